This is an optimization exercise on Yosys and OpenROAD, whose aim is small area, not a production implementation.
In this exercise RTL edits were held to simulation tests only and were not proved equivalent to the original.
Runs are listed by start time; runs that overlapped did not see each other's results, and the first one shown may already differ from the original design.
Not every run is shown, and edits may drop behaviour that the tests do not exercise.
The clock port is modelled as an ideal driver; clocking choices that lean on that would not hold on a real chip.

==> flow/design.v <==
package alu_issue_ctrl_pkg;
    localparam int DATA_WIDTH_DEF     = 32;
    localparam int ALU_OPRN_WIDTH_DEF = 6;
    localparam int REG_ADDR_WIDTH_DEF = 5;
    typedef enum logic [1:0] {
        CLR  = 2'd0,   
        RD1  = 2'd1,   
        RD2  = 2'd2,   
        DONE = 2'd3    
    } state_e;
endpackage
module alu_issue_ctrl_register_file
#(
    parameter int DATA_WIDTH     = alu_issue_ctrl_pkg::DATA_WIDTH_DEF,
    parameter int REG_ADDR_WIDTH = alu_issue_ctrl_pkg::REG_ADDR_WIDTH_DEF
) (
    input  logic                  clk_i,
    output logic [DATA_WIDTH-1:0] tap_o,
    input  logic                  we_i,
    input  logic [DATA_WIDTH-1:0] wdata_i
);
    localparam int NREG = (1 << REG_ADDR_WIDTH) - 1;
    logic [DATA_WIDTH-1:0] ring_q [NREG];
    always_ff @(posedge clk_i) begin
        ring_q[0] <= we_i ? wdata_i : ring_q[NREG-1];
        for (int i = 1; i < NREG; i++) begin
            ring_q[i] <= ring_q[i-1];
        end
    end
    assign tap_o = ring_q[NREG-1];
endmodule
module alu_issue_ctrl
#(
    parameter int DATA_WIDTH     = alu_issue_ctrl_pkg::DATA_WIDTH_DEF,
    parameter int ALU_OPRN_WIDTH = alu_issue_ctrl_pkg::ALU_OPRN_WIDTH_DEF,
    parameter int REG_ADDR_WIDTH = alu_issue_ctrl_pkg::REG_ADDR_WIDTH_DEF
) (
    input  logic                      CLK,
    input  logic                      RST,
    input  logic                      REQ_VALID,
    output logic                      REQ_READY,
    input  logic [ALU_OPRN_WIDTH-1:0] REQ_OPRN,
    input  logic [REG_ADDR_WIDTH-1:0] REQ_RS1,
    input  logic [REG_ADDR_WIDTH-1:0] REQ_RS2,
    input  logic [REG_ADDR_WIDTH-1:0] REQ_RD,
    input  logic                      REQ_IMM_SEL,
    input  logic [DATA_WIDTH-1:0]     REQ_IMM,
    output logic [DATA_WIDTH-1:0]     ALU_OP1,
    output logic [DATA_WIDTH-1:0]     ALU_OP2,
    output logic [ALU_OPRN_WIDTH-1:0] ALU_OPRN,
    input  logic [DATA_WIDTH-1:0]     ALU_RESULT,
    output logic                      RSP_VALID,
    input  logic                      RSP_READY,
    output logic [DATA_WIDTH-1:0]     RSP_DATA,
    output logic [REG_ADDR_WIDTH-1:0] RSP_RD
);
    localparam logic [REG_ADDR_WIDTH-1:0] TAG_LAST = '1;
    alu_issue_ctrl_pkg::state_e state_q, state_d;
    logic [REG_ADDR_WIDTH-1:0] tag_q, tag_d;
    logic                      rsp_valid_q, rsp_valid_d;
    logic                      wb_pend_q, wb_pend_d;
    logic [REG_ADDR_WIDTH-1:0] rd_q;
    logic [DATA_WIDTH-1:0]     x_q;
    logic [DATA_WIDTH-1:0] tap;
    logic                  rf_we;
    logic                  rs1_zero, rs2_zero;
    logic                  cap_a, cap_r, wb_now;
    assign rs1_zero = (REQ_RS1 == '0);
    assign rs2_zero = (REQ_RS2 == '0);
    assign cap_a  = (state_q == alu_issue_ctrl_pkg::RD1) && REQ_VALID &&
                    (rs1_zero || (tag_q == REQ_RS1));
    assign cap_r  = (state_q == alu_issue_ctrl_pkg::RD2) && REQ_VALID &&
                    (REQ_IMM_SEL || rs2_zero || (tag_q == REQ_RS2));
    assign wb_now = wb_pend_q && (tag_q == rd_q);
    assign rf_we  = (state_q == alu_issue_ctrl_pkg::CLR) || wb_now;
    alu_issue_ctrl_register_file #(
        .DATA_WIDTH     (DATA_WIDTH),
        .REG_ADDR_WIDTH (REG_ADDR_WIDTH)
    ) u_register_file (
        .clk_i   (CLK),
        .tap_o   (tap),
        .we_i    (rf_we),
        .wdata_i (x_q)
    );
    always_comb begin
        state_d     = state_q;
        tag_d       = (tag_q == TAG_LAST) ? REG_ADDR_WIDTH'(1) : tag_q + 1'b1;
        rsp_valid_d = rsp_valid_q;
        wb_pend_d   = wb_pend_q;
        unique case (state_q)
            alu_issue_ctrl_pkg::CLR:
                if (tag_q == TAG_LAST) state_d = alu_issue_ctrl_pkg::RD1;
            alu_issue_ctrl_pkg::RD1:
                if (cap_a) state_d = alu_issue_ctrl_pkg::RD2;
            alu_issue_ctrl_pkg::RD2:
                if (cap_r) begin
                    state_d     = alu_issue_ctrl_pkg::DONE;
                    rsp_valid_d = 1'b1;
                    wb_pend_d   = (REQ_RD != '0);
                end
            alu_issue_ctrl_pkg::DONE: begin
                if (RSP_READY) rsp_valid_d = 1'b0;
                if (wb_now)    wb_pend_d   = 1'b0;
                if (!rsp_valid_d && !wb_pend_d) state_d = alu_issue_ctrl_pkg::RD1;
            end
            default: state_d = alu_issue_ctrl_pkg::CLR;
        endcase
    end
    always_ff @(posedge CLK or posedge RST) begin
        if (RST) begin
            state_q     <= alu_issue_ctrl_pkg::CLR;
            tag_q       <= '0;
            rsp_valid_q <= 1'b0;
            wb_pend_q   <= 1'b0;
        end else begin
            state_q     <= state_d;
            tag_q       <= tag_d;
            rsp_valid_q <= rsp_valid_d;
            wb_pend_q   <= wb_pend_d;
        end
    end
    always_ff @(posedge CLK) begin
        if (state_q == alu_issue_ctrl_pkg::CLR || cap_a)
            x_q <= (state_q == alu_issue_ctrl_pkg::CLR || rs1_zero) ? '0 : tap;
        else if (cap_r)
            x_q <= ALU_RESULT;
        if (cap_r)
            rd_q <= REQ_RD;
    end
    assign REQ_READY = cap_r;
    assign RSP_VALID = rsp_valid_q;
    assign RSP_DATA  = x_q;
    assign RSP_RD    = rd_q;
    assign ALU_OP1   = x_q;
    assign ALU_OP2   = REQ_IMM_SEL ? REQ_IMM : (rs2_zero ? '0 : tap);
    assign ALU_OPRN  = REQ_OPRN;
endmodule
==> flow/run.sh <==
#!/bin/bash
# synth_recipe.tcl (not shown) runs the flow's synth.tcl, then flattens the netlist and writes it again
# the make line also repeats each setting of config.mk as NAME=value (left out here)
make -C /OpenROAD-flow-scripts/flow DESIGN_CONFIG=/design/flow/config.mk WORK_HOME=/design/flow/orfs CLKGATE_MAP_FILE= SYNTH_SCRIPT=/design/flow/synth_recipe.tcl finish
==> flow/config.mk <==
export PLATFORM = sky130hd
export DESIGN_NAME = alu_issue_ctrl
export DESIGN_NICKNAME = alu_issue_ctrl
export VERILOG_FILES = /design/flow/design.v
export SDC_FILE = /design/flow/constraint.sdc
export NUM_CORES = 4
export LEC_CHECK = 0
export CAP_MARGIN = 20
export CORE_MARGIN = 2
export CORE_UTILIZATION = 30
export PLACE_DENSITY = 0.45
export SLEW_MARGIN = 20
==> flow/constraint.sdc <==
create_clock -name core_clock -period 5.0 [get_ports {CLK}]
set_input_delay 1.0000 -clock core_clock [delete_from_list [all_inputs] [get_ports {CLK}]]
set_output_delay 1.0000 -clock core_clock [all_outputs]
set_load 0.01 [all_outputs]
==> results of run 1 <==
critical path, delay by kind of cell:
kind,cells,cell delay (ns)
simple gates,1,0.08
buf+inv,3,1.36
compound gates,2,0.73
logic make-up (layout without fill, tap and decap cells):
group | count (synthesis) | in the layout | share of synthesized area
flip-flops | 1038 | 1038 | 0.903
AO/OA/AOI/OAI | 110 | 110 | 0.0313
buffers and inverters | 79 | 378 | 0.0209
AND/OR/NAND/NOR | 57 | 57 | 0.0145
multiplexers | 33 | 33 | 0.0206
XOR/XNOR | 17 | 17 | 0.00698
adder cells (fa/ha/maj) | 6 | 6 | 0.00320
final cells by class:
class,count,area share
Clock buffer,142,0.0979
Sequential cell,1038,0.720
Multi-Input combinational cell,223,0.0617
Tap cell,1040,0.0442
Timing Repair Buffer,196,0.0660
Inverter,8,0.00102
Clock inverter,32,0.00939
flip-flops by register name, summed over array words and instances (netlist names):
register	count
rd_q	5
rsp_valid_q	1
state_q	2
tag_q	5
u_register_file.ring_q	992
wb_pend_q	1
x_q	32
placed cells by master, fill, tap and decap left out, drive strengths merged:
master / synthesis / routed
nor2: 7 / 7
and3: 2 / 2
a211o: 1 / 1
buf: 47 / 11
xor2: 1 / 1
clkinv: 0 / 15
nor3: 3 / 3
clkbuf: 24 / 142
or4: 1 / 1
dfrtp: 9 / 9
bufinv: 0 / 2
clkdlybuf4s50: 0 / 185
o2bb2ai: 1 / 1
and2: 1 / 1
a41oi: 1 / 1
a22o: 32 / 32
o221ai: 1 / 1
o211ai: 1 / 1
a32oi: 1 / 1
a21oi: 33 / 33
o21ai: 33 / 33
nand4: 32 / 32
inv: 8 / 17
o32ai: 1 / 1
mux2: 33 / 33
edfxtp: 37 / 37
o22a: 1 / 1
ha: 6 / 6
o2111ai: 1 / 1
a41o: 1 / 1
dfxtp: 992 / 992
clkinvlp: 0 / 6
nand3: 7 / 7
xnor2: 16 / 16
o22ai: 2 / 2
nand2: 4 / 4
layer usage:
metal	vias to the layer above	GRT usage
li1	4820	-
met1	4654	0.130
met2	225	0.132
met3	80	0.0253
met4	0	0.0500
met5	-	0
worst max path at each step:
| stage | from | end | slack (ns) | cells after the start |
|---|---|---|---|---|
| floorplan | REQ_RS2[0] | x_q[0] | 2.11 | 5 |
| global placement | REQ_RS2[2] | ALU_OP2[18] | 0.81 | 6 |
| detailed placement | REQ_RS2[2] | ALU_OP2[2] | 0.75 | 6 |
| CTS | REQ_RS2[2] | ALU_OP2[2] | 0.73 | 6 |
| global route | REQ_RS2[2] | ALU_OP2[4] | 0.69 | 6 |
| finish | REQ_RS2[2] | ALU_OP2[6] | 0.81 | 6 |
metrics by stage:
stage	area, sq um	instances	hold slack, ns	utilization
after CTS	29400	2679	0.313	0.380
after detailed placement	26300	2505	0.312	0.339
after floorplan	23500	1340	0.310	-
after global placement	26300	2505	0.310	0.339
final	29400	2679	0.313	0.380
after global routing	29400	2679	0.312	0.380
==> impl_metrics.ini, run 1 <==
[outcome]
status = complete, no violations

[worst_setup_path]
rrSetupSlack_ns = 2.23
cp_max_fo = 20
path_cells = clkdlybuf4s50_1 > nor3_2 > a21oi_4 > buf_12 > a22o_1 > clkdlybuf4s50_1
cp-end-kind = output pin
cpMaxStageDelayCell = a21oi_4
crit_path_max_incr_delay_ns = 0.57
rr_startpoint = state_q[0]
crit_top_cell = clkdlybuf4s50_1
cp-start-kind = primary input
worstPathRequired_ns = 4.00
cp.arrival_ns = 3.19
crit_type = primary input to output pin
ff2ff_path_depth = 6
r2r-end = u_register_file.ring_q[0][17]

[detailed_routing]
vias = 9779
drc_errors = 0
routed_via_density = 3.65
wl_per_cell_microns = 14.0
wl_met1_mm = 18.7
wl_mm = 37.5
top_layer = met4
drtPass1Iterations = 6
met2_length_mm = 15.5
drtIter0Drc = 416
routed-wl-met3_mm = 2.07
antenna_left = 0

[timing]
finalWorstSetupSlack_ns = 0.807
final.period_utilization = 0.839
slew_viol_final = 0
finalSetupViolations = 0
fmax_mhz = 239
finClkSkew_ns = 0.0189
hold_violations = 0
rsz0062_at_grt = false
slew_headroom = 0.409
worst_slew_pin_slew_ns = 0.887
tns_ns = 0
min_period_ns = 4.19

[final_layout]
seq_area_sq_um = 21200
n_antenna_cell = 0
fill_cells = 7194
multi_input_area_sq_um = 1820
syn_to_final_growth_pct = 25.4
final_layout_size_suffix_gt1_frac = 0.127
nNetsFinal = 1662

[synthesis]
synth_edf_count = 37
synth-seq-cells = 1038
yosysTopAreaCellShare = 0.846
synthTopCellsByArea = dfxtp_1 85%, edfxtp_1 4.7%, mux2_4 1.9%
synth_most_common_cell = dfxtp_1
syn_inst = 1340
ys.flop_type = dfxtp_1
ys_warn_count = 3
syn_area_per_cell_sq_um = 17.5
synthTopCellsByCount = 992 x dfxtp_1, 41 x buf_4, 37 x edfxtp_1
syn_area_sq_um = 23500
ys_seq_area_frac = 0.903
synth_nets = 1436
synth_top_area_cell = dfxtp_1
synth-async-reset-ratio = 0.00867
synth_cell_types = 43

[placement]
gp_congestion = 0.750
pre_cts_ws_ns = 0.749
dp_hpwl_mm = 21.5
io_buffers = 186

[floorplan]
core-area_sq_um = 77500
die_h_microns = 284
start_util = 0.303
die_area_sq_um = 80500
rows = 102
io-pin-count = 199
die_x_microns = 284

[clock_network]
cts-hold-fix-buffers = 0
post_cts_buffers = 0
clkTransAtPathRegs_ns = 0.06
cts_tree = built
cts.path.max_buffers = 3
htree_levels = 3
cts-buffers-inserted = 99
cts_resized = 0
cts.sinks = 1038
root_buffer = clkbuf_16
clk_latency_ns = 0.64

[min_path]
holdPathEnd = u_register_file.ring_q[29][0]
holdPathStages = 0
hold_start = u_register_file.ring_q[28][0]
min_path_type = flip-flop to flip-flop

[global_routing]
grt_pass1_wl_mm = 58.0
grt_usage = 0.0933
grt_max_degree = 34
antenna_found_initial = 2
grt.overflow.total = 0
first_global_vias = 9948

[flow_run]
cap_violations = 0
Power of run 1 is not shown: the default activity estimate is doubtful for this run.
==> inputs of run 2 (changes only) <==
==> flow/flow/run.sh (new file) <==
#!/bin/bash
# Standard layout (standard.sh, unchanged synthesis), with smaller port
# buffers and a clock tree built from small buffers without dummy loads.
set -euo pipefail
cat >> config.mk <<'CFG'
export BUFFER_PORTS_ARGS = -buffer_cell sky130_fd_sc_hd__buf_1
export CTS_ARGS = -sink_clustering_enable -repair_clock_nets -dont_use_dummy_load -buf_list sky130_fd_sc_hd__clkbuf_4
CFG
bash standard.sh finish > flow_make.log 2>&1
==> flow/standard.sh (new file) <==
#!/bin/bash
# synth_recipe.tcl (not shown) runs the flow's synth.tcl, then flattens the netlist and writes it again
# the make line also repeats each setting of config.mk as NAME=value (left out here)
make -C /OpenROAD-flow-scripts/flow DESIGN_CONFIG=/design/flow/config.mk WORK_HOME=/design/flow/orfs CLKGATE_MAP_FILE= SYNTH_SCRIPT=/design/flow/synth_recipe.tcl "${@:-finish}"
--- a/flow/config.mk
+++ b/flow/config.mk
@@ -10,3 +10,5 @@
 export CORE_UTILIZATION = 30
 export PLACE_DENSITY = 0.45
 export SLEW_MARGIN = 20
+export BUFFER_PORTS_ARGS = -buffer_cell sky130_fd_sc_hd__buf_1
+export CTS_ARGS = -sink_clustering_enable -repair_clock_nets -dont_use_dummy_load -buf_list sky130_fd_sc_hd__clkbuf_4
removed: flow/run.sh
==> run 2 against run 1 <==
  * Via count rose by 7.9%
  * Die area did not move
  * Still clean
  * Area after synthesis stayed put
  * Largest cell class unchanged
  * Wire length increased by 1.4%
  * Synthesized cell count unchanged
  * First-iteration DRC count fell by 17%
==> impl_metrics.ini, run 2 <==
[outcome]
status = complete, no violations

[detailed_routing]
drtPass1Iterations = 7
top_layer = met4
wl_met1_mm = 18.8
wl_mm = 38.1
routed-wl-met3_mm = 2.84
wl_per_cell_microns = 13.7
drtIter0Drc = 347
met2_length_mm = 15.3
antenna_left = 0
vias = 10551
drc_errors = 0
routed_via_density = 3.79

[global_routing]
grt_pass1_wl_mm = 60.6
antenna_found_initial = 2
grt_usage = 0.0981
grt.overflow.total = 0
grt_max_degree = 35
first_global_vias = 11412

[synthesis]
synth_top_area_cell = dfxtp_1
synth_most_common_cell = dfxtp_1
synthTopCellsByCount = 992 x dfxtp_1, 41 x buf_4, 37 x edfxtp_1
ys_seq_area_frac = 0.903
ys.flop_type = dfxtp_1
syn_area_sq_um = 23500
synth_edf_count = 37
synth_nets = 1436
synth-seq-cells = 1038
synth_cell_types = 43
syn_area_per_cell_sq_um = 17.5
yosysTopAreaCellShare = 0.846
ys_warn_count = 3
synth-async-reset-ratio = 0.00867
syn_inst = 1340
synthTopCellsByArea = dfxtp_1 85%, edfxtp_1 4.7%, mux2_4 1.9%

[timing]
tns_ns = 0
fmax_mhz = 282
min_period_ns = 3.54
worst_slew_pin_slew_ns = 1.01
finClkSkew_ns = 0.117
hold_violations = 0
finalWorstSetupSlack_ns = 1.46
slew_headroom = 0.324
final.period_utilization = 0.708
finalSetupViolations = 0
slew_viol_final = 0
rsz0062_at_grt = false

[min_path]
min_path_type = flip-flop to flip-flop

[clock_network]
root_buffer = clkbuf_4
cts_tree = built
clk_latency_ns = 1.03
htree_levels = 5
cts_resized = 0
cts-buffers-inserted = 276
cts.sinks = 1038
clkTransAtPathRegs_ns = 0.05
cts.path.max_buffers = 4

[floorplan]
io-pin-count = 199
rows = 102
die_x_microns = 284
die_area_sq_um = 80500
die_h_microns = 284
core-area_sq_um = 77500
start_util = 0.303

[final_layout]
largest_reg_flops = 992
layout_commonest_cell = dfxtp_1
top_regs = u_register_file.ring_q (992), x_q (32)
layout_common_cells = 992 x dfxtp_1, 276 x clkbuf_4, 185 x buf_1, 37 x edfxtp_1, 33 x o21ai_0
regMostFlops = u_register_file.ring_q
fin_area_sq_um = 27200
fill_cells = 7506
nNetsFinal = 1838
syn_to_final_growth_pct = 15.8
final_layout_size_suffix_gt1_frac = 0.190

[placement]
io_buffers = 186
pre_cts_ws_ns = 1.45
dp_hpwl_mm = 21.1
gp_congestion = 0.782
dpl_cell_area_sq_um = 25100

[worst_setup_path]
critPathTopFamily = simple AND/OR/NAND/NOR gates
cp-end-kind = output pin
cp.arrival_ns = 2.54
crit_type = flip-flop to output pin
cp_num_buf_inv = 1
cpMaxStageDelayCell = dfrtp_1
worstPathRequired_ns = 4.00
cp-start-kind = flip-flop
crit_path_max_incr_delay_ns = 0.49
path_cells = xnor2_1 > nand3_1 > o22ai_1 > and2_1 > buf_1
cp_max_fo = 7

[flow_run]
cap_violations = 0
## run 2: changes by cell type in the layout (fill, tap and decap cells not counted), moves of 6 or more
cell	previous run	this run
clkinv_2	14	0
clkbuf_8	16	0
buf_1	0	185
inv_6	6	0
clkinvlp_4	6	0
clkdlybuf4s50_1	185	0
clkbuf_4	0	276
clkbuf_16	103	0
clkbuf_1	23	0
## run 2: metal layers
metal	track usage	vias to the layer above
li1	-	5155
met2	0.123	333
met5	0	-
met3	0.0474	77
met1	0.132	4986
met4	0.0626	0
## run 2: per-stage QoR
stage | instances | hold WS (ns) | utilization
3_3_place_gp | 2503 | 0.310 | 0.324
2_1_floorplan | 1340 | 0.310 | -
3_5_place_dp | 2503 | 0.312 | 0.324
5_1_grt | 2781 | 0.0980 | 0.351
4_1_cts | 2780 | 0.0627 | 0.351
6_report | 2784 | 0.212 | 0.351
## run 2: final timing paths
check	from	end	slack [ns]	cells past startpoint
max	tag_q[3]	REQ_READY	1.46	5
min	u_register_file.ring_q[14][2]	u_register_file.ring_q[15][2]	0.21	0
max reg2reg	state_q[1]	x_q[12]	2.18	7
min reg2reg	u_register_file.ring_q[14][2]	u_register_file.ring_q[15][2]	0.21	0
max in group asynchronous	RST	tag_q[4]	4.20	3
min in group asynchronous	RST	state_q[0]	0.53	3
## run 2: area by class of cell
type                            instances  area, sq um  area share
Antenna cell                            4         10.0    0.000368
Clock buffer                          276         2070      0.0762
Tap cell                             1040         1300      0.0479
Timing Repair Buffer                  195          769      0.0283
Inverter                                8         30.0     0.00110
Multi-Input combinational cell        223         1820      0.0668
Sequential cell                      1038        21200       0.779
## run 2: what timing repair did
item	4_1_cts	5_1_grt
endpoints found under the hold margin	9	0
hold buffers	1	0
setup buffers	0	0
## run 2: worst reg2reg max path: stages (launching register included)
cell and delay [ns]:
dfrtp_1 0.41, inv_1 0.10, ha_2 0.48, buf_4 0.40
inv_1 0.29, buf_4 0.31, o21ai_0 0.41, a21oi_1 0.11
## run 2: cell families (layout without fill, tap and decap cells)
kind of cell,count (synthesis),count (layout),share of synthesized area
and+or+nand+nor,57,57,0.0145
buffers and inverters,79,479,0.0209
other,0,4,0
DFF,1038,1038,0.903
muxes,33,33,0.0206
adders and majority gates,6,6,0.00320
xor gates and xnor gates,17,17,0.00698
AOI/OAI and AO/OA,110,110,0.0313
Power of run 2 is not shown: the default activity estimate is doubtful for this run.
==> inputs of run 3 (changes only) <==
==> flow/flow/run.sh (replaced) <==
#!/bin/bash
# Standard layout (standard.sh, unchanged synthesis), with smaller port
# buffers and a clock tree built from small buffers without dummy loads.
set -euo pipefail
cat >> config.mk <<'CFG'
export BUFFER_PORTS_ARGS = -buffer_cell sky130_fd_sc_hd__buf_1
export CTS_ARGS = -sink_clustering_enable -repair_clock_nets -dont_use_dummy_load -buf_list sky130_fd_sc_hd__clkbuf_4 -sink_clustering_size 12 -sink_clustering_max_diameter 50
CFG
bash standard.sh finish > flow_make.log 2>&1
==> flow/config.mk (replaced) <==
export PLATFORM = sky130hd
export DESIGN_NAME = alu_issue_ctrl
export DESIGN_NICKNAME = alu_issue_ctrl
export VERILOG_FILES = /design/flow/design.v
export SDC_FILE = /design/flow/constraint.sdc
export NUM_CORES = 4
export LEC_CHECK = 0
export CAP_MARGIN = 20
export CORE_MARGIN = 2
export CORE_UTILIZATION = 60
export PLACE_DENSITY = 0.75
export SLEW_MARGIN = 20
export BUFFER_PORTS_ARGS = -buffer_cell sky130_fd_sc_hd__buf_1
export CTS_ARGS = -sink_clustering_enable -repair_clock_nets -dont_use_dummy_load -buf_list sky130_fd_sc_hd__clkbuf_4 -sink_clustering_size 12 -sink_clustering_max_diameter 50
==> run 3 against run 2 <==
  * Die area fell by 49%
  * First-iteration DRC count rose by 19%
  * Synthesized cell count did not move
  * Sequential share of layout area rose by 6.2 points
  * Global-route usage rose by 7.0 points
  * Cell count fell by 25%
  * Cell area fell by 7.4%
==> impl_metrics.ini, run 3 <==
[global_routing]
grt_max_degree = 37
antenna_found_initial = 5
first_global_vias = 9772
met1_usage = 0.234
grtUsageMet2 = 0.240
use_met3 = 0.0489
grt_pass1_wl_mm = 52.6
grt_usage = 0.168
grt.overflow.total = 0
busiest_layer = met2

[detailed_routing]
routed_via_density = 4.68
antenna_left = 0
vias = 9731
drtPass1Iterations = 5
wl_per_cell_microns = 16.2
drc_errors = 0
wl_mm = 33.6
drtIter0Drc = 412

[final_layout]
layout_commonest_cell = dfxtp_1
stdcell_count = 2080
layout_common_cells = 992 x dfxtp_1, 185 x buf_1, 98 x clkbuf_4, 37 x edfxtp_1, 33 x o21ai_0
final_layout_size_suffix_gt1_frac = 0.0955
largest_reg_flops = 992
fin_util = 0.651
top_regs = u_register_file.ring_q (992), x_q (32)
regMostFlops = u_register_file.ring_q
syn_to_final_growth_pct = 7.20
fill_cells = 2687
nNetsFinal = 1658

[clock_network]
root_buffer = clkbuf_4
htree_levels = 3
clk_latency_ns = 0.80
cts.sinks = 1038
cts-buffers-inserted = 98
cts-hold-fix-buffers = 0
cts_resized = 0
cts.path.max_buffers = 3
post_cts_buffers = 0
cts_tree = built
clkTransAtPathRegs_ns = 0.11

[worst_setup_path]
cp.arrival_ns = 2.38
path_cells = clkbuf_2 > buf_4 > a21oi_4 > buf_4 > a22o_1 > buf_1
worstPathRequired_ns = 4.00
crit_top_cell = buf_4
critPathTopFamily = buffers and inverters
cp_max_fo = 33
cp_num_buf_inv = 4
cp-start-kind = primary input
cpMaxStageDelayCell = buf_4
crit_type = primary input to output pin
cp-end-kind = output pin
crit_path_max_incr_delay_ns = 0.44

[placement]
dp_hpwl_mm = 20.2
dp_cells = 1980
gp_congestion = 0.812
io_buffers = 186

[timing]
rsz0062_at_grt = false
worst_slew_pin_slew_ns = 1.02
tns_ns = 0
final.period_utilization = 0.676
fmax_mhz = 296
slew_viol_final = 0
slew_headroom = 0.319
finalSetupViolations = 0
min_period_ns = 3.38
hold_violations = 0
finClkSkew_ns = 0.0927

[floorplan]
start_util = 0.608
die_area_sq_um = 40700
die_x_microns = 202
die_h_microns = 202
rows = 72
core-area_sq_um = 38600
io-pin-count = 199

[synthesis]
yosysTopAreaCellShare = 0.846
synthTopCellsByCount = 992 x dfxtp_1, 41 x buf_4, 37 x edfxtp_1
ys_warn_count = 3
ys_seq_area_frac = 0.903
synth_most_common_cell = dfxtp_1
synth-async-reset-ratio = 0.00867
syn_area_sq_um = 23500
synth_top_area_cell = dfxtp_1
synth_cell_types = 43
syn_area_per_cell_sq_um = 17.5
ys.flop_type = dfxtp_1
synth_edf_count = 37
synth_nets = 1436
syn_inst = 1340
synthTopCellsByArea = dfxtp_1 85%, edfxtp_1 4.7%, mux2_4 1.9%
synth-seq-cells = 1038

[min_path]
min_path_type = primary input to asynchronous set/reset pin

[outcome]
status = complete, no violations

[flow_run]
cap_violations = 0
## run 3: cell counts after synthesis
Identical to the previous run, type by type.
## run 3: final timing paths
kind                                                     start                             end  cells after the start  slack, ns
worst max-delay path                               REQ_IMM_SEL                     ALU_OP2[11]                      6       1.62
worst min-delay path                                       RST                      state_q[1]                      2       0.24
worst max register to register                        tag_q[2]                         x_q[11]                      6       2.62
worst min register to register  u_register_file.ring_q[20][26]  u_register_file.ring_q[21][26]                      0       0.25
max in group asynchronous                                  RST                        tag_q[0]                      2       4.46
min in group core_clock         u_register_file.ring_q[20][26]  u_register_file.ring_q[21][26]                      0       0.25
## run 3: routing by layer
layer	part of all wire	wire length, microns
met1	0.47	15900
met3	0.058	1960
met2	0.43	14500
met5	0.00098	33
met4	0.035	1190
## run 3: cells by family after synthesis
group | share of synthesized area
xor gates and xnor gates | 0.00698
AOI/OAI and AO/OA | 0.0313
muxes | 0.0206
adders and majority gates | 0.00320
DFF | 0.903
and+or+nand+nor | 0.0145
buffers and inverters | 0.0209
## run 3: cell type report
| class | instances | area, sq um | share of cell area |
|---|---|---|---|
| clock buffer | 98 | 736 | 0.0292 |
| multi-input combinational | 223 | 1810 | 0.0719 |
| timing repair buffer | 193 | 752 | 0.0299 |
| sequential | 1038 | 21200 | 0.842 |
| inverter | 8 | 30.0 | 0.00119 |
| antenna | 2 | 5.00 | 0.000199 |
| tap | 518 | 648 | 0.0257 |
## run 3: stage by stage
stage / setup slack (ns) / area [sq um] / hold slack [ns]
floorplan: 2.11 / 23500 / 0.310
global placement: 1.72 / 24400 / 0.310
detailed placement: 1.63 / 24400 / 0.312
CTS: 1.57 / 25200 / 0.137
global route: 1.47 / 25200 / 0.135
finish: 1.62 / 25200 / 0.239
Power of run 3 is not shown: the default activity estimate is doubtful for this run.
==> inputs of run 4 (changes only) <==
==> flow/flow/run.sh (replaced) <==
#!/bin/bash
# Standard layout (standard.sh, unchanged synthesis), with smaller port
# buffers and a clock tree built from small buffers without dummy loads.
set -euo pipefail
cat >> config.mk <<'CFG'
export BUFFER_PORTS_ARGS = -buffer_cell sky130_fd_sc_hd__buf_1
export CTS_ARGS = -sink_clustering_enable -repair_clock_nets -dont_use_dummy_load -buf_list sky130_fd_sc_hd__clkbuf_4 -sink_clustering_size 10 -sink_clustering_max_diameter 40
CFG
bash standard.sh finish > flow_make.log 2>&1
==> flow/config.mk (replaced) <==
export PLATFORM = sky130hd
export DESIGN_NAME = alu_issue_ctrl
export DESIGN_NICKNAME = alu_issue_ctrl
export VERILOG_FILES = /design/flow/design.v
export SDC_FILE = /design/flow/constraint.sdc
export NUM_CORES = 4
export LEC_CHECK = 0
export ABC_AREA = 1
export CAP_MARGIN = 20
export CORE_MARGIN = 2
export CORE_UTILIZATION = 60
export PLACE_DENSITY = 0.75
export SLEW_MARGIN = 20
export BUFFER_PORTS_ARGS = -buffer_cell sky130_fd_sc_hd__buf_1
export CTS_ARGS = -sink_clustering_enable -repair_clock_nets -dont_use_dummy_load -buf_list sky130_fd_sc_hd__clkbuf_4 -sink_clustering_size 10 -sink_clustering_max_diameter 40
==> run 4 against run 3 <==
  * Hold slack worse by 0.090 ns
  * Register-to-register slack worse by 0.26 ns
  * Cell area barely moved
  * Still clean on timing, DRC and antenna
  * Setup slack lost 0.011 ns
  * Sequential cell count unchanged
  * Critical endpoint is now ALU_OP2[12]
  * Sequential share of layout area grew 0.063 points
  * Cell count is 6.5% higher
  * Largest cell class unchanged
  * Critical path type unchanged
  * Clock skew grew 0.013 ns
  * Highest routed layer unchanged
==> impl_metrics.ini, run 4 <==
[detailed_routing]
drc_errors = 0
drtPass1Iterations = 5
drtIter0Drc = 460
wl_per_cell_microns = 13.8
antenna_left = 0
routed_via_density = 4.47
wl_mm = 30.6
vias = 9914

[timing]
fmax_mhz = 295
tns_ns = 0
finalWorstSetupSlack_ns = 1.61
final.period_utilization = 0.678
finClkSkew_ns = 0.106
min_period_ns = 3.39
slew_headroom = 0.350
finalSetupViolations = 0
rsz0062_at_grt = false
hold_violations = 0
worst_slew_pin_slew_ns = 0.973
slew_viol_final = 0

[synthesis]
synth_edf_count = 37
synth_cell_types = 29
synth_top_area_cell = dfxtp_1
synth-seq-cells = 1038
synthTopCellsByCount = 992 x dfxtp_1, 144 x nand2_1, 56 x inv_1, 56 x o21ai_0, 38 x buf_4
syn_area_sq_um = 23300
synthTopCellsByArea = dfxtp_1 85%, edfxtp_1 4.8%, nand2_1 2.3%
ys_warn_count = 3
synth_nets = 1542
synth_most_common_cell = dfxtp_1
ys.flop_type = dfxtp_1
synth-async-reset-ratio = 0.00867
syn_area_per_cell_sq_um = 16.1
syn_inst = 1446
yosysTopAreaCellShare = 0.853
ys_seq_area_frac = 0.910

[clock_network]
cts-hold-fix-buffers = 0
clkTransAtPathRegs_ns = 0.09
cts_tree = built
root_buffer = clkbuf_4
cts_resized = 0
clk_latency_ns = 0.81
htree_levels = 3
cts.path.max_buffers = 3
cts-buffers-inserted = 119
cts.sinks = 1038
post_cts_buffers = 0

[worst_setup_path]
crit_type = primary input to output pin
crit_path_max_incr_delay_ns = 0.35
cpMaxStageDelayCell = buf_4
cp.arrival_ns = 2.39
cp_num_buf_inv = 5
worstPathRequired_ns = 4.00
cp-end-kind = output pin
path_cells = clkbuf_2 > buf_4 > inv_1 > nand2_1 > buf_4 > o21ai_0 > buf_1
cp-start-kind = primary input
cp_max_fo = 32
crit_top_cell = buf_4
critPathTopFamily = buffers and inverters

[final_layout]
syn_to_final_growth_pct = 8.04
layout_common_cells = 992 x dfxtp_1, 185 x buf_1, 143 x nand2_1, 119 x clkbuf_4
nNetsFinal = 1795
largest_reg_flops = 992
regMostFlops = u_register_file.ring_q
top_regs = u_register_file.ring_q (992), x_q (32)
layout_commonest_cell = dfxtp_1
final_layout_size_suffix_gt1_frac = 0.0931

[global_routing]
grt_max_degree = 65
antenna_found_initial = 3
first_global_vias = 9984
grt.overflow.total = 0
grt_pass1_wl_mm = 49.7
grt_usage = 0.156

[floorplan]
die_h_microns = 201
io-pin-count = 199
core-area_sq_um = 38500
die_x_microns = 201
die_area_sq_um = 40400
rows = 72
start_util = 0.605

[placement]
pre_cts_ws_ns = 1.60
gp_congestion = 0.831
io_buffers = 186
dp_hpwl_mm = 18.0

[flow_run]
cap_violations = 0

[min_path]
min_path_type = primary input to asynchronous set/reset pin

[outcome]
status = complete, no violations
==> run 4: cell count changes after synthesis, sizes merged, moves of 30 or more <==
cell,before,now
a21oi,33,3
a22o,32,0
inv,8,59
mux2,33,0
nand2,4,144
nand4,32,2
o21ai,33,101
==> run 4: area by class of cell <==
cell class              count  area, sq um
flip-flops and latches   1038        21200
fillers                  2743        13300
multi-input cells         291         1470
clock buffers             119          893
repair buffers            190          729
well taps                 518          648
inverters                  59          221
diodes                      1         2.50
==> run 4: cell families (layout without fill, tap and decap cells) <==
group | Yosys count | in the layout | share of synthesized area
XOR/XNOR | 5 | 5 | 0.00188
buffers and inverters | 117 | 368 | 0.0272
adder cells (fa/ha/maj) | 6 | 6 | 0.00322
flip-flops | 1038 | 1038 | 0.910
AO/OA/AOI/OAI | 106 | 106 | 0.0278
other | 0 | 1 | 0
AND/OR/NAND/NOR | 174 | 174 | 0.0296
==> run 4: per-layer routing <==
layer	up-vias	GRT usage	routed length, microns
met5	-	0	33
met4	4	0.0722	711
met3	68	0.0442	1610
met2	214	0.220	13100
met1	4681	0.225	15100
li1	4947	-	-
==> run 4: worst paths after layout <==
kind / to / depth (start not counted) / startpoint / slack (ns)
setup / recovery: ALU_OP2[12] / 7 / REQ_IMM_SEL / 1.61
hold / removal: state_q[1] / 2 / RST / 0.15
setup reg to reg: x_q[0] / 9 / tag_q[0] / 2.36
hold reg to reg: u_register_file.ring_q[1][2] / 0 / u_register_file.ring_q[0][2] / 0.29
max in group asynchronous: tag_q[3] / 2 / RST / 4.51
min in group core_clock: u_register_file.ring_q[1][2] / 0 / u_register_file.ring_q[0][2] / 0.29
==> run 4: per-stage QoR <==
stage	cell area (sq um)	hold WS, ns	cells	util
finish	25200	0.150	2216	0.654
global route	25200	0.0784	2216	0.654
CTS	25200	0.0444	2215	0.654
detailed placement	24300	0.312	2096	0.631
global placement	24300	0.311	2096	0.631
floorplan	23300	0.310	1446	-
Power of run 4 is not shown: the default activity estimate is doubtful for this run.
==> inputs of run 5 (changes only) <==
--- a/flow/config.mk
+++ b/flow/config.mk
@@ -8,8 +8,8 @@
 export ABC_AREA = 1
 export CAP_MARGIN = 20
 export CORE_MARGIN = 2
-export CORE_UTILIZATION = 60
-export PLACE_DENSITY = 0.75
+export CORE_UTILIZATION = 75
+export PLACE_DENSITY = 0.88
 export SLEW_MARGIN = 20
 export BUFFER_PORTS_ARGS = -buffer_cell sky130_fd_sc_hd__buf_1
 export CTS_ARGS = -sink_clustering_enable -repair_clock_nets -dont_use_dummy_load -buf_list sky130_fd_sc_hd__clkbuf_4 -sink_clustering_size 10 -sink_clustering_max_diameter 40
==> run 5 against run 4 <==
  * Utilization rose by 16 points
  * Still clean on timing, DRC and antenna
  * Count of clock-buffer cells in the layout fell by 5
  * Clock skew rose by 0.053 ns
  * Register-to-register slack got worse by 0.17 ns
  * Critical path depth did not move
  * Highest routed layer unchanged
  * Non-clock buffer count did not move
  * Global-route usage rose by 9.9 points
  * Via count rose by 4.7%
  * First-iteration DRC count rose by 74%
  * Sequential cell count did not move
  * Wire length rose by 33%
  * Cell area fell by 0.72%
  * Largest cell class unchanged
==> impl_metrics.ini, run 5 <==
[outcome]
status = complete, no violations

[worst_setup_path]
crit_type = primary input to output pin
worstPathRequired_ns = 4.00
cp-start-kind = primary input
cp-end-kind = output pin
cp_max_fo = 18
rrSetupSlack_ns = 2.19
cp.arrival_ns = 2.64

[synthesis]
synthTopCellsByArea = dfxtp_1 85%, edfxtp_1 4.8%, nand2_1 2.3%
syn_area_sq_um = 23300
synth-async-reset-ratio = 0.00867
ys_warn_count = 3
synth_xor_area_frac = 0.00188
synth_most_common_cell = dfxtp_1
yosys.area_share.adder = 0.00322
ys.flop_type = dfxtp_1
syn_area_per_cell_sq_um = 16.1
synthSimpleGateAreaFrac = 0.0296
synth_nets = 1542
yosysTopAreaCellShare = 0.853
synth_edf_count = 37
synthTopCellsByCount = 992 x dfxtp_1, 144 x nand2_1, 56 x inv_1, 56 x o21ai_0, 38 x buf_4
ys_seq_area_frac = 0.910
synth_comb_area_leader = simple AND/OR/NAND/NOR gates
synth_top_area_cell = dfxtp_1
synth_compound_area_frac = 0.0278
synth-seq-cells = 1038
synth_cell_types = 29
syn_inst = 1446
synth_mux_area_frac = 0

[floorplan]
start_util = 0.761
rows = 64
io-pin-count = 199
core-area_sq_um = 30600
die_h_microns = 180
die_x_microns = 180
die_area_sq_um = 32500

[placement]
dp_hpwl_mm = 23.5
dp_cells = 1974
io_buffers = 186
gp_congestion = 0.901
pre_cts_ws_ns = 1.42

[timing]
rsz0062_at_grt = false
worst_slew_pin_slew_ns = 1.15
finalSetupViolations = 0
final.period_utilization = 0.727
fmax_mhz = 275
slew_headroom = 0.233
finClkSkew_ns = 0.159
finalWorstSetupSlack_ns = 1.36
tns_ns = 0
min_period_ns = 3.64
holdWs_ns = 0.223
slew_viol_final = 0
hold_violations = 0

[final_layout]
final_layout_size_suffix_gt1_frac = 0.0904
regMostFlops = u_register_file.ring_q
stdcell_count = 2089
nNetsFinal = 1790
layout_common_cells = 992 x dfxtp_1, 185 x buf_1, 143 x nand2_1, 114 x clkbuf_4
layout_commonest_cell = dfxtp_1
syn_to_final_growth_pct = 7.26
top_regs = u_register_file.ring_q (992), x_q (32)
largest_reg_flops = 992

[clock_network]
cts_resized = 0
root_buffer = clkbuf_4
cts_tree = built
clkTransAtPathRegs_ns = 0.10
cts.sinks = 1038
cts.path.max_buffers = 3
htree_levels = 3
post_cts_buffers = 0
clk_latency_ns = 0.82
cts-hold-fix-buffers = 0
cts-buffers-inserted = 114

[flow_run]
cap_violations = 0

[global_routing]
antenna_found_initial = 2
grt_usage = 0.255
grt_pass1_wl_mm = 63.2
grt.overflow.total = 0
grt_max_degree = 37
first_global_vias = 11389

[detailed_routing]
wl_per_cell_microns = 19.4
drc_errors = 0
drtPass1Iterations = 5
antenna_left = 0
vias = 10382
wl_mm = 40.6
drtIter0Drc = 801
routed_via_density = 4.97

[min_path]
min_path_type = flip-flop to flip-flop
==> run 5: final timing paths <==
check                                         startpoint                             to  cells past startpoint
max                                           REQ_RS2[2]                    ALU_OP2[13]                      7
min                        u_register_file.ring_q[0][20]  u_register_file.ring_q[1][20]                      0
max reg2reg                                     tag_q[0]  u_register_file.ring_q[0][15]                      7
min reg2reg                u_register_file.ring_q[0][20]  u_register_file.ring_q[1][20]                      0
max in group asynchronous                            RST                     state_q[1]                      2
min in group asynchronous                            RST                    rsp_valid_q                      2
==> run 5: stage by stage <==
stage | utilization | area, sq um
after floorplan | - | 23300
after global placement | 0.788 | 24100
after detailed placement | 0.788 | 24100
after CTS | 0.816 | 25000
after global routing | 0.816 | 25000
final | 0.816 | 25000
==> run 5: area by class of cell <==
type / instances / area, sq um
Antenna cell: 1 / 2.50
Clock buffer: 114 / 856
Fill cell: 1458 / 5610
Inverter: 59 / 221
Multi-Input combinational cell: 291 / 1480
Sequential cell: 1038 / 21200
Tap cell: 396 / 495
Timing Repair Buffer: 190 / 729
==> run 5: logic make-up (layout without fill, tap and decap cells) <==
family / after synthesis / after routing
compound gates: 106 / 106
xor+xnor: 5 / 5
fa+ha+maj: 6 / 6
buf+inv: 117 / 363
flops: 1038 / 1038
other cells: 0 / 1
simple gates: 174 / 174
==> run 5: critical path, cell delays in order <==
cell and delay (ns):
buf_1 0.12, nor2_1 0.06, nand3_1 0.14, nand2_1 0.41, buf_4 0.39, o21ai_0 0.29, buf_1 0.22
==> run 5: routing by layer <==
metal,vias to the layer above,track usage,part of all wire
met5,-,0,0.00032
met4,2,0.129,0.041
met3,127,0.0554,0.058
met2,398,0.423,0.49
met1,4920,0.320,0.41
li1,4935,-,-
Power of run 5 is not shown: the default activity estimate is doubtful for this run.
==> inputs of run 6 (changes only) <==
==> flow/flow/run.sh (replaced) <==
#!/bin/bash
# Standard layout (standard.sh, unchanged synthesis), with smaller port
# buffers, a clock tree built from small buffers without dummy loads, and
# data-path cells downsized after CTS where timing allows.
set -euo pipefail
cat >> config.mk <<CFG
export BUFFER_PORTS_ARGS = -buffer_cell sky130_fd_sc_hd__buf_1
export CTS_ARGS = -sink_clustering_enable -repair_clock_nets -dont_use_dummy_load -buf_list sky130_fd_sc_hd__clkbuf_4 -sink_clustering_size 10 -sink_clustering_max_diameter 40
export POST_CTS_TCL = $(pwd)/flow/post_cts.tcl
CFG
bash standard.sh finish > flow_make.log 2>&1
==> flow/flow/post_cts.tcl (new file) <==
# After CTS: downsize data-path cells that have slack to spare, then
# legalise the placement again.
estimate_parasitics -placement
repair_timing -recover_power 100 -setup_margin 0.3 -verbose
detailed_placement
check_placement -verbose
--- a/flow/config.mk
+++ b/flow/config.mk
@@ -8,8 +8,9 @@
 export ABC_AREA = 1
 export CAP_MARGIN = 20
 export CORE_MARGIN = 2
-export CORE_UTILIZATION = 75
-export PLACE_DENSITY = 0.88
+export CORE_UTILIZATION = 60
+export PLACE_DENSITY = 0.75
 export SLEW_MARGIN = 20
 export BUFFER_PORTS_ARGS = -buffer_cell sky130_fd_sc_hd__buf_1
 export CTS_ARGS = -sink_clustering_enable -repair_clock_nets -dont_use_dummy_load -buf_list sky130_fd_sc_hd__clkbuf_4 -sink_clustering_size 10 -sink_clustering_max_diameter 40
+export POST_CTS_TCL = /design/flow/flow/post_cts.tcl
==> run 6 against run 5 <==
  * Still clean
  * Cell count rose by 6.2%
  * Die area rose by 24%
  * First-iteration DRC count fell by 42%
  * Fmax rose by 0.64%
  * Area after synthesis did not move
  * Cell area rose by 0.51%
  * Sequential share of layout area fell by 0.43 points
  * Non-clock buffer count rose by 2
  * Clock skew fell by 0.057 ns
  * Global-route usage fell by 9.9 points
  * Wire length fell by 24%
  * Critical path depth did not move
  * Critical path type unchanged
  * Critical endpoint unchanged
  * Highest routed layer unchanged
==> impl_metrics.ini, run 6 <==
[worst_setup_path]
r2r-end = x_q[23]
cp-end-kind = output pin
crit_top_cell = clkbuf_2
rr_startpoint = tag_q[0]
crit_path_max_incr_delay_ns = 0.55
worstPathRequired_ns = 4.00
cp_num_buf_inv = 5
path_cells = clkbuf_2 > clkbuf_2 > inv_1 > nand2_1 > buf_4 > o21ai_0 > buf_1
cpMaxStageDelayCell = clkbuf_2
cp.arrival_ns = 2.61
rrSetupSlack_ns = 2.54
cp-start-kind = primary input
critPathTopFamily = buffers and inverters
cp_max_fo = 32
crit_type = primary input to output pin
ff2ff_path_depth = 10

[detailed_routing]
drtIter0Drc = 461
wl_per_cell_microns = 13.8
vias = 9928
wl_mm = 30.7
drtPass1Iterations = 5
routed_via_density = 4.48
antenna_left = 0
drc_errors = 0

[flow_run]
cap_violations = 0

[final_layout]
nNetsFinal = 1797
layout_common_cells = 992 x dfxtp_1, 184 x buf_1, 143 x nand2_1, 119 x clkbuf_4, 94 x o21ai_0
regMostFlops = u_register_file.ring_q
largest_reg_flops = 992
syn_to_final_growth_pct = 7.81
seq_area_sq_um = 21200
multi_input_area_sq_um = 1380
fill_cells = 2762
final_layout_size_suffix_gt1_frac = 0.0800
top_regs = u_register_file.ring_q (992), x_q (32)
layout_commonest_cell = dfxtp_1

[floorplan]
die_x_microns = 201
rows = 72
die_h_microns = 201
start_util = 0.605
core-area_sq_um = 38500
io-pin-count = 199
die_area_sq_um = 40400

[timing]
min_period_ns = 3.61
finClkSkew_ns = 0.102
finalSetupViolations = 0
slew_headroom = 0.539
final.period_utilization = 0.723
slew_viol_final = 0
rsz0062_at_grt = false
hold_violations = 0
fmax_mhz = 277
worst_slew_pin_slew_ns = 0.691
tns_ns = 0

[synthesis]
yosysTopAreaCellShare = 0.853
syn_inst = 1446
synth_most_common_cell = dfxtp_1
synth_edf_count = 37
synth_top_area_cell = dfxtp_1
synth_cell_types = 29
syn_area_sq_um = 23300
ys.flop_type = dfxtp_1
synth-async-reset-ratio = 0.00867
synthTopCellsByCount = 992 x dfxtp_1, 144 x nand2_1, 56 x inv_1, 56 x o21ai_0, 38 x buf_4
ys_warn_count = 3
syn_area_per_cell_sq_um = 16.1
synth-seq-cells = 1038
synthTopCellsByArea = dfxtp_1 85%, edfxtp_1 4.8%, nand2_1 2.3%
synth_nets = 1542
ys_seq_area_frac = 0.910

[placement]
dp_hpwl_mm = 18.0
io_buffers = 186
gp_congestion = 0.831

[global_routing]
grt_usage = 0.156
first_global_vias = 9980
grt_pass1_wl_mm = 49.7
grt.overflow.total = 0
grt_max_degree = 65
antenna_found_initial = 3

[min_path]
min_path_type = primary input to asynchronous set/reset pin

[clock_network]
cts.sinks = 1038
cts_tree = built
clkTransAtPathRegs_ns = 0.09
clk_latency_ns = 0.81

[outcome]
status = complete, no violations
==> run 6: changes by cell type in the layout (fill, tap and decap cells not counted), sizes merged <==
| cell | delta |
|---|---|
| clkbuf | +7 |
| inv | -1 |
| clkinv | +1 |
==> run 6: worst max path at each step <==
| stage | start | to | cells past startpoint |
|---|---|---|---|
| finish | REQ_IMM_SEL | ALU_OP2[13] | 7 |
| global route | REQ_IMM_SEL | ALU_OP2[12] | 7 |
| detailed placement | REQ_IMM_SEL | ALU_OP2[12] | 7 |
| global placement | REQ_IMM_SEL | ALU_OP2[16] | 7 |
| floorplan | REQ_RS1[4] | x_q[0] | 9 |
==> run 6: metrics by stage <==
| stage | std cells | hold slack (ns) | util | setup WS, ns | area [sq um] |
|---|---|---|---|---|---|
| finish | 2218 | 0.141 | 0.653 | 1.39 | 25100 |
| global route | 2218 | 0.0784 | 0.653 | 1.22 | 25100 |
| detailed placement | 2096 | 0.312 | 0.631 | 1.60 | 24300 |
| global placement | 2096 | 0.311 | 0.631 | 1.68 | 24300 |
| floorplan | 1446 | 0.310 | - | 2.21 | 23300 |
==> run 6: cells by family (layout without fill, tap and decap cells) <==
kind of cell,after synthesis,after routing,synth area share
flops,1038,1038,0.910
simple gates,174,174,0.0296
buf+inv,117,370,0.0272
compound gates,106,106,0.0278
fa+ha+maj,6,6,0.00322
xor+xnor,5,5,0.00188
other cells,0,1,0
==> run 6: per-layer routing <==
metal / up-vias / wire length, microns / GRT usage
met2: 219 / 13200 / 0.219
met3: 64 / 1610 / 0.0445
li1: 4948 / - / -
met1: 4693 / 15200 / 0.225
met5: - / 33 / 0
met4: 4 / 705 / 0.0722
==> run 6: final cells by class <==
type	count	area share
Tap cell	518	0.0258
Multi-Input combinational cell	291	0.0548
Clock buffer	119	0.0356
Inverter	59	0.00882
Sequential cell	1038	0.844
Antenna cell	1	0.0000997
Timing Repair Buffer	192	0.0305
Power of run 6 is not shown: the default activity estimate is doubtful for this run.
==> inputs of run 7 (changes only) <==
--- a/flow/design.v
+++ b/flow/design.v
@@ -54,7 +54,7 @@
     output logic [DATA_WIDTH-1:0]     RSP_DATA,
     output logic [REG_ADDR_WIDTH-1:0] RSP_RD
 );
-    localparam logic [REG_ADDR_WIDTH-1:0] TAG_LAST = '1;
+    localparam logic [REG_ADDR_WIDTH-1:0] TAG_FIRST = REG_ADDR_WIDTH'(1);
     alu_issue_ctrl_pkg::state_e state_q, state_d;
     logic [REG_ADDR_WIDTH-1:0] tag_q, tag_d;
     logic                      rsp_valid_q, rsp_valid_d;
@@ -84,12 +84,14 @@
     );
     always_comb begin
         state_d     = state_q;
-        tag_d       = (tag_q == TAG_LAST) ? REG_ADDR_WIDTH'(1) : tag_q + 1'b1;
+        tag_d       = {tag_q[3:0], tag_q[4] ^ tag_q[2]};
         rsp_valid_d = rsp_valid_q;
         wb_pend_d   = wb_pend_q;
         unique case (state_q)
-            alu_issue_ctrl_pkg::CLR:
-                if (tag_q == TAG_LAST) state_d = alu_issue_ctrl_pkg::RD1;
+            alu_issue_ctrl_pkg::CLR: begin
+                wb_pend_d = 1'b0;
+                if (tag_d == TAG_FIRST && !wb_pend_q) state_d = alu_issue_ctrl_pkg::RD1;
+            end
             alu_issue_ctrl_pkg::RD1:
                 if (cap_a) state_d = alu_issue_ctrl_pkg::RD2;
             alu_issue_ctrl_pkg::RD2:
@@ -109,9 +111,9 @@
     always_ff @(posedge CLK or posedge RST) begin
         if (RST) begin
             state_q     <= alu_issue_ctrl_pkg::CLR;
-            tag_q       <= '0;
+            tag_q       <= TAG_FIRST;
             rsp_valid_q <= 1'b0;
-            wb_pend_q   <= 1'b0;
+            wb_pend_q   <= 1'b1;
         end else begin
             state_q     <= state_d;
             tag_q       <= tag_d;
==> run 7 against run 6 <==
  * Wire length increased by 0.33%
  * Register-to-register slack got worse by 0.35 ns
  * Area after synthesis decreased by 0.10%
  * Setup slack got worse by 0.25 ns
  * Critical endpoint is now REQ_READY
==> impl_metrics.ini, run 7 <==
[detailed_routing]
antenna_left = 0
routed_via_density = 4.43
vias = 9815
drtIter0Drc = 436
wl_mm = 30.8
drtPass1Iterations = 4
drc_errors = 0
wl_per_cell_microns = 13.9

[timing]
slew_headroom = 0.344
rsz0062_at_grt = false
fmax_mhz = 259
slew_viol_final = 0
finalSetupViolations = 0
worst_slew_pin_slew_ns = 0.984
final.period_utilization = 0.773
finClkSkew_ns = 0.0367
min_period_ns = 3.86
tns_ns = 0
hold_violations = 0

[synthesis]
syn_area_per_cell_sq_um = 16.1
synth_most_common_cell = dfxtp_1
yosysTopAreaCellShare = 0.854
yosys.area_share.adder = 0.00215
synth_edf_count = 37
synth_nets = 1539
synth_compound_area_frac = 0.0278
synth_mux_area_frac = 0
ys_warn_count = 3
synth_cell_types = 28
synth_top_area_cell = dfxtp_1
synth-async-reset-ratio = 0.00867
synth_comb_area_leader = simple AND/OR/NAND/NOR gates
syn_area_sq_um = 23300
synth-seq-cells = 1038
synthTopCellsByArea = dfxtp_1 85%, edfxtp_1 4.8%, nand2_1 2.5%
synthSimpleGateAreaFrac = 0.0300
syn_inst = 1445
synthTopCellsByCount = 992 x dfxtp_1, 152 x nand2_1, 64 x o21ai_0
ys_seq_area_frac = 0.911
synth_xor_area_frac = 0.00151
ys.flop_type = dfxtp_1

[global_routing]
grt_usage = 0.156
antenna_found_initial = 1
grt_max_degree = 35
grt.overflow.total = 0
first_global_vias = 9813
grt_pass1_wl_mm = 49.3

[floorplan]
core-area_sq_um = 38500
die_area_sq_um = 40400
start_util = 0.605
die_x_microns = 201
die_h_microns = 201
io-pin-count = 199
rows = 72

[worst_setup_path]
rr_startpoint = tag_q[0]
r2r-end = x_q[20]
path_cells = buf_1 > nor2_1 > nand3_1 > nand2_1 > clkbuf_1 > inv_1 > nand2_1 > nand2_1 > inv_1 > buf_1
cp-end-kind = output pin
cp.arrival_ns = 2.86
endpoint = REQ_READY
worstPathRequired_ns = 4.00
cp-start-kind = primary input
crit_path_max_incr_delay_ns = 0.73
ff2ff_path_depth = 9
cp_max_fo = 17
crit_top_cell = nand2_1
startpoint = REQ_RS2[2]
rrSetupSlack_ns = 2.19
cpMaxStageDelayCell = clkbuf_1
crit_type = primary input to output pin

[min_path]
min_path_type = primary input to asynchronous set/reset pin

[final_layout]
regMostFlops = u_register_file.ring_q
top_regs = u_register_file.ring_q (992), x_q (32)
layout_common_cells = 992 x dfxtp_1, 184 x buf_1, 152 x nand2_1, 115 x clkbuf_4, 95 x o21ai_0
syn_to_final_growth_pct = 7.74
largest_reg_flops = 992
final_layout_size_suffix_gt1_frac = 0.0766
layout_commonest_cell = dfxtp_1
nNetsFinal = 1793

[placement]
gp_congestion = 0.862
io_buffers = 186
dp_hpwl_mm = 18.1

[clock_network]
clkTransAtPathRegs_ns = 0.10
cts.sinks = 1038
cts_tree = built
clk_latency_ns = 0.79

[outcome]
status = complete, no violations

[flow_run]
cap_violations = 0
-- run 7: cell types whose count changed after synthesis, moves of 3 or more --
| cell | previous run | this run |
|---|---|---|
| nand2_1 | 144 | 152 |
| nor2_1 | 16 | 10 |
| o21ai_1 | 18 | 7 |
| o21ai_0 | 56 | 64 |
| buf_2 | 5 | 2 |
-- run 7: through the flow --
step	setup WS, ns	utilization	std cells	area, sq um	hold slack (ns)
2_1_floorplan	2.26	-	1445	23300	0.310
3_3_place_gp	1.67	0.631	2098	24300	0.310
3_5_place_dp	1.64	0.631	2098	24300	0.312
5_1_grt	0.907	0.652	2216	25100	0.102
6_report	1.14	0.652	2216	25100	0.171
-- run 7: worst max-delay path, delay by kind of cell --
family,cells,cell delay (ns)
buffers and inverters,5,1.28
AND/OR/NAND/NOR,5,0.58
-- run 7: logic make-up (layout without fill, tap and decap cells) --
family / after synthesis / count (layout)
AO/OA/AOI/OAI: 103 / 103
XOR/XNOR: 4 / 4
adder cells (fa/ha/maj): 4 / 4
buffers and inverters: 118 / 370
flip-flops: 1038 / 1038
other: 0 / 1
AND/OR/NAND/NOR: 178 / 178
-- run 7: area by class of cell --
class	count	area (sq um)
fillers	2763	13400
well taps	518	648
multi-input cells	289	1330
repair buffers	194	795
flip-flops and latches	1038	21200
diodes	1	2.50
clock buffers	115	863
inverters	61	229
-- run 7: worst min-delay path by stage --
stage / start / endpoint / slack (ns) / depth (start not counted)
finish: RST / rsp_valid_q / 0.17 / 2
global route: RST / tag_q[4] / 0.10 / 2
detailed placement: u_register_file.ring_q[10][12] / u_register_file.ring_q[11][12] / 0.31 / 0
global placement: u_register_file.ring_q[27][11] / u_register_file.ring_q[28][11] / 0.31 / 0
floorplan: u_register_file.ring_q[9][0] / u_register_file.ring_q[10][0] / 0.31 / 0
-- run 7: metal layers --
layer | part of all wire | track usage
met1 | 0.50 | 0.220
met2 | 0.43 | 0.228
met3 | 0.050 | 0.0427
met4 | 0.024 | 0.0651
met5 | 0 | 0
Power of run 7 is not shown: the default activity estimate is doubtful for this run.
==> inputs of run 8 (changes only) <==
--- a/flow/design.v
+++ b/flow/design.v
@@ -54,7 +54,7 @@
     output logic [DATA_WIDTH-1:0]     RSP_DATA,
     output logic [REG_ADDR_WIDTH-1:0] RSP_RD
 );
-    localparam logic [REG_ADDR_WIDTH-1:0] TAG_FIRST = REG_ADDR_WIDTH'(1);
+    localparam logic [REG_ADDR_WIDTH-1:0] TAG_LAST = '1;
     alu_issue_ctrl_pkg::state_e state_q, state_d;
     logic [REG_ADDR_WIDTH-1:0] tag_q, tag_d;
     logic                      rsp_valid_q, rsp_valid_d;
@@ -84,14 +84,12 @@
     );
     always_comb begin
         state_d     = state_q;
-        tag_d       = {tag_q[3:0], tag_q[4] ^ tag_q[2]};
+        tag_d       = (tag_q == TAG_LAST) ? REG_ADDR_WIDTH'(1) : tag_q + 1'b1;
         rsp_valid_d = rsp_valid_q;
         wb_pend_d   = wb_pend_q;
         unique case (state_q)
-            alu_issue_ctrl_pkg::CLR: begin
-                wb_pend_d = 1'b0;
-                if (tag_d == TAG_FIRST && !wb_pend_q) state_d = alu_issue_ctrl_pkg::RD1;
-            end
+            alu_issue_ctrl_pkg::CLR:
+                if (tag_q == TAG_LAST) state_d = alu_issue_ctrl_pkg::RD1;
             alu_issue_ctrl_pkg::RD1:
                 if (cap_a) state_d = alu_issue_ctrl_pkg::RD2;
             alu_issue_ctrl_pkg::RD2:
@@ -111,9 +109,9 @@
     always_ff @(posedge CLK or posedge RST) begin
         if (RST) begin
             state_q     <= alu_issue_ctrl_pkg::CLR;
-            tag_q       <= TAG_FIRST;
+            tag_q       <= '0;
             rsp_valid_q <= 1'b0;
-            wb_pend_q   <= 1'b1;
+            wb_pend_q   <= 1'b0;
         end else begin
             state_q     <= state_d;
             tag_q       <= tag_d;
--- a/flow/config.mk
+++ b/flow/config.mk
@@ -8,8 +8,8 @@
 export ABC_AREA = 1
 export CAP_MARGIN = 20
 export CORE_MARGIN = 2
-export CORE_UTILIZATION = 60
-export PLACE_DENSITY = 0.75
+export CORE_UTILIZATION = 70
+export PLACE_DENSITY = 0.82
 export SLEW_MARGIN = 20
 export BUFFER_PORTS_ARGS = -buffer_cell sky130_fd_sc_hd__buf_1
 export CTS_ARGS = -sink_clustering_enable -repair_clock_nets -dont_use_dummy_load -buf_list sky130_fd_sc_hd__clkbuf_4 -sink_clustering_size 10 -sink_clustering_max_diameter 40
==> run 8 against run 7 <==
  * Critical path depth shrank 3
  * Cell area shrank 0.32%
  * Die area shrank 14%
  * Critical endpoint is now ALU_OP2[11]
  * Critical path type unchanged
  * Global-route usage grew 3.8 points
  * Largest cell class unchanged
==> impl_metrics.ini, run 8 <==
[detailed_routing]
drtIter0Drc = 485
routed_via_density = 4.58
wl_per_cell_microns = 15.3
antenna_left = 0
drtPass1Iterations = 5
vias = 9801
drc_errors = 0
wl_mm = 32.8

[timing]
final.period_utilization = 0.693
fmax_mhz = 289
tns_ns = 0
finalWorstSetupSlack_ns = 1.53
rsz0062_at_grt = false
min_period_ns = 3.47
finClkSkew_ns = 0.0810
hold_violations = 0
finalSetupViolations = 0
worst_slew_pin_slew_ns = 0.715
slew_viol_final = 0
slew_headroom = 0.524

[synthesis]
yosysTopAreaCellShare = 0.853
syn_area_sq_um = 23300
synth_edf_count = 37
ys_warn_count = 3
synthTopCellsByArea = dfxtp_1 85%, edfxtp_1 4.8%, nand2_1 2.3%
synth_most_common_cell = dfxtp_1
synth_cell_types = 29
syn_area_per_cell_sq_um = 16.1
ys_seq_area_frac = 0.910
synth-async-reset-ratio = 0.00867
syn_inst = 1446
synth_nets = 1542
synthTopCellsByCount = 992 x dfxtp_1, 144 x nand2_1, 56 x inv_1, 56 x o21ai_0, 38 x buf_4
ys.flop_type = dfxtp_1
synth-seq-cells = 1038
synth_top_area_cell = dfxtp_1

[placement]
pre_cts_ws_ns = 1.69
dpl_cell_area_sq_um = 24200
dp_cells = 2020
dp_hpwl_mm = 19.9
gp_congestion = 0.876
io_buffers = 186

[global_routing]
grt.overflow.total = 0
grt_pass1_wl_mm = 52.6
antenna_found_initial = 3
first_global_vias = 10253
grt_max_degree = 65
grt_usage = 0.194

[worst_setup_path]
rrSetupSlack_ns = 2.47
worstPathRequired_ns = 4.00
cp-start-kind = primary input
cp-end-kind = output pin
cp_max_fo = 32
rr_startpoint = tag_q[0]
ff2ff_path_depth = 10
r2r-end = x_q[9]
crit_type = primary input to output pin
cp.arrival_ns = 2.47

[floorplan]
die_h_microns = 186
die_x_microns = 186
io-pin-count = 199
die_area_sq_um = 34700
start_util = 0.714
rows = 66
core-area_sq_um = 32600

[final_layout]
layout_common_cells = 992 x dfxtp_1, 185 x buf_1, 143 x nand2_1, 115 x clkbuf_4, 97 x o21ai_0
top_regs = u_register_file.ring_q (992), x_q (32)
layout_commonest_cell = dfxtp_1
final_layout_size_suffix_gt1_frac = 0.0772
syn_to_final_growth_pct = 7.28
fin_area_sq_um = 25000
regMostFlops = u_register_file.ring_q
largest_reg_flops = 992
stdcell_count = 2140
nNetsFinal = 1794

[clock_network]
clkTransAtPathRegs_ns = 0.09
cts.sinks = 1038
cts_tree = built
clk_latency_ns = 0.80

[min_path]
min_path_type = primary input to asynchronous set/reset pin

[flow_run]
cap_violations = 0

[outcome]
status = complete, no violations
## run 8: changes by cell type after synthesis, sizes merged, moves of 2 or more
cell,change
buf,+3
inv,-2
dfrtp,+2
nor2,+6
clkbuf,-2
nand3,-2
nand2,-9
dfstp,-2
ha,+2
## run 8: routing by layer
layer / vias up / part of all wire / global-route usage
met5: - / 0.00034 / 0
met4: 2 / 0.016 / 0.0742
met3: 39 / 0.045 / 0.0534
met2: 206 / 0.46 / 0.292
met1: 4610 / 0.48 / 0.271
li1: 4944 / - / -
## run 8: logic make-up after synthesis
family	share of synthesized area
AO/OA/AOI/OAI	0.0278
XOR/XNOR	0.00188
AND/OR/NAND/NOR	0.0296
adder cells (fa/ha/maj)	0.00322
flip-flops	0.910
buffers and inverters	0.0272
## run 8: how the worst max path moves through the flow
| stage | from | to | depth (start not counted) |
|---|---|---|---|
| 6_report | REQ_RS2[2] | ALU_OP2[11] | 7 |
| 5_1_grt | tag_q[0] | REQ_READY | 8 |
| 3_5_place_dp | REQ_RS1[0] | x_q[7] | 6 |
| 3_3_place_gp | REQ_RS1[0] | x_q[13] | 9 |
| 2_1_floorplan | REQ_RS1[4] | x_q[0] | 9 |
## run 8: through the flow
stage	util	hold slack [ns]
after global placement	0.741	0.310
final	0.766	0.175
after floorplan	-	0.310
after global routing	0.766	0.118
after detailed placement	0.741	0.312
## run 8: area by class of cell
class                      count  area (sq um)
antenna                        2          5.00
timing repair buffer         193           777
fill                        1907          7640
inverter                      59           221
multi-input combinational    291          1370
clock buffer                 115           863
tap                          442           553
sequential                  1038         21200
## run 8: critical path, stage by stage
cell and delay (ns):
buf_1 0.13, nor2_1 0.06, nand3_1 0.12, nand2_1 0.08, clkbuf_2 0.44, o21ai_0 0.45
buf_1 0.19
Power of run 8 is not shown: the default activity estimate is doubtful for this run.
==> inputs of run 9 (changes only) <==
--- a/flow/design.v
+++ b/flow/design.v
@@ -54,7 +54,7 @@
     output logic [DATA_WIDTH-1:0]     RSP_DATA,
     output logic [REG_ADDR_WIDTH-1:0] RSP_RD
 );
-    localparam logic [REG_ADDR_WIDTH-1:0] TAG_LAST = '1;
+    localparam logic [REG_ADDR_WIDTH-1:0] TAG_FIRST = REG_ADDR_WIDTH'(1);
     alu_issue_ctrl_pkg::state_e state_q, state_d;
     logic [REG_ADDR_WIDTH-1:0] tag_q, tag_d;
     logic                      rsp_valid_q, rsp_valid_d;
@@ -84,12 +84,14 @@
     );
     always_comb begin
         state_d     = state_q;
-        tag_d       = (tag_q == TAG_LAST) ? REG_ADDR_WIDTH'(1) : tag_q + 1'b1;
+        tag_d       = {tag_q[3:0], tag_q[4] ^ tag_q[2]};
         rsp_valid_d = rsp_valid_q;
         wb_pend_d   = wb_pend_q;
         unique case (state_q)
-            alu_issue_ctrl_pkg::CLR:
-                if (tag_q == TAG_LAST) state_d = alu_issue_ctrl_pkg::RD1;
+            alu_issue_ctrl_pkg::CLR: begin
+                wb_pend_d = 1'b0;
+                if (tag_d == TAG_FIRST && !wb_pend_q) state_d = alu_issue_ctrl_pkg::RD1;
+            end
             alu_issue_ctrl_pkg::RD1:
                 if (cap_a) state_d = alu_issue_ctrl_pkg::RD2;
             alu_issue_ctrl_pkg::RD2:
@@ -109,9 +111,9 @@
     always_ff @(posedge CLK or posedge RST) begin
         if (RST) begin
             state_q     <= alu_issue_ctrl_pkg::CLR;
-            tag_q       <= '0;
+            tag_q       <= TAG_FIRST;
             rsp_valid_q <= 1'b0;
-            wb_pend_q   <= 1'b0;
+            wb_pend_q   <= 1'b1;
         end else begin
             state_q     <= state_d;
             tag_q       <= tag_d;
==> flow/flow/run.sh (replaced) <==
#!/bin/bash
# Standard layout (standard.sh, unchanged synthesis), with smaller port
# buffers, combinational logic re-mapped for area after floorplan, a clock
# tree built from small buffers without dummy loads, and data-path cells
# downsized after CTS where timing allows.
set -euo pipefail
cat >> config.mk <<CFG
export BUFFER_PORTS_ARGS = -buffer_cell sky130_fd_sc_hd__buf_1
export CTS_ARGS = -sink_clustering_enable -repair_clock_nets -dont_use_dummy_load -buf_list sky130_fd_sc_hd__clkbuf_4 -sink_clustering_size 10 -sink_clustering_max_diameter 40
export POST_CTS_TCL = $(pwd)/flow/post_cts.tcl
export POST_FLOORPLAN_TCL = $(pwd)/flow/post_floorplan.tcl
CFG
bash standard.sh finish > flow_make.log 2>&1
==> flow/flow/filt_lib.py (new file) <==
# Write a copy of a liberty file without the given cells (for restructure,
# which does not honour set_dont_use).
import re, sys
src, dst = sys.argv[1], sys.argv[2]
drop = set(sys.argv[3:])
text = open(src).read()
out = []
i = 0
pat = re.compile(r'^\s*cell\s*\(\s*"?([A-Za-z0-9_]+)"?\s*\)\s*\{', re.M)
pos = 0
for m in pat.finditer(text):
    if m.start() < pos:
        continue
    name = m.group(1)
    # find the matching closing brace
    depth = 0
    j = m.end() - 1
    while True:
        c = text[j]
        if c == '{':
            depth += 1
        elif c == '}':
            depth -= 1
            if depth == 0:
                break
        j += 1
    if name in drop:
        out.append(text[pos:m.start()])
        pos = j + 1
open(dst, 'w').write(''.join(out) + text[pos:])
==> flow/flow/post_floorplan.tcl (new file) <==
# After floorplan: re-map the combinational logic for area with ABC
# (registers are left as synthesis made them). restructure does not honour
# set_dont_use, so it reads a copy of the library without the don't-use cells.
set lib [lindex $::env(LIB_FILES) 0]
set rmp_dir $::env(OBJECTS_DIR)/rmp
file mkdir $rmp_dir
set rmp_lib $rmp_dir/restructure.lib
exec python3 [file dirname [info script]]/filt_lib.py $lib $rmp_lib {*}$::env(DONT_USE_CELLS)
report_design_area
restructure -liberty_file $rmp_lib -target area \
  -tielo_port sky130_fd_sc_hd__conb_1/LO -tiehi_port sky130_fd_sc_hd__conb_1/HI \
  -work_dir $rmp_dir -abc_logfile $::env(LOG_DIR)/2_1_restructure_abc.log
report_design_area
--- a/flow/config.mk
+++ b/flow/config.mk
@@ -8,9 +8,10 @@
 export ABC_AREA = 1
 export CAP_MARGIN = 20
 export CORE_MARGIN = 2
-export CORE_UTILIZATION = 70
-export PLACE_DENSITY = 0.82
+export CORE_UTILIZATION = 60
+export PLACE_DENSITY = 0.75
 export SLEW_MARGIN = 20
 export BUFFER_PORTS_ARGS = -buffer_cell sky130_fd_sc_hd__buf_1
 export CTS_ARGS = -sink_clustering_enable -repair_clock_nets -dont_use_dummy_load -buf_list sky130_fd_sc_hd__clkbuf_4 -sink_clustering_size 10 -sink_clustering_max_diameter 40
 export POST_CTS_TCL = /design/flow/flow/post_cts.tcl
+export POST_FLOORPLAN_TCL = /design/flow/flow/post_floorplan.tcl
==> run 9 against run 8 <==
  * Highest routed layer is now met4
  * Critical path depth is 2 lower
  * Wire length down 7.5%
  * Hold slack better by 0.11 ns
  * Critical endpoint is now REQ_READY
  * Die area grew 16%
  * Fmax decreased by 2.6%
  * Clock skew shrank 0.031 ns
  * Via count shrank 2.6%
  * Cell count fell by 0.75%
  * Synthesized cell count barely moved
==> impl_metrics.ini, run 9 <==
[placement]
dp_hpwl_mm = 17.3
gp_congestion = 0.824
io_buffers = 186

[outcome]
status = complete, no violations

[synthesis]
synth_nets = 1539
synth_cell_types = 28
synth_most_common_cell = dfxtp_1
syn_area_sq_um = 23300
synthTopCellsByArea = dfxtp_1 85%, edfxtp_1 4.8%, nand2_1 2.5%
yosysTopAreaCellShare = 0.854
syn_area_per_cell_sq_um = 16.1
synth_top_area_cell = dfxtp_1
synth-async-reset-ratio = 0.00867
synth_edf_count = 37
synthTopCellsByCount = 992 x dfxtp_1, 152 x nand2_1, 64 x o21ai_0
ys.flop_type = dfxtp_1
ys_seq_area_frac = 0.911
syn_inst = 1445
synth-seq-cells = 1038
ys_warn_count = 3

[timing]
rsz0062_at_grt = false
slew_headroom = 0.320
min_period_ns = 3.56
final.period_utilization = 0.712
tns_ns = 0
finClkSkew_ns = 0.0496
fmax_mhz = 281
worst_slew_pin_slew_ns = 1.02
hold_violations = 0
finalSetupViolations = 0
slew_viol_final = 0

[final_layout]
largest_reg_flops = 992
layout_common_cells = 992 x dfxtp_1, 185 x buf_1, 117 x clkbuf_4, 74 x clkinv_1, 40 x o22ai_1
syn_to_final_growth_pct = 7.15
top_regs = u_register_file.ring_q (992), x_q (32)
nNetsFinal = 1697
regMostFlops = u_register_file.ring_q
final_layout_size_suffix_gt1_frac = 0.0798
fill_cells = 2749
layout_commonest_cell = dfxtp_1

[worst_setup_path]
cp.arrival_ns = 2.56
worstPathRequired_ns = 4.00
rr_startpoint = tag_q[2]
cp-start-kind = flip-flop
startpoint = tag_q[0]
rrSetupSlack_ns = 1.97
crit_path_max_incr_delay_ns = 0.56
ff2ff_path_depth = 7
path_cells = clkinv_1 > a221oi_1 > and3b_1 > o2111a_1 > buf_1
cp_max_fo = 8
cpMaxStageDelayCell = dfstp_1
cp-end-kind = output pin
endpoint = REQ_READY
r2r-end = u_register_file.ring_q[0][19]
crit_type = flip-flop to output pin

[global_routing]
grt_usage = 0.155
grt.overflow.total = 0
grt_pass1_wl_mm = 49.4
antenna_found_initial = 2
grt_max_degree = 47
first_global_vias = 9717

[floorplan]
die_area_sq_um = 40400
die_h_microns = 201
rows = 72
io-pin-count = 199
die_x_microns = 201
start_util = 0.605
core-area_sq_um = 38500

[detailed_routing]
wl_mm = 30.3
drtPass1Iterations = 5
drc_errors = 0
routed_via_density = 4.50
antenna_left = 0
drtIter0Drc = 415
vias = 9548
wl_per_cell_microns = 14.3

[min_path]
min_path_type = flip-flop to flip-flop

[clock_network]
clkTransAtPathRegs_ns = 0.10
cts.sinks = 1038
clk_latency_ns = 0.77
cts_tree = built

[flow_run]
cap_violations = 0
run 9: changes by cell type after synthesis, moves of 3 or more:
cell and change:
nand2_1 +8, o21ai_0 +8, buf_2 -3, o21ai_1 -11
nor2_1 -6
run 9: worst min-delay path by stage:
stage | from | to | slack (ns) | depth (start not counted)
floorplan | u_register_file.ring_q[9][0] | u_register_file.ring_q[10][0] | 0.31 | 0
global placement | u_register_file.ring_q[1][31] | u_register_file.ring_q[2][31] | 0.31 | 0
detailed placement | u_register_file.ring_q[9][5] | u_register_file.ring_q[10][5] | 0.31 | 0
global route | u_register_file.ring_q[11][16] | u_register_file.ring_q[12][16] | 0.29 | 0
finish | u_register_file.ring_q[11][16] | u_register_file.ring_q[12][16] | 0.29 | 0
run 9: logic make-up after synthesis:
kind of cell,Yosys count,synth area share
AOI/OAI and AO/OA,103,0.0278
adders and majority gates,4,0.00215
buffers and inverters,118,0.0273
DFF,1038,0.911
xor gates and xnor gates,4,0.00151
and+or+nand+nor,178,0.0300
run 9: worst max-delay path: cells and delay by family (launching register included):
| family | cells | cell delay, ns |
|---|---|---|
| DFF | 1 | 0.56 |
| AOI/OAI and AO/OA | 2 | 0.66 |
| buffers and inverters | 2 | 0.36 |
| and+or+nand+nor | 1 | 0.20 |
run 9: cell type report:
class / count / area [sq um] / area share
flip-flops and latches: 1038 / 21200 / 0.850
multi-input cells: 182 / 1120 / 0.0451
diodes: 1 / 2.50 / 0.000100
repair buffers: 194 / 797 / 0.0320
inverters: 74 / 278 / 0.0111
clock buffers: 117 / 878 / 0.0352
well taps: 518 / 648 / 0.0260
run 9: routing by layer:
layer,routed length [microns],share of wire,global-route usage,vias up
li1,-,-,-,4778
met1,15100,0.50,0.222,4440
met2,12800,0.42,0.218,271
met3,1680,0.055,0.0414,59
met4,775,0.026,0.0788,0
met5,0,0,0,-
run 9: per-stage QoR:
stage	setup slack (ns)	hold slack, ns	cells	instance area, sq um	utilization
global placement	1.51	0.310	2003	24000	0.624
global route	1.24	0.292	2124	24900	0.648
detailed placement	1.39	0.312	2003	24000	0.624
finish	1.44	0.289	2124	24900	0.648
floorplan	2.26	0.310	1445	23300	-
Power of run 9 is not shown: the default activity estimate is doubtful for this run.
==> inputs of run 10 (changes only) <==
--- a/flow/config.mk
+++ b/flow/config.mk
@@ -6,11 +6,11 @@
 export NUM_CORES = 4
 export LEC_CHECK = 0
 export ABC_AREA = 1
-export CAP_MARGIN = 20
+export CAP_MARGIN = 0
 export CORE_MARGIN = 2
 export CORE_UTILIZATION = 60
 export PLACE_DENSITY = 0.75
-export SLEW_MARGIN = 20
+export SLEW_MARGIN = 0
 export BUFFER_PORTS_ARGS = -buffer_cell sky130_fd_sc_hd__buf_1
 export CTS_ARGS = -sink_clustering_enable -repair_clock_nets -dont_use_dummy_load -buf_list sky130_fd_sc_hd__clkbuf_4 -sink_clustering_size 10 -sink_clustering_max_diameter 40
 export POST_CTS_TCL = /design/flow/flow/post_cts.tcl
==> run 10 against run 9 <==
  * Still clean
  * Hold slack lost 0.0011 ns
  * Cell area shrank 0.10%
  * Synthesized cell count is the same
  * Fmax is essentially flat
  * First-iteration DRC count shrank 12%
  * Sequential share of layout area grew 0.086 points
  * Critical endpoint unchanged
==> impl_metrics.ini, run 10 <==
[outcome]
status = complete, no violations

[synthesis]
yosysTopAreaCellShare = 0.854
synth-async-reset-ratio = 0.00867
ys_seq_area_frac = 0.911
syn_inst = 1445
synth_top_area_cell = dfxtp_1
synth_most_common_cell = dfxtp_1
ys.flop_type = dfxtp_1
syn_area_per_cell_sq_um = 16.1
synth_edf_count = 37
syn_area_sq_um = 23300
synth-seq-cells = 1038
synthTopCellsByArea = dfxtp_1 85%, edfxtp_1 4.8%, nand2_1 2.5%
synth_cell_types = 28
synth_nets = 1539
synthTopCellsByCount = 992 x dfxtp_1, 152 x nand2_1, 64 x o21ai_0
ys_warn_count = 3

[detailed_routing]
wl_mm = 30.2
wl_per_cell_microns = 14.2
drc_errors = 0
vias = 9554
drtIter0Drc = 367
routed_via_density = 4.50
drtPass1Iterations = 5
antenna_left = 0

[global_routing]
grt_pass1_wl_mm = 49.4
grt_usage = 0.155
first_global_vias = 9717
grt.overflow.total = 0
grt_max_degree = 47
antenna_found_initial = 2

[final_layout]
top_regs = u_register_file.ring_q (992), x_q (32)
regMostFlops = u_register_file.ring_q
final_layout_size_suffix_gt1_frac = 0.0792
layout_commonest_cell = dfxtp_1
largest_reg_flops = 992
fin_util = 0.647
nNetsFinal = 1696
syn_to_final_growth_pct = 7.05
layout_common_cells = 992 x dfxtp_1, 185 x buf_1, 117 x clkbuf_4, 74 x clkinv_1, 40 x o22ai_1
fill_cells = 2754

[floorplan]
io-pin-count = 199
core-area_sq_um = 38500
die_x_microns = 201
start_util = 0.605
rows = 72
die_area_sq_um = 40400
die_h_microns = 201

[worst_setup_path]
cp_num_buf_inv = 2
crit_path_max_incr_delay_ns = 0.40
crit_type = flip-flop to output pin
cp-start-kind = flip-flop
cp.arrival_ns = 2.56
path_cells = clkinv_1 > o2bb2ai_1 > a221oi_1 > and3b_1 > o2111a_1 > buf_1
cp_max_fo = 8
worstPathRequired_ns = 4.00
cp-end-kind = output pin
critPathTopFamily = compound AO/OA/AOI/OAI gates
cpMaxStageDelayCell = dfrtp_1

[timing]
worst_slew_pin_slew_ns = 1.02
min_period_ns = 3.56
fmax_mhz = 281
rsz0062_at_grt = false
hold_violations = 0
slew_viol_final = 0
finalSetupViolations = 0
slew_headroom = 0.320
final.period_utilization = 0.711
finClkSkew_ns = 0.0489
tns_ns = 0

[clock_network]
cts.sinks = 1038
clk_latency_ns = 0.77
cts_tree = built
clkTransAtPathRegs_ns = 0.10

[min_path]
min_path_type = flip-flop to flip-flop

[placement]
gp_congestion = 0.824
dp_hpwl_mm = 17.3
io_buffers = 186

[flow_run]
cap_violations = 0
## run 10: path summary, 6_finish.rpt
kind,startpoint,end,slack (ns),cells past startpoint
max,tag_q[2],REQ_READY,1.44,6
min,u_register_file.ring_q[11][16],u_register_file.ring_q[12][16],0.29,0
max reg2reg,tag_q[2],u_register_file.ring_q[0][19],2.01,7
min reg2reg,u_register_file.ring_q[11][16],u_register_file.ring_q[12][16],0.29,0
max in group asynchronous,RST,wb_pend_q,4.10,3
min in group asynchronous,RST,tag_q[2],0.66,3
## run 10: cells by family after synthesis
| logic type | synth area share |
|---|---|
| DFF | 0.911 |
| and+or+nand+nor | 0.0300 |
| buffers and inverters | 0.0273 |
| AOI/OAI and AO/OA | 0.0278 |
| xor gates and xnor gates | 0.00151 |
| adders and majority gates | 0.00215 |
## run 10: per-layer routing
| layer | track usage | wire (microns) |
|---|---|---|
| met5 | 0 | 0 |
| met3 | 0.0414 | 1620 |
| met1 | 0.222 | 15100 |
| met2 | 0.218 | 12800 |
| met4 | 0.0788 | 726 |
## run 10: cell type report
class	count	area [sq um]	share of cell area
multi-input combinational	182	1120	0.0451
clock buffer	117	878	0.0353
antenna	2	5.00	0.000201
inverter	74	278	0.0112
tap	518	648	0.0260
sequential	1038	21200	0.851
timing repair buffer	193	769	0.0309
## run 10: per-stage QoR
step                area (sq um)  setup slack [ns]  std cells  hold slack (ns)
floorplan                  23300              2.26       1445            0.310
global placement           24000              1.51       2003            0.310
detailed placement         24000              1.39       2003            0.312
global route               24900              1.24       2123            0.292
finish                     24900              1.44       2124            0.288
Power of run 10 is not shown: the default activity estimate is doubtful for this run.
==> inputs of run 11 (changes only) <==
--- a/flow/flow/run.sh
+++ b/flow/flow/run.sh
@@ -6,7 +6,7 @@
 set -euo pipefail
 cat >> config.mk <<CFG
 export BUFFER_PORTS_ARGS = -buffer_cell sky130_fd_sc_hd__buf_1
-export CTS_ARGS = -sink_clustering_enable -repair_clock_nets -dont_use_dummy_load -buf_list sky130_fd_sc_hd__clkbuf_4 -sink_clustering_size 10 -sink_clustering_max_diameter 40
+export CTS_ARGS = -sink_clustering_enable -repair_clock_nets -dont_use_dummy_load -buf_list sky130_fd_sc_hd__clkbuf_4 -sink_clustering_size 11 -sink_clustering_max_diameter 45
 export POST_CTS_TCL = $(pwd)/flow/post_cts.tcl
 export POST_FLOORPLAN_TCL = $(pwd)/flow/post_floorplan.tcl
 CFG
--- a/flow/config.mk
+++ b/flow/config.mk
@@ -12,6 +12,6 @@
 export PLACE_DENSITY = 0.75
 export SLEW_MARGIN = 0
 export BUFFER_PORTS_ARGS = -buffer_cell sky130_fd_sc_hd__buf_1
-export CTS_ARGS = -sink_clustering_enable -repair_clock_nets -dont_use_dummy_load -buf_list sky130_fd_sc_hd__clkbuf_4 -sink_clustering_size 10 -sink_clustering_max_diameter 40
+export CTS_ARGS = -sink_clustering_enable -repair_clock_nets -dont_use_dummy_load -buf_list sky130_fd_sc_hd__clkbuf_4 -sink_clustering_size 11 -sink_clustering_max_diameter 45
 export POST_CTS_TCL = /design/flow/flow/post_cts.tcl
 export POST_FLOORPLAN_TCL = /design/flow/flow/post_floorplan.tcl
==> run 11 against run 10 <==
  * Clock skew shrank 0.0023 ns
  * Utilization shrank 0.24 points
  * Area after synthesis is the same
  * Count of clock-buffer cells in the layout shrank 12
  * Fmax is essentially flat
  * Critical path depth is the same
  * Non-clock buffer count is the same
  * Cell count shrank 0.61%
  * Critical path type is now primary input to output pin
  * Setup slack gained 0.00070 ns
  * Hold slack lost 0.020 ns
  * Wire length shrank 0.77%
==> impl_metrics.ini, run 11 <==
[outcome]
status = complete, no violations

[global_routing]
grt_max_degree = 47
grt_usage = 0.154
grt_pass1_wl_mm = 48.9
antenna_found_initial = 2
grt.overflow.total = 0
first_global_vias = 9566

[worst_setup_path]
cp.arrival_ns = 2.56
worstPathRequired_ns = 4.00
cp-end-kind = output pin
crit_path_max_incr_delay_ns = 0.52
crit_top_cell = buf_1
cpMaxStageDelayCell = a21o_1
critPathTopFamily = buffers and inverters
path_cells = buf_1 > nor3_1 > a21o_1 > buf_4 > o21ai_0 > buf_1
cp-start-kind = primary input
cp_num_buf_inv = 3
rrSetupSlack_ns = 2.05
cp_max_fo = 21
crit_type = primary input to output pin

[clock_network]
cts.sinks = 1038
clkTransAtPathRegs_ns = 0.10
clk_latency_ns = 0.74
cts_tree = built

[placement]
gp_congestion = 0.824
dp_hpwl_mm = 17.3
pre_cts_ws_ns = 1.39
io_buffers = 186

[final_layout]
final_layout_size_suffix_gt1_frac = 0.0722
nNetsFinal = 1684
layout_commonest_cell = dfxtp_1
top_regs = u_register_file.ring_q (992), x_q (32)
syn_to_final_growth_pct = 6.65
largest_reg_flops = 992
regMostFlops = u_register_file.ring_q
layout_common_cells = 992 x dfxtp_1, 185 x buf_1, 105 x clkbuf_4, 74 x clkinv_1, 40 x o22ai_1

[floorplan]
io-pin-count = 199
die_h_microns = 201
die_area_sq_um = 40400
rows = 72
die_x_microns = 201
core-area_sq_um = 38500
start_util = 0.605

[detailed_routing]
routed-wl-met3_mm = 1.54
vias = 9522
drtIter0Drc = 397
drc_errors = 0
met2_length_mm = 12.7
top_layer = met4
drtPass1Iterations = 6
wl_met1_mm = 15.0
wl_mm = 30.0
antenna_left = 0
wl_per_cell_microns = 14.2
routed_via_density = 4.51

[synthesis]
syn_inst = 1445
synth_most_common_cell = dfxtp_1
synth_nets = 1539
synth_edf_count = 37
ys_warn_count = 3
synth_cell_types = 28
syn_area_sq_um = 23300
synth-async-reset-ratio = 0.00867
synth-seq-cells = 1038
syn_area_per_cell_sq_um = 16.1
synth_top_area_cell = dfxtp_1
synthTopCellsByArea = dfxtp_1 85%, edfxtp_1 4.8%, nand2_1 2.5%
synthTopCellsByCount = 992 x dfxtp_1, 152 x nand2_1, 64 x o21ai_0
ys.flop_type = dfxtp_1
yosysTopAreaCellShare = 0.854
ys_seq_area_frac = 0.911

[timing]
rsz0062_at_grt = false
worst_slew_pin_slew_ns = 1.01
hold_violations = 0
slew_headroom = 0.326
finalSetupViolations = 0
final.period_utilization = 0.711
fmax_mhz = 281
finClkSkew_ns = 0.0467
slew_viol_final = 0
tns_ns = 0
finalWorstSetupSlack_ns = 1.44
min_period_ns = 3.56

[flow_run]
cap_violations = 0

[min_path]
min_path_type = flip-flop to flip-flop
[run 11: cell count changes in the layout (fill, tap and decap cells not counted)]
cell	change
clkbuf_4	-12
diode_2	-1
[run 11: final cells by class]
cell class	instances	area, sq um
flip-flops and latches	1038	21200
fillers	2750	13700
multi-input cells	182	1120
clock buffers	105	788
repair buffers	193	769
well taps	518	648
inverters	74	278
diodes	1	2.50
[run 11: path summary, 6_finish.rpt]
check                                               from  depth (start not counted)                       endpoint
setup reg to reg                                tag_q[2]                          7  u_register_file.ring_q[0][19]
setup / recovery                              REQ_RS2[2]                          6                     ALU_OP2[7]
min in group asynchronous                            RST                          3                    rsp_valid_q
hold / removal             u_register_file.ring_q[12][9]                          0  u_register_file.ring_q[13][9]
hold reg to reg            u_register_file.ring_q[12][9]                          0  u_register_file.ring_q[13][9]
max in group asynchronous                            RST                          3                      wb_pend_q
[run 11: cell families (layout without fill, tap and decap cells)]
group           after synthesis  after routing  share of synthesized area
simple gates                178             58                     0.0300
other cells                   0              1                          0
compound gates              103            124                     0.0278
buf+inv                     118            372                     0.0273
xor+xnor                      4              0                    0.00151
fa+ha+maj                     4              0                    0.00215
flops                      1038           1038                      0.911
[run 11: worst register-to-register path, delay by kind of cell (launching register included)]
kind	cells	cell delay [ns]
compound gates	3	1.16
buf+inv	3	1.06
flops	1	0.39
simple gates	1	0.23
[run 11: metal layers]
layer,track usage,up-vias
met4,0.0772,0
met1,0.221,4427
met2,0.218,283
met5,0,-
li1,-,4754
met3,0.0377,58
[run 11: metrics by stage]
step,hold WS (ns),std cells,instance area (sq um),util
2_1_floorplan,0.310,1445,23300,-
3_3_place_gp,0.310,2003,24000,0.624
3_5_place_dp,0.312,2003,24000,0.624
5_1_grt,0.258,2111,24800,0.645
6_report,0.268,2111,24800,0.645
Power of run 11 is not shown: the default activity estimate is doubtful for this run.
==> inputs of run 12 (changes only) <==
--- a/flow/design.v
+++ b/flow/design.v
@@ -22,12 +22,12 @@
     localparam int NREG = (1 << REG_ADDR_WIDTH) - 1;
     logic [DATA_WIDTH-1:0] ring_q [NREG];
     always_ff @(posedge clk_i) begin
-        ring_q[0] <= we_i ? wdata_i : ring_q[NREG-1];
+        ring_q[0] <= we_i ? ~wdata_i : ring_q[NREG-1];
         for (int i = 1; i < NREG; i++) begin
             ring_q[i] <= ring_q[i-1];
         end
     end
-    assign tap_o = ring_q[NREG-1];
+    assign tap_o = ~ring_q[NREG-1];
 endmodule
 module alu_issue_ctrl
 #(
--- a/flow/flow/run.sh
+++ b/flow/flow/run.sh
@@ -6,7 +6,7 @@
 set -euo pipefail
 cat >> config.mk <<CFG
 export BUFFER_PORTS_ARGS = -buffer_cell sky130_fd_sc_hd__buf_1
-export CTS_ARGS = -sink_clustering_enable -repair_clock_nets -dont_use_dummy_load -buf_list sky130_fd_sc_hd__clkbuf_4 -sink_clustering_size 11 -sink_clustering_max_diameter 45
+export CTS_ARGS = -sink_clustering_enable -repair_clock_nets -dont_use_dummy_load -buf_list sky130_fd_sc_hd__clkbuf_4 -sink_clustering_size 10 -sink_clustering_max_diameter 40
 export POST_CTS_TCL = $(pwd)/flow/post_cts.tcl
 export POST_FLOORPLAN_TCL = $(pwd)/flow/post_floorplan.tcl
 CFG
--- a/flow/config.mk
+++ b/flow/config.mk
@@ -12,6 +12,6 @@
 export PLACE_DENSITY = 0.75
 export SLEW_MARGIN = 0
 export BUFFER_PORTS_ARGS = -buffer_cell sky130_fd_sc_hd__buf_1
-export CTS_ARGS = -sink_clustering_enable -repair_clock_nets -dont_use_dummy_load -buf_list sky130_fd_sc_hd__clkbuf_4 -sink_clustering_size 11 -sink_clustering_max_diameter 45
+export CTS_ARGS = -sink_clustering_enable -repair_clock_nets -dont_use_dummy_load -buf_list sky130_fd_sc_hd__clkbuf_4 -sink_clustering_size 10 -sink_clustering_max_diameter 40
 export POST_CTS_TCL = /design/flow/flow/post_cts.tcl
 export POST_FLOORPLAN_TCL = /design/flow/flow/post_floorplan.tcl
==> run 12 against run 11 <==
  * Still clean on timing, DRC and antenna
  * Critical path depth did not move
  * Register-to-register slack worse by 0.42 ns
  * Non-clock buffer count rose by 1
  * Critical endpoint is now REQ_READY
  * Largest cell class unchanged
  * Highest routed layer unchanged
==> impl_metrics.ini, run 12 <==
[final_layout]
final_layout_size_suffix_gt1_frac = 0.0791
layout_commonest_cell = dfxtp_1
fill_cells = 2709
syn_to_final_growth_pct = 7.76
regMostFlops = u_register_file.ring_q
multi_input_area_sq_um = 1110
seq_area_sq_um = 21200
largest_reg_flops = 992
layout_common_cells = 992 x dfxtp_1, 184 x buf_1, 117 x clkbuf_4, 43 x clkinv_1, 39 x nor2_1
nNetsFinal = 1697
top_regs = u_register_file.ring_q (992), x_q (32)

[timing]
worst_slew_pin_slew_ns = 0.999
final.period_utilization = 0.896
rsz0062_at_grt = false
finClkSkew_ns = 0.0570
hold_violations = 0
fmax_mhz = 223
slew_headroom = 0.334
min_period_ns = 4.48
tns_ns = 0
finalWorstSetupSlack_ns = 0.518
finalSetupViolations = 0
slew_viol_final = 0

[clock_network]
clkTransAtPathRegs_ns = 0.11
clk_latency_ns = 0.80
cts.sinks = 1038
cts_tree = built

[synthesis]
synth_most_common_cell = dfxtp_1
synth-seq-cells = 1038
synth_top_area_cell = dfxtp_1
synth_edf_count = 37
synth_cell_types = 23
syn_area_sq_um = 23000
synthTopCellsByCount = 992 x dfxtp_1, 118 x nand2_1, 62 x o21ai_0
syn_inst = 1409
synth_nets = 1503
ys_seq_area_frac = 0.922
synthTopCellsByArea = dfxtp_1 86%, edfxtp_1 4.8%, nand2_1 1.9%
synth-async-reset-ratio = 0.00867
yosysTopAreaCellShare = 0.864
syn_area_per_cell_sq_um = 16.3
ys.flop_type = dfxtp_1
ys_warn_count = 3

[worst_setup_path]
cp.arrival_ns = 3.48
cp_max_fo = 6
worstPathRequired_ns = 4.00
ff2ff_path_depth = 6
rrSetupSlack_ns = 1.63
cp-start-kind = flip-flop
cp-end-kind = output pin
crit_type = flip-flop to output pin

[global_routing]
grt_max_degree = 50
grt_pass1_wl_mm = 49.0
antenna_found_initial = 1
grt.overflow.total = 0
grt_usage = 0.161
first_global_vias = 9778

[min_path]
min_path_type = primary input to asynchronous set/reset pin

[floorplan]
start_util = 0.610
rows = 71
core-area_sq_um = 37700
die_h_microns = 200
die_area_sq_um = 39900
io-pin-count = 199
die_x_microns = 200

[detailed_routing]
drtPass1Iterations = 5
antenna_left = 0
wl_mm = 31.0
vias = 9650
wl_per_cell_microns = 14.7
routed_via_density = 4.56
drtIter0Drc = 402
drc_errors = 0

[placement]
io_buffers = 186
dp_hpwl_mm = 18.0
pre_cts_ws_ns = 1.18
gp_congestion = 0.753

[flow_run]
cap_violations = 0

[outcome]
status = complete, no violations
-- run 12: changes by cell type after synthesis, sizes merged --
cell	previous run	this run
a21oi	2	34
buf	46	47
clkbuf	11	10
inv	61	27
nand2	153	118
nor2	10	42
o21ai	100	67
xnor2	2	3
xor2	2	3
-- run 12: kinds of logic (layout without fill, tap and decap cells) --
kind of cell	count (synthesis)	in the layout	synth area share
adder cells (fa/ha/maj)	4	0	0.00218
buffers and inverters	84	354	0.0207
AND/OR/NAND/NOR	175	88	0.0296
flip-flops	1038	1038	0.922
XOR/XNOR	6	0	0.00229
other	0	1	0
AO/OA/AOI/OAI	102	125	0.0230
-- run 12: stage by stage --
| step | cells | util | hold slack (ns) | instance area (sq um) |
|---|---|---|---|---|
| finish | 2117 | 0.658 | 0.117 | 24800 |
| global route | 2117 | 0.658 | 0.0366 | 24800 |
| floorplan | 1409 | - | 0.310 | 23000 |
| global placement | 1997 | 0.634 | 0.311 | 23900 |
| detailed placement | 1997 | 0.634 | 0.312 | 23900 |
-- run 12: final timing paths --
| check | start | end |
|---|---|---|
| min reg2reg | u_register_file.ring_q[0][3] | u_register_file.ring_q[1][3] |
| max in group asynchronous | RST | tag_q[0] |
| min | RST | tag_q[2] |
| min in group core_clock | u_register_file.ring_q[0][3] | u_register_file.ring_q[1][3] |
| max reg2reg | tag_q[0] | x_q[6] |
| max | tag_q[0] | REQ_READY |
-- run 12: worst max-delay path, stage by stage, from the launching register on --
cell	delay, ns
dfstp_1	0.55
clkinv_1	0.29
a221oi_1	0.46
a31oi_1	0.21
nor4_1	0.68
clkbuf_1	0.34
buf_1	0.19
-- run 12: final cells by class --
class / count / area share
Sequential cell: 1038 / 0.856
Inverter: 43 / 0.00652
Multi-Input combinational cell: 213 / 0.0447
Clock buffer: 117 / 0.0355
Antenna cell: 1 / 0.000101
Timing Repair Buffer: 194 / 0.0315
Tap cell: 511 / 0.0258
-- run 12: per-layer routing --
layer  global-route usage  wire length, microns  vias up
li1                     -                     -     4763
met1                0.226                 15000     4520
met2                0.229                 13100      289
met3               0.0435                  1970       78
met4               0.0859                   960        0
met5                    0                     0        -
Power of run 12 is not shown: the default activity estimate is doubtful for this run.
==> inputs of run 13 (changes only) <==
--- a/flow/flow/run.sh
+++ b/flow/flow/run.sh
@@ -6,7 +6,7 @@
 set -euo pipefail
 cat >> config.mk <<CFG
 export BUFFER_PORTS_ARGS = -buffer_cell sky130_fd_sc_hd__buf_1
-export CTS_ARGS = -sink_clustering_enable -repair_clock_nets -dont_use_dummy_load -buf_list sky130_fd_sc_hd__clkbuf_4 -sink_clustering_size 10 -sink_clustering_max_diameter 40
+export CTS_ARGS = -sink_clustering_enable -repair_clock_nets -dont_use_dummy_load -buf_list sky130_fd_sc_hd__clkbuf_4 -sink_clustering_size 11 -sink_clustering_max_diameter 45
 export POST_CTS_TCL = $(pwd)/flow/post_cts.tcl
 export POST_FLOORPLAN_TCL = $(pwd)/flow/post_floorplan.tcl
 CFG
--- a/flow/config.mk
+++ b/flow/config.mk
@@ -12,6 +12,6 @@
 export PLACE_DENSITY = 0.75
 export SLEW_MARGIN = 0
 export BUFFER_PORTS_ARGS = -buffer_cell sky130_fd_sc_hd__buf_1
-export CTS_ARGS = -sink_clustering_enable -repair_clock_nets -dont_use_dummy_load -buf_list sky130_fd_sc_hd__clkbuf_4 -sink_clustering_size 10 -sink_clustering_max_diameter 40
+export CTS_ARGS = -sink_clustering_enable -repair_clock_nets -dont_use_dummy_load -buf_list sky130_fd_sc_hd__clkbuf_4 -sink_clustering_size 11 -sink_clustering_max_diameter 45
 export POST_CTS_TCL = /design/flow/flow/post_cts.tcl
 export POST_FLOORPLAN_TCL = /design/flow/flow/post_floorplan.tcl
==> run 13 against run 12 <==
  * Wire length down 0.31%
  * Synthesized cell count unchanged
  * Non-clock buffer count unchanged
  * Clock skew up 0.0031 ns
  * Cell area down 0.35%
  * Sequential cell count unchanged
  * First-iteration DRC count down 5.2%
  * Register-to-register slack better by 0.08 ns
  * Cell count down 0.52%
  * Die area unchanged
  * Critical path depth unchanged
  * Critical endpoint unchanged
==> impl_metrics.ini, run 13 <==
[timing]
hold_violations = 0
min_period_ns = 4.40
finClkSkew_ns = 0.0601
worst_slew_pin_slew_ns = 0.992
finalSetupViolations = 0
slew_headroom = 0.338
rsz0062_at_grt = false
slew_viol_final = 0
final.period_utilization = 0.881
fmax_mhz = 227
tns_ns = 0

[worst_setup_path]
endpoint = REQ_READY
rrSetupSlack_ns = 1.71
cp.arrival_ns = 3.40
r2r-end = x_q[9]
cp-start-kind = flip-flop
rr_startpoint = tag_q[0]
cp_max_fo = 6
crit_type = flip-flop to output pin
cp-end-kind = output pin
worstPathRequired_ns = 4.00
startpoint = tag_q[0]
ff2ff_path_depth = 6

[global_routing]
grt_max_degree = 50
first_global_vias = 9598
grt_usage = 0.160
busiest_layer = met1
grtUsageMet2 = 0.226
grt_pass1_wl_mm = 48.7
grt.overflow.total = 0
use_met3 = 0.0464
met1_usage = 0.227
antenna_found_initial = 2

[synthesis]
synth_edf_count = 37
ys_warn_count = 3
syn_area_per_cell_sq_um = 16.3
ys.flop_type = dfxtp_1
ys_seq_area_frac = 0.922
synthTopCellsByCount = 992 x dfxtp_1, 118 x nand2_1, 62 x o21ai_0
syn_area_sq_um = 23000
synth_top_area_cell = dfxtp_1
synth_nets = 1503
synth_most_common_cell = dfxtp_1
synth-seq-cells = 1038
synthTopCellsByArea = dfxtp_1 86%, edfxtp_1 4.8%, nand2_1 1.9%
synth-async-reset-ratio = 0.00867
syn_inst = 1409
yosysTopAreaCellShare = 0.864
synth_cell_types = 23

[detailed_routing]
drtIter0Drc = 381
routed_via_density = 4.53
vias = 9548
antenna_left = 0
drc_errors = 0
wl_mm = 30.9
wl_per_cell_microns = 14.7
drtPass1Iterations = 4

[final_layout]
regMostFlops = u_register_file.ring_q
final_layout_size_suffix_gt1_frac = 0.0722
syn_to_final_growth_pct = 7.38
stdcell_count = 2106
layout_common_cells = 992 x dfxtp_1, 184 x buf_1, 105 x clkbuf_4, 43 x clkinv_1, 39 x nor2_1
layout_commonest_cell = dfxtp_1
top_regs = u_register_file.ring_q (992), x_q (32)
nNetsFinal = 1685
largest_reg_flops = 992
fin_util = 0.655

[floorplan]
start_util = 0.610
die_area_sq_um = 39900
die_h_microns = 200
io-pin-count = 199
rows = 71
core-area_sq_um = 37700
die_x_microns = 200

[min_path]
min_path_type = primary input to asynchronous set/reset pin

[flow_run]
cap_violations = 0

[placement]
dp_hpwl_mm = 18.0
dp_cells = 1997
io_buffers = 186
gp_congestion = 0.753

[clock_network]
cts_tree = built
clkTransAtPathRegs_ns = 0.12
clk_latency_ns = 0.81
cts.sinks = 1038

[outcome]
status = complete, no violations
-- run 13: worst min-delay path by stage --
| stage | cells past startpoint | end | startpoint |
|---|---|---|---|
| 3_3_place_gp | 0 | u_register_file.ring_q[2][1] | u_register_file.ring_q[1][1] |
| 5_1_grt | 2 | rsp_valid_q | RST |
| 6_report | 2 | rsp_valid_q | RST |
| 3_5_place_dp | 0 | u_register_file.ring_q[21][3] | u_register_file.ring_q[20][3] |
| 2_1_floorplan | 0 | u_register_file.ring_q[10][0] | u_register_file.ring_q[9][0] |
-- run 13: logic make-up after synthesis --
logic type	share of synthesized area
flops	0.922
simple gates	0.0296
compound gates	0.0230
buf+inv	0.0207
xor+xnor	0.00229
fa+ha+maj	0.00218
-- run 13: layout make-up --
cell class | count | area (sq um)
tap | 511 | 639
multi-input combinational | 213 | 1110
clock buffer | 105 | 788
inverter | 43 | 161
sequential | 1038 | 21200
fill | 2687 | 13000
timing repair buffer | 194 | 781
antenna | 2 | 5.00
-- run 13: layer usage --
metal,vias to the layer above,share of wire
li1,4734,-
met1,4469,0.50
met2,255,0.41
met3,90,0.054
met4,0,0.031
met5,-,0
-- run 13: critical path, cell delays in order (launching register included) --
cell and delay, ns:
dfstp_1 0.55, clkinv_1 0.26, a221oi_1 0.44, a31oi_1 0.20, nor4_1 0.65, clkbuf_1 0.34, buf_1 0.19
-- run 13: per-stage QoR --
step	area, sq um	worst slack [ns]	hold WS (ns)
2_1_floorplan	23000	2.23	0.310
3_3_place_gp	23900	1.17	0.311
3_5_place_dp	23900	1.18	0.312
5_1_grt	24700	0.287	0.0262
6_report	24700	0.597	0.117
Power of run 13 is not shown: the default activity estimate is doubtful for this run.
==> inputs of run 14 (changes only) <==
--- a/flow/design.v
+++ b/flow/design.v
@@ -121,11 +121,16 @@
             wb_pend_q   <= wb_pend_d;
         end
     end
+    logic x_ld_tap, x_ld_res, x_hold;
+    logic [DATA_WIDTH-1:0] x_d;
+    assign x_ld_tap = (state_q == alu_issue_ctrl_pkg::CLR) || cap_a;
+    assign x_ld_res = !x_ld_tap && cap_r;
+    assign x_hold   = !x_ld_tap && !cap_r;
+    assign x_d = ({DATA_WIDTH{x_ld_tap && !(state_q == alu_issue_ctrl_pkg::CLR || rs1_zero)}} & tap) |
+                 ({DATA_WIDTH{x_ld_res}} & ALU_RESULT) |
+                 ({DATA_WIDTH{x_hold}} & x_q);
     always_ff @(posedge CLK) begin
-        if (state_q == alu_issue_ctrl_pkg::CLR || cap_a)
-            x_q <= (state_q == alu_issue_ctrl_pkg::CLR || rs1_zero) ? '0 : tap;
-        else if (cap_r)
-            x_q <= ALU_RESULT;
+        x_q <= x_d;
         if (cap_r)
             rd_q <= REQ_RD;
     end
==> run 14 against run 13 <==
  * First-iteration DRC count up 73%
  * Clock skew fell by 0.022 ns
  * Still clean on timing, DRC and antenna
  * Wire length shrank 3.8%
  * Critical path depth unchanged
  * Fmax rose by 1.9%
  * Global-route usage decreased by 1.0 points
  * Area after synthesis increased by 1.4%
  * Utilization shrank 1.7 points
  * Cell count grew 0.47%
  * Non-clock buffer count unchanged
==> impl_metrics.ini, run 14 <==
[outcome]
status = complete, no violations

[detailed_routing]
antenna_left = 0
drtIter0Drc = 660
drtPass1Iterations = 7
routed_via_density = 4.56
wl_mm = 29.8
wl_per_cell_microns = 14.1
drc_errors = 0
vias = 9654

[worst_setup_path]
worstPathRequired_ns = 4.00
rrSetupSlack_ns = 1.38
cp_max_fo = 21
crit_type = primary input to output pin
cp-start-kind = primary input
cp-end-kind = output pin
cp.arrival_ns = 3.32
ff2ff_path_depth = 8
endpoint = ALU_OP2[22]
r2r-end = u_register_file.ring_q[0][3]
startpoint = REQ_RS2[2]
rr_startpoint = tag_q[1]

[timing]
slew_viol_final = 0
worst_slew_pin_slew_ns = 1.35
finalSetupViolations = 0
finClkSkew_ns = 0.0378
slew_headroom = 0.0987
hold_violations = 0
final.period_utilization = 0.864
fmax_mhz = 231
tns_ns = 0
min_period_ns = 4.32
rsz0062_at_grt = false

[placement]
dpl_cell_area_sq_um = 23800
gp_congestion = 0.838
io_buffers = 186
dp_hpwl_mm = 17.2

[clock_network]
cts.sinks = 1038
cts_tree = built
clk_latency_ns = 0.76
clkTransAtPathRegs_ns = 0.10

[floorplan]
die_area_sq_um = 40400
die_h_microns = 201
die_x_microns = 201
rows = 72
io-pin-count = 199
start_util = 0.606
core-area_sq_um = 38500

[global_routing]
busiest_layer = met1
first_global_vias = 9710
grt_pass1_wl_mm = 48.2
grt_max_degree = 40
grt.overflow.total = 0
use_met3 = 0.0394
grt_usage = 0.150
grtUsageMet2 = 0.211
met1_usage = 0.214
antenna_found_initial = 3

[synthesis]
ys_warn_count = 3
syn_area_per_cell_sq_um = 15.3
synth_top_area_cell = dfxtp_1
synth-seq-cells = 1038
syn_inst = 1518
synth-async-reset-ratio = 0.00867
ys_seq_area_frac = 0.896
synth_edf_count = 5
synth_most_common_cell = dfxtp_1
yosysTopAreaCellShare = 0.880
synth_nets = 1612
synth_cell_types = 26
ys.flop_type = dfxtp_1
syn_area_sq_um = 23300
synthTopCellsByArea = dfxtp_1 88%, nand2_1 2.4%, buf_4 1.2%
synthTopCellsByCount = 1,024 x dfxtp_1, 151 x nand2_1, 56 x inv_1

[min_path]
min_path_type = primary input to asynchronous set/reset pin

[final_layout]
largest_reg_flops = 992
nNetsFinal = 1686
regMostFlops = u_register_file.ring_q
layout_commonest_cell = dfxtp_1
final_layout_size_suffix_gt1_frac = 0.0728
top_regs = u_register_file.ring_q (992), x_q (32)
fill_cells = 2788
layout_common_cells = 1,024 x dfxtp_1, 184 x buf_1, 104 x clkbuf_4, 78 x clkinv_1, 35 x a22oi_1
syn_to_final_growth_pct = 5.47
fin_area_sq_um = 24600

[flow_run]
cap_violations = 0
## run 14: changes by cell type after synthesis, sizes merged, moves of 6 or more
cell,before,now
o21ai,67,35
edfxtp,37,5
inv,27,60
dfxtp,992,1024
buf,47,53
nand2,118,152
nand3,10,42
nand4,3,34
## run 14: how the worst min path moves through the flow
stage | startpoint | end | slack [ns] | depth (start not counted)
floorplan | u_register_file.ring_q[9][0] | u_register_file.ring_q[10][0] | 0.31 | 0
global placement | u_register_file.ring_q[20][18] | u_register_file.ring_q[21][18] | 0.31 | 0
detailed placement | u_register_file.ring_q[13][26] | u_register_file.ring_q[14][26] | 0.31 | 0
global route | RST | tag_q[3] | 0.04 | 2
finish | RST | tag_q[3] | 0.13 | 2
## run 14: logic make-up (layout without fill, tap and decap cells)
| kind of cell | count (synthesis) | in the layout | synth area share |
|---|---|---|---|
| and+or+nand+nor | 276 | 54 | 0.0510 |
| adders and majority gates | 4 | 0 | 0.00215 |
| buffers and inverters | 126 | 376 | 0.0288 |
| other | 0 | 4 | 0 |
| xor gates and xnor gates | 5 | 0 | 0.00188 |
| AOI/OAI and AO/OA | 69 | 126 | 0.0199 |
| DFF | 1038 | 1038 | 0.896 |
## run 14: critical path, cell delays in order
cell	delay, ns
buf_1	0.11
nor3_1	0.27
a21o_1	0.54
clkbuf_1	0.97
o21ai_0	0.23
buf_1	0.19
## run 14: cell type report
cell class | count | area [sq um] | area share
clock buffers | 104 | 781 | 0.0318
diodes | 4 | 10.0 | 0.000407
inverters | 78 | 293 | 0.0119
multi-input cells | 180 | 1190 | 0.0485
flip-flops and latches | 1038 | 20900 | 0.850
repair buffers | 194 | 769 | 0.0313
well taps | 518 | 648 | 0.0264
## run 14: metal layers
layer  share of wire  routed length (microns)  vias up
met1            0.50                    14900     4535
met3           0.050                     1480       77
met5               0                        0        -
li1                -                        -     4779
met4           0.036                     1080        0
met2            0.41                    12300      263
## run 14: stage by stage
stage	utilization	setup slack (ns)	std cells	hold slack, ns
after floorplan	-	2.16	1518	0.310
final	0.639	0.680	2116	0.134
after global routing	0.639	0.540	2115	0.0404
after global placement	0.618	1.51	2007	0.310
after detailed placement	0.618	1.32	2007	0.312
Power of run 14 is not shown: the default activity estimate is doubtful for this run.
==> inputs of run 15 (changes only) <==
--- a/flow/design.v
+++ b/flow/design.v
@@ -60,7 +60,7 @@
     logic                      rsp_valid_q, rsp_valid_d;
     logic                      wb_pend_q, wb_pend_d;
     logic [REG_ADDR_WIDTH-1:0] rd_q;
-    logic [DATA_WIDTH-1:0]     x_q;
+    logic [DATA_WIDTH-1:0]     x_n_q, x;
     logic [DATA_WIDTH-1:0] tap;
     logic                  rf_we;
     logic                  rs1_zero, rs2_zero;
@@ -80,7 +80,7 @@
         .clk_i   (CLK),
         .tap_o   (tap),
         .we_i    (rf_we),
-        .wdata_i (x_q)
+        .wdata_i (x)
     );
     always_comb begin
         state_d     = state_q;
@@ -90,7 +90,7 @@
         unique case (state_q)
             alu_issue_ctrl_pkg::CLR: begin
                 wb_pend_d = 1'b0;
-                if (tag_d == TAG_FIRST && !wb_pend_q) state_d = alu_issue_ctrl_pkg::RD1;
+                if (tag_q == TAG_FIRST && !wb_pend_q) state_d = alu_issue_ctrl_pkg::RD1;
             end
             alu_issue_ctrl_pkg::RD1:
                 if (cap_a) state_d = alu_issue_ctrl_pkg::RD2;
@@ -123,22 +123,23 @@
     end
     logic x_ld_tap, x_ld_res, x_hold;
     logic [DATA_WIDTH-1:0] x_d;
+    assign x = ~x_n_q;
     assign x_ld_tap = (state_q == alu_issue_ctrl_pkg::CLR) || cap_a;
     assign x_ld_res = !x_ld_tap && cap_r;
     assign x_hold   = !x_ld_tap && !cap_r;
     assign x_d = ({DATA_WIDTH{x_ld_tap && !(state_q == alu_issue_ctrl_pkg::CLR || rs1_zero)}} & tap) |
                  ({DATA_WIDTH{x_ld_res}} & ALU_RESULT) |
-                 ({DATA_WIDTH{x_hold}} & x_q);
+                 ({DATA_WIDTH{x_hold}} & x);
     always_ff @(posedge CLK) begin
-        x_q <= x_d;
+        x_n_q <= ~x_d;
         if (cap_r)
             rd_q <= REQ_RD;
     end
     assign REQ_READY = cap_r;
     assign RSP_VALID = rsp_valid_q;
-    assign RSP_DATA  = x_q;
+    assign RSP_DATA  = x;
     assign RSP_RD    = rd_q;
-    assign ALU_OP1   = x_q;
+    assign ALU_OP1   = x;
     assign ALU_OP2   = REQ_IMM_SEL ? REQ_IMM : (rs2_zero ? '0 : tap);
     assign ALU_OPRN  = REQ_OPRN;
 endmodule
==> run 15 against run 14 <==
  * Still clean on timing, DRC and antenna
  * Global-route usage increased by 0.43 points
  * Die area increased by 0.38%
  * Clock skew increased by 0.039 ns
  * Fmax increased by 8.0%
  * Area after synthesis increased by 0.39%
  * Setup slack improved by 0.32 ns
  * Critical path type is now flip-flop to flip-flop
  * Highest routed layer is now met5
==> impl_metrics.ini, run 15 <==
[placement]
dp_hpwl_mm = 17.5
pre_cts_ws_ns = 1.27
gp_congestion = 0.858
io_buffers = 186
dpl_cell_area_sq_um = 23700

[worst_setup_path]
critPathTopFamily = compound AO/OA/AOI/OAI gates
cp_max_fo = 32
cp-end-kind = flip-flop
crit_top_cell = nor3_1
crit_path_max_incr_delay_ns = 0.65
cp_num_buf_inv = 2
cp.arrival_ns = 4.63
crit_type = flip-flop to flip-flop
worstPathRequired_ns = 5.63
cp-start-kind = flip-flop
path_cells = clkinv_1 > a221oi_1 > a31oi_1 > nor3_1 > nor3_1 > a211oi_1 > nand2_1 > nor2_1 > nor2_4 > clkbuf_2 > a222oi_1
cpMaxStageDelayCell = nor3_1

[floorplan]
rows = 72
die_h_microns = 201
die_x_microns = 201
io-pin-count = 199
start_util = 0.607
die_area_sq_um = 40600
core-area_sq_um = 38600

[detailed_routing]
drtIter0Drc = 589
antenna_left = 0
vias = 9670
wl_per_cell_microns = 14.5
routed_via_density = 4.58
wl_mm = 30.6
drc_errors = 0
drtPass1Iterations = 8

[clock_network]
clk_latency_ns = 0.78
cts.sinks = 1038
cts_tree = built
clkTransAtPathRegs_ns = 0.11

[timing]
final.period_utilization = 0.800
finClkSkew_ns = 0.0764
fmax_mhz = 250
worst_slew_pin_slew_ns = 1.08
slew_headroom = 0.281
tns_ns = 0
rsz0062_at_grt = false
finalWorstSetupSlack_ns = 0.999
finalSetupViolations = 0
min_period_ns = 4.00
hold_violations = 0
slew_viol_final = 0

[global_routing]
first_global_vias = 9624
grt.overflow.total = 0
grt_usage = 0.154
antenna_found_initial = 5
grt_pass1_wl_mm = 49.1
grt_max_degree = 34

[final_layout]
top_regs = u_register_file.ring_q (992), x_n_q (32)
final_layout_size_suffix_gt1_frac = 0.0740
fill_cells = 2856
fin_util = 0.635
layout_common_cells = 1,024 x dfxtp_1, 185 x buf_1, 105 x clkbuf_4, 75 x clkinv_1, 39 x nand2_1
largest_reg_flops = 992
fin_area_sq_um = 24500
regMostFlops = u_register_file.ring_q
syn_to_final_growth_pct = 4.75
layout_commonest_cell = dfxtp_1
nNetsFinal = 1686

[synthesis]
synth-async-reset-ratio = 0.00867
synth_top_area_cell = dfxtp_1
yosysTopAreaCellShare = 0.877
ys_seq_area_frac = 0.893
synth-seq-cells = 1038
ys.flop_type = dfxtp_1
synth_cell_types = 28
ys_warn_count = 3
syn_inst = 1578
synth_edf_count = 5
synthTopCellsByArea = dfxtp_1 88%, nand2_1 2.8%, inv_1 1.4%
synth_most_common_cell = dfxtp_1
syn_area_per_cell_sq_um = 14.8
synth_nets = 1672
synthTopCellsByCount = 1,024 x dfxtp_1, 177 x nand2_1, 88 x inv_1
syn_area_sq_um = 23400

[min_path]
min_path_type = primary input to asynchronous set/reset pin

[flow_run]
cap_violations = 0

[outcome]
status = complete, no violations
-- run 15: cell count changes after synthesis, sizes merged, moves of 26 or more --
cell,previous run,this run
nor2,46,77
inv,60,91
a21oi,33,2
nand3,42,10
nand2,152,178
o21ai,35,68
-- run 15: path summary, 6_finish.rpt --
path / start / cells after the start / slack, ns / endpoint
worst max-delay path: tag_q[0] / 11 / 1.0 / x_n_q[2]
worst min-delay path: RST / 2 / 0.14 / rsp_valid_q
worst max register to register: tag_q[0] / 11 / 1.0 / x_n_q[2]
worst min register to register: u_register_file.ring_q[29][30] / 0 / 0.26 / u_register_file.ring_q[30][30]
max in group asynchronous: RST / 2 / 4.54 / tag_q[0]
min in group core_clock: u_register_file.ring_q[29][30] / 0 / 0.26 / u_register_file.ring_q[30][30]
-- run 15: cells by family after synthesis --
group,after synthesis,share of synthesized area
flip-flops,1038,0.893
AND/OR/NAND/NOR,302,0.0535
buffers and inverters,157,0.0335
AO/OA/AOI/OAI,71,0.0159
XOR/XNOR,6,0.00225
adder cells (fa/ha/maj),4,0.00214
-- run 15: metal layers --
layer,GRT usage,vias to the layer above,share of wire
li1,-,4764,-
met1,0.211,4511,0.48
met2,0.226,301,0.43
met3,0.0475,88,0.063
met4,0.0720,6,0.031
met5,0,-,0.0014
-- run 15: stage by stage --
stage / cells / hold WS (ns)
2_1_floorplan: 1578 / 0.310
3_3_place_gp: 2007 / 0.310
3_5_place_dp: 2007 / 0.312
5_1_grt: 2113 / 0.0225
6_report: 2113 / 0.144
-- run 15: cell type report --
type | instances | area (sq um) | area share
inverters | 75 | 282 | 0.0115
clock buffers | 105 | 788 | 0.0322
flip-flops and latches | 1038 | 20900 | 0.852
diodes | 1 | 2.50 | 0.000102
multi-input cells | 183 | 1160 | 0.0474
well taps | 518 | 648 | 0.0265
repair buffers | 193 | 739 | 0.0302
Power of run 15 is not shown: the default activity estimate is doubtful for this run.
==> inputs of run 16 (changes only) <==
--- a/flow/config.mk
+++ b/flow/config.mk
@@ -8,8 +8,8 @@
 export ABC_AREA = 1
 export CAP_MARGIN = 0
 export CORE_MARGIN = 2
-export CORE_UTILIZATION = 60
-export PLACE_DENSITY = 0.75
+export CORE_UTILIZATION = 66
+export PLACE_DENSITY = 0.8
 export SLEW_MARGIN = 0
 export BUFFER_PORTS_ARGS = -buffer_cell sky130_fd_sc_hd__buf_1
 export CTS_ARGS = -sink_clustering_enable -repair_clock_nets -dont_use_dummy_load -buf_list sky130_fd_sc_hd__clkbuf_4 -sink_clustering_size 11 -sink_clustering_max_diameter 45
==> run 16 against run 15 <==
  * Still clean
  * Wire length rose by 3.5%
  * Non-clock buffer count fell by 1
  * Cell area fell by 0.31%
  * Area after synthesis did not move
  * Sequential share of layout area rose by 0.26 points
  * Synthesized cell count did not move
  * Via count fell by 0.52%
  * Count of clock-buffer cells in the layout fell by 1
  * Critical endpoint is now REQ_READY
  * Highest routed layer unchanged
==> impl_metrics.ini, run 16 <==
[placement]
io_buffers = 186
gp_congestion = 0.783
dp_hpwl_mm = 18.7

[synthesis]
synth_edf_count = 5
synth-seq-cells = 1038
yosysTopAreaCellShare = 0.877
synth-async-reset-ratio = 0.00867
syn_area_sq_um = 23400
ys_seq_area_frac = 0.893
ys_warn_count = 3
ys.flop_type = dfxtp_1
synthTopCellsByCount = 1,024 x dfxtp_1, 177 x nand2_1, 88 x inv_1
synth_most_common_cell = dfxtp_1
syn_inst = 1578
synth_top_area_cell = dfxtp_1
synth_nets = 1672
synthTopCellsByArea = dfxtp_1 88%, nand2_1 2.8%, inv_1 1.4%
syn_area_per_cell_sq_um = 14.8
synth_cell_types = 28

[worst_setup_path]
rr_startpoint = tag_q[3]
rrSetupSlack_ns = 1.64
cp-start-kind = flip-flop
cp_max_fo = 40
crit_path_max_incr_delay_ns = 0.54
cp-end-kind = output pin
r2r-end = u_register_file.ring_q[0][31]
ff2ff_path_depth = 6
path_cells = clkinv_1 > a221oi_1 > a31oi_1 > nor3_2 > buf_4 > buf_1
cpMaxStageDelayCell = dfstp_2
startpoint = tag_q[0]
worstPathRequired_ns = 4.00
cp.arrival_ns = 2.82
crit_type = flip-flop to output pin

[clock_network]
cts_tree = built
clk_latency_ns = 0.78
clkTransAtPathRegs_ns = 0.10
cts.sinks = 1038

[detailed_routing]
wl_per_cell_microns = 15.4
antenna_left = 0
wl_mm = 31.7
drc_errors = 0
drtPass1Iterations = 6
drtIter0Drc = 646
vias = 9620
routed_via_density = 4.69

[floorplan]
die_h_microns = 192
io-pin-count = 199
rows = 68
die_x_microns = 192
start_util = 0.674
die_area_sq_um = 37000
core-area_sq_um = 34700

[min_path]
min_path_type = flip-flop to flip-flop
holdPathStages = 0
holdPathEnd = u_register_file.ring_q[4][17]
hold_start = u_register_file.ring_q[3][17]

[final_layout]
fin_util = 0.704
syn_to_final_growth_pct = 4.43
top_regs = u_register_file.ring_q (992), x_n_q (32)
layout_common_cells = 1,024 x dfxtp_1, 184 x buf_1, 104 x clkbuf_4, 75 x clkinv_1, 39 x nand2_1
regMostFlops = u_register_file.ring_q
layout_commonest_cell = dfxtp_1
final_layout_size_suffix_gt1_frac = 0.0722
multi_input_area_sq_um = 1170
largest_reg_flops = 992
seq_area_sq_um = 20900
nNetsFinal = 1684
fill_cells = 2288

[global_routing]
grt_max_degree = 41
grt_usage = 0.175
antenna_found_initial = 5
first_global_vias = 9611
grt.overflow.total = 0
grt_pass1_wl_mm = 49.0

[timing]
hold_violations = 0
min_period_ns = 3.82
final.period_utilization = 0.765
fmax_mhz = 262
slew_viol_final = 0
tns_ns = 0
finClkSkew_ns = 0.0318
worst_slew_pin_slew_ns = 0.980
finalSetupViolations = 0
slew_headroom = 0.345
rsz0062_at_grt = false

[flow_run]
cap_violations = 0

[outcome]
status = complete, no violations
[run 16: cell counts after synthesis]
No cell type changed its count.
[run 16: how the worst max path moves through the flow]
stage,endpoint,slack (ns)
floorplan,REQ_READY,2.16
global placement,x_n_q[19],1.59
detailed placement,x_n_q[8],1.39
global route,REQ_READY,0.99
finish,REQ_READY,1.18
[run 16: cell type report]
class,instances,share of cell area
Sequential cell,1038,0.855
Multi-Input combinational cell,183,0.0477
Clock buffer,104,0.0320
Timing Repair Buffer,192,0.0303
Tap cell,455,0.0233
Inverter,75,0.0115
Antenna cell,3,0.000307
[run 16: critical path, delay by kind of cell, from the launching register on]
family	cells	cell delay, ns
AO/OA/AOI/OAI	2	0.49
buffers and inverters	3	0.86
flip-flops	1	0.54
AND/OR/NAND/NOR	1	0.12
[run 16: per-layer routing]
metal	wire length [microns]	up-vias	global-route usage	part of all wire
met2	14000	305	0.253	0.44
met5	44	-	0	0.0014
li1	-	4778	-	-
met1	15000	4457	0.241	0.47
met4	938	6	0.0872	0.030
met3	1720	74	0.0524	0.054
[run 16: kinds of logic after synthesis]
group	after synthesis	synth area share
flops	1038	0.893
simple gates	302	0.0535
buf+inv	157	0.0335
compound gates	71	0.0159
xor+xnor	6	0.00225
fa+ha+maj	4	0.00214
[run 16: through the flow]
stage	hold WS, ns	cells	instance area [sq um]	worst slack (ns)
detailed placement	0.312	1942	23600	1.39
global route	0.287	2049	24400	0.986
global placement	0.311	1942	23600	1.59
floorplan	0.310	1578	23400	2.16
finish	0.316	2050	24400	1.18
Power of run 16 is not shown: the default activity estimate is doubtful for this run.

-- static timing again, ports no longer ideal --
In the flow no input, the clock included, has a driving cell. The finished layouts below were timed again as built, in two steps. Step 1 sets driving cells, clkbuf_16 on the clock port and buf_2 on the other inputs (assumed; they add their load-dependent delay and slew). Step 2 also shifts input and output timing later by t, the mid clock arrival at the registers, as if the neighbouring blocks saw the same clock. Three values: ideal ports, drivers, drivers and shift; two values: the first two.
run	t (ns)	setup WS [ns]	worst hold slack (ns)	worst slew at a driven data input, ns
run 1	0.685	0.807 / 0.781 / 0.781	0.313 / 0.313 / 0.313	0.07
run 2	1.012	1.458 / 1.403 / 1.514	0.212 / 0.203 / 0.212	0.11
run 3	0.793	1.620 / 1.597 / 1.597	0.239 / 0.215 / 0.249	0.09
run 4	0.804	1.610 / 1.585 / 1.585	0.150 / 0.126 / 0.290	0.07
run 5	0.788	1.364 / 1.336 / 1.336	0.223 / 0.223 / 0.223	0.08
run 6	0.804	1.387 / 1.362 / 1.362	0.141 / 0.117 / 0.291	0.07
run 7	0.809	1.136 / 1.110 / 1.110	0.171 / 0.147 / 0.292	0.09
run 8	0.806	1.534 / 1.511 / 1.511	0.175 / 0.157 / 0.270	0.09
run 9	0.802	1.441 / 1.392 / 1.427	0.289 / 0.289 / 0.289	0.06
run 10	0.803	1.444 / 1.395 / 1.422	0.288 / 0.288 / 0.288	0.06
run 11	0.785	1.444 / 1.412 / 1.421	0.268 / 0.268 / 0.268	0.06
run 12	0.810	0.518 / 0.473 / 1.027	0.117 / 0.096 / 0.289	0.07
run 13	0.807	0.597 / 0.553 / 1.078	0.117 / 0.098 / 0.283	0.08
run 14	0.792	0.680 / 0.659 / 0.659	0.134 / 0.109 / 0.299	0.12
run 15	0.783	0.999 / 0.999 / 0.464	0.144 / 0.120 / 0.265	0.13
run 16	0.809	1.177 / 1.130 / 1.290	0.316 / 0.316 / 0.316	0.10
After both steps every run listed still meets setup and hold. For run 15, which loses most, drivers alone change the setup slack by 0.000 ns; drivers and shift together by -0.535 ns.
